Source: an optimization exercise on an open RTL-to-GDS flow (aim: small area). Production flows keep margins and buffers that such runs may drop.
At most, simulation tests tie the RTL to the original design; equivalence was not proved.
Order is by start time. A run may have started before the one above it ended, and the first run may already hold edits.
Not every run is shown, and edits may drop behaviour that the tests do not exercise.
The RTL of run 14 was laid out without a check of its function.
No activity file was given, so power comes from the tool's default toggle rates. No driver is modelled on the clock port, so clocking that relies on it looks cheaper here than on a real chip.

## flow/config.mk

```make
export PLATFORM = sky130hd
export DESIGN_NAME = row_replay_reader
export DESIGN_NICKNAME = row_replay_reader
export VERILOG_FILES = /design/flow/design.v
export SDC_FILE = /design/flow/constraint.sdc
export NUM_CORES = 4
export LEC_CHECK = 0
export ABC_CLOCK_PERIOD_IN_PS = 6000
export CAP_MARGIN = 20
export CORE_MARGIN = 2
export CORE_UTILIZATION = 45
export PLACE_DENSITY = 0.6
export SLEW_MARGIN = 20
```

## flow/constraint.sdc

```tcl
create_clock -name core_clock -period 15.0 [get_ports {clk}]
set_input_delay 3.0000 -clock core_clock [delete_from_list [all_inputs] [get_ports {clk}]]
set_output_delay 3.0000 -clock core_clock [all_outputs]
set_load 0.01 [all_outputs]
```

## flow/run.sh

```bash
#!/bin/bash
# synth_recipe.tcl (not shown) runs the flow's synth.tcl, then flattens the netlist and writes it again
# the make line also repeats each setting of config.mk as NAME=value (left out here)
make -C /OpenROAD-flow-scripts/flow DESIGN_CONFIG=/design/flow/config.mk WORK_HOME=/design/flow/orfs CLKGATE_MAP_FILE= SYNTH_SCRIPT=/design/flow/synth_recipe.tcl finish
```

## flow/design.v

```verilog
module row_replay_reader #(
    parameter int DATA_WIDTH = 24,
    parameter int IMG_WIDTH  = 128,
    parameter int SCALE      = 2
) (
    input  logic                  clk,
    input  logic                  rst,
    input  logic                  ce,
    input  logic [DATA_WIDTH-1:0] s_data,
    input  logic                  s_valid,
    output logic                  s_ready,
    output logic [DATA_WIDTH-1:0] m_data,
    output logic                  m_valid,
    input  logic                  m_ready,
    output logic                  m_last,
    output logic                  m_done
);
    localparam int CW = $clog2(IMG_WIDTH);
    localparam int RW = (SCALE > 1) ? $clog2(SCALE) : 1;
    localparam int NW = RW + CW + RW;
    logic                  replay;
    logic [NW-1:0]         cnt;
    logic [DATA_WIDTH-1:0] store [IMG_WIDTH];
    logic                  accept;
    logic                  emit;
    logic                  h_end;
    logic                  shift;
    assign s_ready = ce & ~rst & ~replay;
    assign m_valid = ce & replay;
    assign accept  = s_valid & s_ready;
    assign emit    = m_valid & m_ready;
    assign h_end   = &cnt[RW-1:0];
    assign shift   = accept | (emit & h_end);
    assign m_data  = store[0];
    assign m_last  = &cnt[RW+CW-1:0];
    assign m_done  = &cnt;
    always_ff @(posedge clk or posedge rst) begin
        if (rst) begin
            replay <= 1'b0;
            cnt    <= '0;
        end else begin
            if (accept) begin
                cnt[RW+CW-1:RW] <= cnt[RW+CW-1:RW] + 1'b1;
                if (&cnt[RW+CW-1:RW]) replay <= 1'b1;
            end
            if (emit) begin
                cnt <= cnt + 1'b1;
                if (&cnt) replay <= 1'b0;
            end
        end
    end
    always_ff @(posedge clk) begin
        if (shift) begin
            for (int i = 0; i < IMG_WIDTH - 1; i++) begin
                store[i] <= store[i+1];
            end
            store[IMG_WIDTH-1] <= replay ? store[0] : s_data;
        end
    end
endmodule
```

==> results of run 1 <==
## cell usage in the layout (no fill, tap or decap), types with 2 or more instances in the layout
cell type / n
bufinv_16: 15
buf_4: 15
nand4_1: 2
inv_6: 5
buf_6: 2
edfxtp_1: 3072
xnor2_1: 4
clkinv_2: 49
clkbuf_8: 2
dfrtp_1: 9
clkdlybuf4s50_1: 56
a21oi_1: 2
clkinv_1: 67
xor2_1: 3
nor2_1: 3
clkinv_4: 3
clkinvlp_4: 6
and3_1: 3
mux2_2: 24
clkbuf_1: 61
nand2_1: 9
buf_12: 10
clkbuf_16: 324
ha_1: 3
## power by group through the flow
stage / registers (mW) / logic, mW / clock network (mW)
after floorplan: 10.1 / 0.0981 / 0
after global placement: 9.91 / 0.148 / 0
after global routing: 9.75 / 0.166 / 7.79
after detailed placement: 9.91 / 0.153 / 0
final: 9.73 / 0.146 / 7.16
after CTS: 9.74 / 0.152 / 7.45
## final timing paths
kind                                          from                  endpoint  slack (ns)  cells past startpoint
max                                             ce                   s_ready        7.66                      3
min                        store[66][10]$_DFFE_PP_   store[65][10]$_DFFE_PP_        0.38                      0
max reg2reg                       replay$_DFF_PP0_  store[105][18]$_DFFE_PP_       10.09                      5
min reg2reg                store[66][10]$_DFFE_PP_   store[65][10]$_DFFE_PP_        0.38                      0
max in group asynchronous                      rst          replay$_DFF_PP0_       12.19                      2
min in group asynchronous                      rst        cnt[7]$_DFFE_PP0P_        2.50                      2
## area by class of cell
| class | instances | share of cell area |
|---|---|---|
| Sequential cell | 3082 | 0.866 |
| Clock buffer | 387 | 0.0783 |
| Tap cell | 2688 | 0.0315 |
| Clock inverter | 146 | 0.0101 |
| Timing Repair Buffer | 83 | 0.00839 |
| Multi-Input combinational cell | 62 | 0.00515 |
| Inverter | 1 | 0.0000352 |
| Antenna cell | 1 | 0.0000234 |
## critical path, cell delays in order
cell,delay [ns]
clkdlybuf4s50_1,0.55
nor3b_1,0.22
clkdlybuf4s50_1,0.57
## through the flow
step / util / std cells / instance area, um2
floorplan: - / 3150 / 93100
global placement: 0.474 / 5916 / 97300
detailed placement: 0.474 / 5916 / 97300
CTS: 0.520 / 6449 / 107000
global route: 0.520 / 6450 / 107000
finish: 0.520 / 6450 / 107000
## routing by layer
| layer | vias to the layer above | GRT usage | share of wire |
|---|---|---|---|
| li1 | 13703 | - | - |
| met1 | 15884 | 0.171 | 0.54 |
| met2 | 507 | 0.122 | 0.39 |
| met3 | 244 | 0.0294 | 0.049 |
| met4 | 0 | 0.0418 | 0.026 |
| met5 | - | 0 | 0 |
## registers in the layout (all words and copies together) (netlist names)
signal  cells
replay      1
store    3072
cnt         9
## cells by family after synthesis
logic type | count (synthesis) | share of synthesized area
compound gates | 7 | 0.000699
xor+xnor | 7 | 0.000659
fa+ha+maj | 3 | 0.000403
buf+inv | 6 | 0.000403
flops | 3082 | 0.994
mux | 24 | 0.00290
simple gates | 21 | 0.00117
==> summary.md, run 1 <==
| Metric | Value |
|---|---|
| Area taken by multi-input logic gates | 549 um2 |
| Die Wd | 459 um |
| GRT Util Overall | 0.102 |
| CTS tree | done |
| Leading area contributor after synthesis | edfxtp_1 |
| Top-level I/O count | between 50 and 60 |
| Htree depth | 5 |
| Leakage | ~34 nW |
| Number of CTS-inserted buffers | between 300 and 400 |
| Startpoint Class | primary input |
| DIE HEIGHT | between 400 and 500 um |
| Ratio of cells with drive above 1 in the final layout | 0.123 |
| PortBufs | between 50 and 60 |
| Worst skew pair latency | around 0.90 ns |
| #FFs+latches synth | 3082 |
| RSZ-0062 raised after global routing | false |
| Max Cap Viol | 0 |
| Sequential Power Share | 0.571 |
| Vias/cell | ~4.7 |
| Number of synthesized flops with an enable pin | 3072 |
| Aggregate routed wire length | roughly 110 mm |
| Fin crit share | 0.489 |
| Residual DRC | 0 |
| Final Power | about 17 mW |
| Post-CTS Setup Inserts | 0 |
| Least-Margin Pin Slew | between 1 and 1.5 ns |
| Initial antenna violation count | 6 |
| Hold Path Class | reg2reg |
| P&R area growth vs syn | 14.7% |
| Top-count cell post-synth | edfxtp_1 |
| Clock buffer depth | 4 |
| Routed via count | between 30000 and 40000 |
| Synth unique cells | 24 |
| Fin worst setup slack | roughly 7.7 ns |
| Syn Area/Cell | between 20 and 30 um2 |
| Starting density of the core | 0.454 |
| Overall die area | approximately 210000 um2 |
| Post-Syn Instances | around 3200 |
| WHS | 0.384 ns |
| Slew Viols, Final | 0 |
| Crit path DAT | around 4.3 ns |
| Dpl ws | 6.98 ns |
| Run status | timing/DRC/antenna clean |
| Synth area leaders | edfxtp_1 (99%), mux2_2 (0.29%), dfrtp_1 (0.27%), ha_1 (0.040%), xnor2_1 (0.038%) |
| Row count | 166 |
| CP max FO | 5 |
| Sw Pwr | between 3 and 4 mW |
| DR iter-0 viols | about 3300 |
| # fillers | 15363 |
| # clock sinks | slightly above 3000 |
| Sw frac | 0.185 |
| Synth Cell Area | roughly 93000 um2 |
| Post-CTS sizing | 0 |
| Slew HR | 0.258 |
| Fin nets | ~3600 |
| CP Class | in2out |
| Cell area power density | 160 nW/um2 |
| Yosys top cell area share | 0.991 |
| WL per Instance | about 17 um |
| Power share of the clock group | 0.420 |
| Register Area | 92500 um2 |
| GPL Wtd Cong | approximately 0.7 |
| Root Buffer | clkbuf_16 |
| First-pass GRT wire length | ~170 mm |
| Combinational power share | 0.009 |
| Synth Warn # | 2 |
| Most common library cells after synthesis | edfxtp_1 (3072), mux2_2 (24), dfrtp_1 (10), nand2_1 (9), xnor2_1 (4) |
| Fmax | ~140 MHz |
| Post-CTS Hold Buffers | 0 |
| Setup crit end kind | output pin |
| Clock transition at path regs | around 0.060 ns |
| Peak supply drop | about 0.10 mV |
| DP HPWL | approximately 44 mm |
| Async set or reset register ratio after synthesis | 0.00324 |
| Layout Skew | between 0.04 and 0.05 ns |
| Vias in the first global route | 29620 |
| Largest net degree at the start of global routing | between 200 and 250 |
| Sequential-to-total area share from yosys stat | 0.994 |
| GRT overflow | 0 |
| Routed Antenna Nets | 0 |
| Endpoints failing setup | 0 |
| Top_reg_cell synth | edfxtp_1 |
| Synthesized net count | between 3000 and 4000 |
| Count of final hold-check violations | 0 |
| Core area | around 210000 um2 |
| Min Tclk post-route | around 7.3 ns |
| Setup_tns | 0 ns |
| Detailed Routing Iterations Pass 1 | 5 |
| P_int | roughly 14 mW |
| WP data required | 12.00 ns |
==> inputs of run 2 (changes only) <==
==> flow/design.v (replaced) <==
module row_replay_reader #(
    parameter int DATA_WIDTH = 24,
    parameter int IMG_WIDTH  = 128,
    parameter int SCALE      = 2
) (
    input  logic                  clk,
    input  logic                  rst,
    input  logic                  ce,
    input  logic [DATA_WIDTH-1:0] s_data,
    input  logic                  s_valid,
    output logic                  s_ready,
    output logic [DATA_WIDTH-1:0] m_data,
    output logic                  m_valid,
    input  logic                  m_ready,
    output logic                  m_last,
    output logic                  m_done
);
    localparam int CW = $clog2(IMG_WIDTH);
    localparam int RW = (SCALE > 1) ? $clog2(SCALE) : 1;
    localparam int NW = RW + CW + RW;
    localparam int K  = 8;                
    localparam int KW = $clog2(K);
    localparam int R  = IMG_WIDTH / K;    
    logic                                  replay;
    logic [NW-1:0]                         cnt;
    logic [CW-1:0]                         col;
    logic [KW-1:0]                         ph;
    logic [K-1:0]                          pend;
    logic [R-1:0][K-1:0][DATA_WIDTH-1:0]   st;
    logic                                  accept;
    logic                                  emit;
    logic                                  h_end;
    logic                                  req;
    logic                                  sh;
    logic [KW-1:0]                         chain;
    logic [KW-1:0]                         wslot;
    logic [KW-1:0]                         rslot;
    assign s_ready = ce & ~rst & ~replay;
    assign m_valid = ce & replay;
    assign accept  = s_valid & s_ready;
    assign emit    = m_valid & m_ready;
    assign col     = cnt[RW+CW-1:RW];
    assign h_end   = &cnt[RW-1:0];
    assign m_last  = &cnt[RW+CW-1:0];
    assign m_done  = &cnt;
    assign chain   = col[KW-1:0];
    assign rslot   = ph - chain - 1'b1;
    assign wslot   = ph - chain;
    assign m_data  = st[0][rslot];
    assign req     = (accept & ~(&col[CW-1:KW])) | (emit & h_end);
    assign sh      = pend[ph];
    always_ff @(posedge clk or posedge rst) begin
        if (rst) begin
            replay <= 1'b0;
            cnt    <= '0;
            ph     <= '0;
            pend   <= '0;
        end else begin
            ph <= ph + 1'b1;
            for (int p = 0; p < K; p++) begin
                if (req && chain == KW'(p)) begin
                    pend[p] <= 1'b1;
                end else if (ph == KW'(p)) begin
                    pend[p] <= 1'b0;
                end
            end
            if (accept) begin
                cnt[RW+CW-1:RW] <= col + 1'b1;
                if (&col) replay <= 1'b1;
            end
            if (emit) begin
                cnt <= cnt + 1'b1;
                if (&cnt) replay <= 1'b0;
            end
        end
    end
    for (genvar i = 0; i < R; i++) begin : g_ring
        localparam int NXT = (i + 1) % R;
        always_ff @(posedge clk) begin
            if (i == R - 1 && accept && wslot == '0) begin
                st[i][0] <= s_data;
            end else begin
                st[i][0] <= sh ? st[NXT][K-1] : st[i][K-1];
            end
        end
        for (genvar s = 1; s < K; s++) begin : g_slot
            always_ff @(posedge clk) begin
                if (i == R - 1 && accept && wslot == KW'(s)) begin
                    st[i][s] <= s_data;
                end else begin
                    st[i][s] <= st[i][s-1];
                end
            end
        end
    end
endmodule
--- a/flow/config.mk
+++ b/flow/config.mk
@@ -9,5 +9,8 @@
 export CAP_MARGIN = 20
 export CORE_MARGIN = 2
 export CORE_UTILIZATION = 45
+export CTS_BUF_LIST = sky130_fd_sc_hd__clkbuf_16
+export CTS_CLUSTER_DIAMETER = 60
+export CTS_CLUSTER_SIZE = 26
 export PLACE_DENSITY = 0.6
 export SLEW_MARGIN = 20
==> summary.md, run 2 <==
| Metric | Value |
|---|---|
| Top-count cell post-synth | dfxtp_1 |
| Worst skew pair latency | a little under 0.8 ns |
| Largest net degree at the start of global routing | 160 |
| WHS | ~0.32 ns |
| Synth area leaders | dfxtp_1 (86%), mux2_2 (9.4%), mux4_2 (1.6%), dfrtp_1 (0.74%), buf_4 (0.44%) |
| WL per Instance | approximately 14 um |
| Combinational power share | 0.052 |
| Setup_tns | 0 ns |
| Peak supply drop | 0.130 mV |
| Hold Path Class | reg2reg |
| Leakage | 31.5 nW |
| CP Class | reg2out |
| Top_reg_cell synth | dfxtp_1 |
| Most common library cells after synthesis | dfxtp_1 (3072), mux2_2 (593), mux4_2 (50), buf_4 (42), buf_2 (26) |
| Htree depth | 4 |
| Slew HR | 0.327 |
| WL met1 | ~45 mm |
| R2r setup slk | around 11 ns |
| Number of synthesized flops with an enable pin | 0 |
| Vias/cell | between 4 and 5 |
| Crit path DAT | about 4.6 ns |
| GRT overflow | 0 |
| Detailed Routing Iterations Pass 1 | 4 |
| Fin nets | between 4000 and 5000 |
| P&R area growth vs syn | 9.87% |
| First-pass GRT wire length | 140 mm |
| Sequential-to-total area share from yosys stat | 0.871 |
| Synthesized net count | approximately 4000 |
| Count of final hold-check violations | 0 |
| Least-Margin Pin Slew | just over 1 ns |
| Power share of the clock group | 0.306 |
| Clock buffer depth | 3 |
| Setup crit end kind | output pin |
| Initial antenna violation count | 10 |
| Most common cell after layout, fill and taps aside | dfxtp_1 |
| Run status | timing/DRC/antenna clean |
| WP data required | 12.00 ns |
| Layout Skew | between 0.015 and 0.02 ns |
| Aggregate routed wire length | 86.6 mm |
| Routed Antenna Nets | 0 |
| Final Util | 0.500 |
| Startpoint Class | flop |
| Core area | between 150000 and 200000 um2 |
| Synth Warn # | 1 |
| CTS tree | done |
| Final Power | approximately 14 mW |
| DIE HEIGHT | around 400 um |
| # clock sinks | 3093 |
| Overall die area | roughly 160000 um2 |
| Area post-placement | around 74000 um2 |
| GRT Util Overall | 0.108 |
| Cell area power density | around 180 nW/um2 |
| Top routing layer in use | met4 |
| Reg2reg start | ph[0]$_DFF_PP0_ |
| Synth unique cells | 41 |
| Ratio of cells with drive above 1 in the final layout | 0.207 |
| Min Tclk post-route | 7.55 ns |
| Max reg flops | 3072 |
| Number of CTS-inserted buffers | 144 |
| Clock transition at path regs | about 0.09 ns |
| Async set or reset register ratio after synthesis | 0.00679 |
| WL met2 | roughly 36 mm |
| Top-level I/O count | 57 |
| Slew Viols, Final | 0 |
| Crit path to | m_data[10] |
| Row count | between 100 and 150 |
| CP max FO | between 50 and 60 |
| Root Buffer | clkbuf_16 |
| Sw frac | 0.206 |
| PortBufs | 56 |
| Starting density of the core | 0.455 |
| P_int | 11.0 mW |
| Metal3 WL | 3.39 mm |
| Reg with most FFs | st |
| Max Cap Viol | 0 |
| # fillers | between 10000 and 15000 |
| DR iter-0 viols | 1152 |
| RR Endpoint | st[2884]$_DFF_P_ |
| Post-CTS sizing | 0 |
| Syn Area/Cell | between 15 and 20 um2 |
| Most frequent cells in the layout | dfxtp_1 (3072), mux2_2 (593), clkbuf_16 (149) |
| Endpoints failing setup | 0 |
| Top Registers | st: 3072 flops, cnt: 9 flops, pend: 8 flops |
| Post-CTS Hold Buffers | 0 |
| Routed via count | around 26000 |
| RSZ-0062 raised after global routing | false |
| Sw Pwr | approximately 2.9 mW |
| Fin area | 78200 um2 |
| Fin crit share | 0.503 |
| Post-Syn Instances | just under 4000 |
| Die Wd | around 400 um |
| DP HPWL | 49.7 mm |
| Vias in the first global route | approximately 26000 |
| Synth Cell Area | just over 70000 um2 |
| Residual DRC | 0 |
| Yosys top cell area share | 0.864 |
| Crit path launch | ph[0]$_DFF_PP0_ |
| Fmax | 132 MHz |
| #FFs+latches synth | around 3100 |
| Post-CTS Setup Inserts | 0 |
| GPL Wtd Cong | between 0.7 and 0.8 |
| R2R depth | 6 |
| Leading area contributor after synthesis | dfxtp_1 |
| Sequential Power Share | 0.642 |
-- run 2: cell count changes after synthesis, moves of 10 or more --
| cell | previous run | this run |
|---|---|---|
| buf_4 | 1 | 42 |
| ha_1 | 3 | 15 |
| mux2_2 | 24 | 593 |
| edfxtp_1 | 3072 | 0 |
| dfrtp_1 | 10 | 21 |
| buf_2 | 3 | 26 |
| dfxtp_1 | 0 | 3072 |
| mux4_2 | 0 | 50 |
| nand2_1 | 9 | 19 |
-- run 2: cell families after synthesis --
logic type | count (synthesis) | synth area share
muxes | 651 | 0.111
buffers and inverters | 88 | 0.00752
DFF | 3093 | 0.871
xor gates and xnor gates | 9 | 0.00142
adders and majority gates | 16 | 0.00292
AOI/OAI and AO/OA | 20 | 0.00193
and+or+nand+nor | 47 | 0.00395
-- run 2: routing by layer --
layer / vias up / global-route usage
met5: - / 0
met4: 0 / 0.0416
met3: 149 / 0.0255
met2: 240 / 0.158
met1: 12270 / 0.155
li1: 13009 / -
-- run 2: how the worst min path moves through the flow --
stage | start | end | depth (start not counted)
final | st[1300]$_DFF_P_ | st[1324]$_DFF_P_ | 0
after global routing | st[1300]$_DFF_P_ | st[1324]$_DFF_P_ | 0
after CTS | st[825]$_DFF_P_ | st[849]$_DFF_P_ | 0
after detailed placement | st[1066]$_DFF_P_ | st[1090]$_DFF_P_ | 0
after global placement | st[2712]$_DFF_P_ | st[2736]$_DFF_P_ | 0
after floorplan | st[976]$_DFF_P_ | st[1000]$_DFF_P_ | 0
-- run 2: power groups by stage --
stage               Clock (mW)  Sequential [mW]  Combinational [mW]
CTS                       4.42             8.92               0.725
global placement             0             9.10               0.708
finish                    4.25             8.91               0.717
global route              4.70             8.97               0.783
floorplan                    0             9.03               0.606
detailed placement           0             9.11               0.721
-- run 2: layout make-up --
class / instances / area [um2] / share of cell area
antenna: 6 / 15.0 / 0.000192
clock buffer: 149 / 3730 / 0.0477
clock inverter: 41 / 470 / 0.00602
inverter: 10 / 37.5 / 0.000480
multi-input combinational: 743 / 8670 / 0.111
sequential: 3093 / 62000 / 0.793
tap: 2058 / 2570 / 0.0329
timing repair buffer: 69 / 691 / 0.00883
-- run 2: metrics by stage --
step	setup WS, ns	cells
floorplan	8.69	3924
global placement	7.67	5972
detailed placement	7.65	5972
CTS	7.33	6162
global route	7.17	6165
finish	7.45	6169
-- run 2: critical path, cell delays in order (launching register included) --
cell             delay [ns]
dfrtp_1                0.47
inv_1                  0.16
ha_4                   0.19
fa_2                   0.51
buf_4                  0.62
nand2_1                0.28
xor2_2                 0.65
mux2_2                 0.43
clkdlybuf4s50_1        0.48
==> inputs of run 3 (changes only) <==
--- a/flow/config.mk
+++ b/flow/config.mk
@@ -9,8 +9,8 @@
 export CAP_MARGIN = 20
 export CORE_MARGIN = 2
 export CORE_UTILIZATION = 45
-export CTS_BUF_LIST = sky130_fd_sc_hd__clkbuf_16
-export CTS_CLUSTER_DIAMETER = 60
-export CTS_CLUSTER_SIZE = 26
+export CTS_BUF_LIST = sky130_fd_sc_hd__clkbuf_8
+export CTS_CLUSTER_DIAMETER = 50
+export CTS_CLUSTER_SIZE = 20
 export PLACE_DENSITY = 0.6
 export SLEW_MARGIN = 20
==> summary.md, run 3 <==
| Metric | Value |
|---|---|
| Most common cell after layout, fill and taps aside | dfxtp_1 |
| Root Buffer | clkbuf_8 |
| Most common library cells after synthesis | dfxtp_1 (3072), mux2_2 (593), mux4_2 (50), buf_4 (42), buf_2 (26) |
| GRT Util Overall | 0.109 |
| Post-CTS Hold Buffers | 0 |
| Post-Syn Instances | between 3000 and 4000 |
| Final Power | around 13 mW |
| Leading area contributor after synthesis | dfxtp_1 |
| Die Wd | ~400 um |
| Htree depth | 4 |
| R2r setup slk | approximately 11 ns |
| Synth Warn # | 1 |
| Hold Path Class | reg2reg |
| Synth unique cells | between 40 and 50 |
| Async set or reset register ratio after synthesis | 0.00679 |
| RSZ-0062 raised after global routing | false |
| GRT overflow | 0 |
| Routed via count | approximately 26000 |
| Residual DRC | 0 |
| Routed Antenna Nets | 0 |
| Synth area leaders | dfxtp_1 (86%), mux2_2 (9.4%), mux4_2 (1.6%), dfrtp_1 (0.74%), buf_4 (0.44%) |
| Row count | roughly 150 |
| CP Class | reg2out |
| Number of CTS-inserted buffers | between 150 and 200 |
| Final Util | 0.493 |
| DR iter-0 viols | between 1000 and 1500 |
| #FFs+latches synth | 3093 |
| Vias in the first global route | between 20000 and 30000 |
| Post-CTS sizing | 0 |
| Vias/cell | slightly above 4 |
| Overall die area | between 150000 and 200000 um2 |
| WP data required | between 10 and 15 ns |
| DP HPWL | 49.7 mm |
| Core area | between 150000 and 200000 um2 |
| Least-Margin Pin Slew | around 1.0 ns |
| Setup_tns | 0 ns |
| Ratio of cells with drive above 1 in the final layout | 0.217 |
| Initial antenna violation count | 12 |
| Slew HR | 0.306 |
| Cell area power density | about 170 nW/um2 |
| Clock buffer depth | 3 |
| P&R area growth vs syn | 8.47% |
| Setup crit end kind | output pin |
| Detailed Routing Iterations Pass 1 | 4 |
| CP max FO | between 50 and 60 |
| Crit path DAT | ~4.7 ns |
| Max Cap Viol | 0 |
| Reg with most FFs | st |
| Min Tclk post-route | 7.70 ns |
| Run status | timing/DRC/antenna clean |
| # clock sinks | a little over 3000 |
| Top-level I/O count | 57 |
| Max reg flops | 3072 |
| Peak supply drop | between 0.1 and 0.15 mV |
| PortBufs | 56 |
| Number of synthesized flops with an enable pin | 0 |
| Fin crit share | 0.514 |
| Endpoints failing setup | 0 |
| Synthesized net count | 3969 |
| Startpoint Class | flop |
| GPL Wtd Cong | 0.738 |
| Clock transition at path regs | 0.11 ns |
| Fin nets | roughly 4100 |
| Worst skew pair latency | 0.91 ns |
| Fmax | 130 MHz |
| DIE HEIGHT | 402 um |
| # fillers | approximately 13000 |
| Most frequent cells in the layout | dfxtp_1 (3072), mux2_2 (593), clkbuf_8 (195) |
| Synth Cell Area | around 70000 um2 |
| Sequential-to-total area share from yosys stat | 0.871 |
| Leakage | 31.1 nW |
| Count of final hold-check violations | 0 |
| CTS tree | done |
| Starting density of the core | 0.455 |
| Slew Viols, Final | 0 |
| Yosys top cell area share | 0.864 |
| First-pass GRT wire length | roughly 140 mm |
| Top_reg_cell synth | dfxtp_1 |
| WL per Instance | approximately 14 um |
| Aggregate routed wire length | 87.0 mm |
| Largest net degree at the start of global routing | 160 |
| Top-count cell post-synth | dfxtp_1 |
| Top Registers | st: 3072 flops, cnt: 9 flops, pend: 8 flops |
| Layout Skew | around 0.043 ns |
| Syn Area/Cell | 18.1 um2 |
| Post-CTS Setup Inserts | 0 |
[run 3: cells by family after synthesis]
logic type,after synthesis,synth area share
adder cells (fa/ha/maj),16,0.00292
XOR/XNOR,9,0.00142
buffers and inverters,88,0.00752
AND/OR/NAND/NOR,47,0.00395
AO/OA/AOI/OAI,20,0.00193
multiplexers,651,0.111
flip-flops,3093,0.871
[run 3: per-layer routing]
metal,vias to the layer above,global-route usage,share of wire,wire (um)
li1,13033,-,-,-
met3,185,0.0289,0.042,3690
met1,12278,0.157,0.52,45100
met4,8,0.0389,0.026,2250
met5,-,0,0.00060,52
met2,248,0.158,0.41,35900
[run 3: where the power goes]
group | internal, mW | switching [mW] | leakage, nW | total, mW
Combinational | 0.395 | 0.322 | 4.35 | 0.717
Sequential | 8.75 | 0.158 | 25.1 | 8.91
Clock | 1.30 | 2.31 | 1.68 | 3.61
[run 3: per-stage QoR]
step,hold WS [ns],setup slack [ns],instances,area (um2)
after floorplan,0.310,8.69,3924,71200
after global placement,0.310,7.67,5972,74000
after detailed placement,0.312,7.65,5972,74000
after CTS,0.302,7.13,6215,77200
after global routing,0.313,7.00,6221,77200
final,0.311,7.30,6224,77200
[run 3: cell type report]
cell class	instances	area, um2	share of cell area
Multi-Input combinational cell	743	8670	0.112
Timing Repair Buffer	69	691	0.00894
Inverter	10	37.5	0.000486
Tap cell	2058	2570	0.0333
Antenna cell	8	20.0	0.000259
Clock inverter	48	513	0.00664
Clock buffer	195	2680	0.0348
Sequential cell	3093	62000	0.803
[run 3: final timing paths]
check	start	cells past startpoint	endpoint
hold / removal	st[2045]$_DFF_P_	0	st[2069]$_DFF_P_
min in group asynchronous	rst	2	pend[5]$_DFFE_PP0P_
setup reg to reg	ph[0]$_DFF_PP0_	6	st[2884]$_DFF_P_
hold reg to reg	st[2045]$_DFF_P_	0	st[2069]$_DFF_P_
max in group asynchronous	rst	2	cnt[8]$_DFFE_PP0N_
setup / recovery	ph[0]$_DFF_PP0_	8	m_data[10]
[run 3: critical path: stages, from the launching register on]
cell,delay (ns)
dfrtp_1,0.48
inv_1,0.16
ha_4,0.19
fa_2,0.51
buf_4,0.62
nand2_1,0.28
xor2_2,0.65
mux2_2,0.43
clkdlybuf4s50_1,0.48
==> inputs of run 4 (changes only) <==
--- a/flow/config.mk
+++ b/flow/config.mk
@@ -9,8 +9,8 @@
 export CAP_MARGIN = 20
 export CORE_MARGIN = 2
 export CORE_UTILIZATION = 45
-export CTS_BUF_LIST = sky130_fd_sc_hd__clkbuf_8
-export CTS_CLUSTER_DIAMETER = 50
-export CTS_CLUSTER_SIZE = 20
+export CTS_BUF_LIST = sky130_fd_sc_hd__clkbuf_4
+export CTS_CLUSTER_DIAMETER = 35
+export CTS_CLUSTER_SIZE = 11
 export PLACE_DENSITY = 0.6
 export SLEW_MARGIN = 20
==> summary.md, run 4 <==
| Metric | Value |
|---|---|
| CP Cell Sequence | inv_1, ha_4, fa_2, buf_4, nand2_1, xor2_2, mux2_2, clkdlybuf4s50_1 |
| Slew HR | 0.333 |
| Min Tclk post-route | 8.02 ns |
| Power share of the clock group | 0.285 |
| Syn Area/Cell | between 15 and 20 um2 |
| Final Util | 0.496 |
| Top Registers | st: 3072 flops, cnt: 9 flops, pend: 8 flops |
| Number of synthesized flops with an enable pin | 0 |
| Endpoints failing setup | 0 |
| Fin crit share | 0.535 |
| Leading area contributor after synthesis | dfxtp_1 |
| Metal3 WL | 4.23 mm |
| Max Cap Viol | 0 |
| Most common library cells after synthesis | dfxtp_1 (3072), mux2_2 (593), mux4_2 (50), buf_4 (42), buf_2 (26) |
| Worst path slowest cell | xor2_2 |
| Combinational power share | 0.053 |
| Startpoint Class | flop |
| Aggregate routed wire length | around 89 mm |
| Leakage | around 32 nW |
| R2r setup slk | roughly 11 ns |
| First-pass GRT wire length | 146 mm |
| Residual DRC | 0 |
| Most common cell after layout, fill and taps aside | dfxtp_1 |
| Count of final hold-check violations | 0 |
| WP data required | 12.00 ns |
| Synth unique cells | 41 |
| Post-CTS Hold Buffers | 0 |
| Post-Syn Instances | slightly below 4000 |
| XOR/XNOR Fraction of Synth Area | 0.00142 |
| Peak supply drop | between 0.09 and 0.1 mV |
| DIE HEIGHT | 402 um |
| Clock transition at path regs | around 0.11 ns |
| Number of CTS-inserted buffers | roughly 350 |
| Cell area power density | around 170 nW/um2 |
| Least-Margin Pin Slew | between 1 and 1.5 ns |
| DR iter-0 viols | 1119 |
| Simple logic cell fraction of the synthesized area | 0.00395 |
| Synthesized net count | around 4000 |
| Compound-gate portion of the synthesized area | 0.00193 |
| Post-CTS sizing | 0 |
| Overall die area | about 160000 um2 |
| Fmax | 125 MHz |
| R2R depth | 6 |
| Crit-path max cell delay | 0.65 ns |
| Row count | about 150 |
| CP Class | reg2out |
| Initial antenna violation count | 12 |
| Detailed Routing Iterations Pass 1 | 4 |
| # clock sinks | a little over 3000 |
| Sw Pwr | 2.86 mW |
| Vias in the first global route | approximately 28000 |
| GPL Wtd Cong | between 0.7 and 0.8 |
| Synth Cell Area | slightly above 70000 um2 |
| Yosys top cell area share | 0.864 |
| Ratio of cells with drive above 1 in the final layout | 0.253 |
| Top routing layer in use | met5 |
| Worst skew pair latency | 1.26 ns |
| Routed via count | ~27000 |
| Max reg flops | 3072 |
| Crit path DAT | 5.02 ns |
| P&R area growth vs syn | 9.08% |
| Routed Antenna Nets | 0 |
| Fin area | about 78000 um2 |
| Fin worst setup slack | around 7.0 ns |
| Sequential-to-total area share from yosys stat | 0.871 |
| CTS tree | done |
| Top_reg_cell synth | dfxtp_1 |
| CP max FO | 55 |
| Mux share of post-synthesis cell area | 0.111 |
| Layout Skew | 0.0674 ns |
| P_int | approximately 11 mW |
| Setup crit end kind | output pin |
| Clock buffer depth | 4 |
| Crit path to | m_data[10] |
| WHS Path Cells | 0 |
| Largest net degree at the start of global routing | between 150 and 200 |
| Crit path launch | ph[0]$_DFF_PP0_ |
| RSZ-0062 raised after global routing | false |
| GRT Util Overall | 0.113 |
| Setup_tns | 0 ns |
| #FFs+latches synth | slightly above 3000 |
| Largest family of logic cells by synthesized area | multiplexers |
| DP HPWL | ~50 mm |
| WL met2 | 37.5 mm |
| Top-count cell post-synth | dfxtp_1 |
| Vias/cell | around 4.2 |
| PortBufs | 56 |
| Synth Warn # | 1 |
| WL met1 | approximately 45 mm |
| RR Endpoint | st[2884]$_DFF_P_ |
| Htree depth | 5 |
| Die Wd | 402 um |
| Slew Viols, Final | 0 |
| Reg2reg start | ph[0]$_DFF_PP0_ |
| Area post-placement | roughly 74000 um2 |
| Post-synthesis adder-cell area fraction | 0.00292 |
| Post-CTS Setup Inserts | 0 |
| Top-level I/O count | 57 |
| Fin nets | about 4300 |
| GRT overflow | 0 |
| Run status | timing/DRC/antenna clean |
| Sw frac | 0.213 |
| Async set or reset register ratio after synthesis | 0.00679 |
| Sequential Power Share | 0.662 |
| WL per Instance | roughly 14 um |
| Dpl ws | between 7 and 8 ns |
| Root Buffer | clkbuf_4 |
| Core area | about 160000 um2 |
| # fillers | ~13000 |
| Most frequent cells in the layout | dfxtp_1 (3072), mux2_2 (593), clkbuf_4 (382) |
| Synth area leaders | dfxtp_1 (86%), mux2_2 (9.4%), mux4_2 (1.6%), dfrtp_1 (0.74%), buf_4 (0.44%) |
| Starting density of the core | 0.455 |
| Reg with most FFs | st |
| Hold Path Class | reg2reg |
## run 4: how the worst min path moves through the flow
stage / from / end
after floorplan: st[976]$_DFF_P_ / st[1000]$_DFF_P_
final: st[975]$_DFF_P_ / st[999]$_DFF_P_
after global routing: st[655]$_DFF_P_ / st[679]$_DFF_P_
after global placement: st[2712]$_DFF_P_ / st[2736]$_DFF_P_
after detailed placement: st[1066]$_DFF_P_ / st[1090]$_DFF_P_
after CTS: st[2045]$_DFF_P_ / st[2069]$_DFF_P_
## run 4: kinds of logic after synthesis
family,Yosys count
AND/OR/NAND/NOR,47
XOR/XNOR,9
buffers and inverters,88
adder cells (fa/ha/maj),16
flip-flops,3093
multiplexers,651
AO/OA/AOI/OAI,20
## run 4: routing by layer
| layer | GRT usage | vias up |
|---|---|---|
| met4 | 0.0543 | 2 |
| li1 | - | 13574 |
| met5 | 0 | - |
| met2 | 0.161 | 405 |
| met1 | 0.157 | 12751 |
| met3 | 0.0322 | 239 |
## run 4: cell type report
class | count | area [um2] | share of cell area
inverter | 10 | 37.5 | 0.000483
antenna | 12 | 30.0 | 0.000387
tap | 2058 | 2570 | 0.0332
timing repair buffer | 69 | 691 | 0.00889
sequential | 3093 | 62000 | 0.799
clock inverter | 75 | 751 | 0.00967
clock buffer | 382 | 2870 | 0.0369
multi-input combinational | 743 | 8670 | 0.112
## run 4: critical path, delay by kind of cell, from the launching register on
family | cells | cell delay (ns)
flops | 1 | 0.48
fa+ha+maj | 2 | 0.70
mux | 1 | 0.43
xor+xnor | 1 | 0.65
buf+inv | 3 | 1.25
simple gates | 1 | 0.28
## run 4: through the flow
stage / total power, mW / hold slack, ns / cells
after detailed placement: 9.83 / 0.312 / 5972
after CTS: 13.7 / 0.272 / 6429
after floorplan: 9.63 / 0.310 / 3924
after global placement: 9.80 / 0.310 / 5972
final: 13.5 / 0.279 / 6442
after global routing: 14.1 / 0.294 / 6438
## run 4: power by group through the flow
stage	clock, mW	sequential, mW	combinational (mW)
final	3.84	8.91	0.716
after global routing	4.37	8.97	0.781
after CTS	4.04	8.92	0.724
after detailed placement	0	9.11	0.721
after global placement	0	9.10	0.708
after floorplan	0	9.03	0.606
==> inputs of run 5 (changes only) <==
==> flow/design.v (replaced) <==
module row_replay_reader #(
    parameter int DATA_WIDTH = 24,
    parameter int IMG_WIDTH  = 128,
    parameter int SCALE      = 2
) (
    input  logic                  clk,
    input  logic                  rst,
    input  logic                  ce,
    input  logic [DATA_WIDTH-1:0] s_data,
    input  logic                  s_valid,
    output logic                  s_ready,
    output logic [DATA_WIDTH-1:0] m_data,
    output logic                  m_valid,
    input  logic                  m_ready,
    output logic                  m_last,
    output logic                  m_done
);
    localparam int CW = $clog2(IMG_WIDTH);
    localparam int RW = (SCALE > 1) ? $clog2(SCALE) : 1;
    localparam int NW = RW + CW + RW;
    localparam int K  = 8;                
    localparam int KW = $clog2(K);
    localparam int R  = IMG_WIDTH / K;    
    logic                                  replay;
    logic                                  replay_d;
    logic [NW-1:0]                         cnt;
    logic [NW-1:0]                         cnt_d;
    logic [CW-1:0]                         col;
    logic [KW:0]                           cyc;       
    logic [KW-1:0]                         ph;
    logic [K-1:0]                          pend;
    logic [K-1:0]                          pend_d;
    logic                                  accept;
    logic                                  emit;
    logic                                  h_end;
    logic                                  req;
    logic [KW-1:0]                         chain;
    logic [KW-1:0]                         chain_d;
    logic [KW:0]                           wpos;
    logic [KW:0]                           rpos_d;
    logic                                  sh_q;
    logic                                  shn_q;
    logic [K-1:0]                          wsel;
    logic [K-1:0]                          rsel_q;
    logic                                  winv_q;
    logic [KW:0]                           wpos_d;
    logic                                  rinv_q;
    logic [DATA_WIDTH-1:0]                 wdata;
    logic [DATA_WIDTH-1:0]                 rdata;
    logic [R-1:0][K-1:0][DATA_WIDTH-1:0]   st;
    assign s_ready = ce & ~rst & ~replay;
    assign m_valid = ce & replay;
    assign accept  = s_valid & s_ready;
    assign emit    = m_valid & m_ready;
    assign col     = cnt[RW+CW-1:RW];
    assign h_end   = &cnt[RW-1:0];
    assign chain   = col[KW-1:0];
    assign ph      = cyc[KW-1:0];
    assign m_last  = &cnt[RW+CW-1:0];
    assign m_done  = &cnt;
    assign req     = (accept & ~(&col[CW-1:KW])) | (emit & h_end);
    always_comb begin
        cnt_d    = cnt;
        replay_d = replay;
        if (accept) begin
            cnt_d[RW+CW-1:RW] = col + 1'b1;
            if (&col) replay_d = 1'b1;
        end
        if (emit) begin
            cnt_d = cnt + 1'b1;
            if (&cnt) replay_d = 1'b0;
        end
        for (int p = 0; p < K; p++) begin
            pend_d[p] = (req && chain == KW'(p)) || (pend[p] && ph != KW'(p));
        end
    end
    assign chain_d = cnt_d[RW+KW-1:RW];
    assign rpos_d  = cyc - chain_d;
    assign wpos    = cyc - chain;
    assign wpos_d  = cyc + 1'b1 - chain_d;
    for (genvar s = 0; s < K; s++) begin : g_wsel
        assign wsel[s] = accept & (wpos[KW-1:0] == KW'(s));
    end
    always_ff @(posedge clk or posedge rst) begin
        if (rst) begin
            replay <= 1'b0;
            cnt    <= '0;
            cyc    <= '0;
            pend   <= '0;
            winv_q <= 1'b1;
        end else begin
            replay <= replay_d;
            cnt    <= cnt_d;
            cyc    <= cyc + 1'b1;
            pend   <= pend_d;
            winv_q <= ~wpos_d[KW];
        end
    end
    always_ff @(posedge clk) begin
        sh_q   <= pend_d[ph + 1'b1];
        shn_q  <= ~pend_d[ph + 1'b1];
        rinv_q <= ~rpos_d[KW];
        for (int s = 0; s < K; s++) begin
            rsel_q[s] <= (rpos_d[KW-1:0] == KW'(s));
        end
    end
    logic [K-1:0][DATA_WIDTH-1:0] rterm;
    for (genvar s = 0; s < K; s++) begin : g_rd
        assign rterm[s] = st[0][s] & {DATA_WIDTH{rsel_q[s]}};
    end
    always_comb begin
        rdata = '0;
        for (int s = 0; s < K; s++) begin
            rdata = rdata | rterm[s];
        end
    end
    assign m_data = rdata ^ {DATA_WIDTH{rinv_q}};
    assign wdata  = s_data ^ {DATA_WIDTH{winv_q}};
    for (genvar i = 0; i < R; i++) begin : g_ring
        localparam int NXT = (i + 1) % R;
        always_ff @(posedge clk) begin
            if (i == R - 1 && wsel[0]) begin
                st[i][0] <= wdata;
            end else begin
                st[i][0] <= ~((st[NXT][K-1] | {DATA_WIDTH{shn_q}}) &
                              (st[i][K-1]   | {DATA_WIDTH{sh_q}}));
            end
        end
        for (genvar s = 1; s < K; s++) begin : g_slot
            always_ff @(posedge clk) begin
                if (i == R - 1 && wsel[s]) begin
                    st[i][s] <= wdata;
                end else begin
                    st[i][s] <= st[i][s-1];
                end
            end
        end
    end
endmodule
--- a/flow/config.mk
+++ b/flow/config.mk
@@ -9,8 +9,8 @@
 export CAP_MARGIN = 20
 export CORE_MARGIN = 2
 export CORE_UTILIZATION = 45
-export CTS_BUF_LIST = sky130_fd_sc_hd__clkbuf_4
-export CTS_CLUSTER_DIAMETER = 35
-export CTS_CLUSTER_SIZE = 11
+export CTS_BUF_LIST = sky130_fd_sc_hd__clkbuf_8
+export CTS_CLUSTER_DIAMETER = 50
+export CTS_CLUSTER_SIZE = 20
 export PLACE_DENSITY = 0.6
 export SLEW_MARGIN = 20
==> summary.md, run 5 <==
| Metric | Value |
|---|---|
| #FFs+latches synth | a little over 3000 |
| Root Buffer | clkbuf_8 |
| WP data required | between 10 and 15 ns |
| First-pass GRT wire length | 158 mm |
| Layout Skew | between 0.05 and 0.06 ns |
| Synthesized net count | 4391 |
| CP most frequent cell | clkdlybuf4s50_1 |
| DP HPWL | 54.3 mm |
| WL met1 | approximately 51 mm |
| Startpoint Class | primary input |
| Fin nets | around 4500 |
| CP max FO | 6 |
| R2R depth | 10 |
| Synth Warn # | 1 |
| Worst path slowest cell | clkdlybuf4s50_1 |
| P&R area growth vs syn | 8.43% |
| GRT overflow | 0 |
| Post-CTS Hold Buffers | 0 |
| Starting density of the core | 0.452 |
| Least-Margin Pin Slew | about 1.1 ns |
| Syn Area/Cell | 16.0 um2 |
| Async set or reset register ratio after synthesis | 0.00741 |
| Routed via count | 29176 |
| Top-count cell post-synth | dfxtp_1 |
| Fin crit share | 0.489 |
| Reg with most FFs | st |
| Most frequent cells in the layout | dfxtp_1 (3081), o22ai_1 (385), clkbuf_8 (193) |
| Post-Syn Instances | roughly 4300 |
| Min Tclk post-route | 7.33 ns |
| Max reg flops | between 3000 and 4000 |
| Number of CTS-inserted buffers | ~180 |
| Row count | about 140 |
| Setup_tns | 0 ns |
| # clock sinks | 3106 |
| Setup crit end kind | output pin |
| Crit path DAT | 4.33 ns |
| Die Wd | ~400 um |
| R2r setup slk | between 10 and 15 ns |
| Detailed Routing Iterations Pass 1 | 5 |
| Endpoints failing setup | 0 |
| Yosys top cell area share | 0.889 |
| Slew HR | 0.287 |
| Overall die area | roughly 160000 um2 |
| Top_reg_cell synth | dfxtp_1 |
| Top-level I/O count | 57 |
| CP Cell Sequence | clkdlybuf4s50_1, nor3b_1, clkdlybuf4s50_1 |
| Core area | around 150000 um2 |
| Reg2reg start | cyc[0]$_DFF_PP0_ |
| Crit-path max cell delay | approximately 0.57 ns |
| Initial antenna violation count | 2 |
| Cell area power density | approximately 240 nW/um2 |
| # fillers | 12893 |
| WHS Path Cells | 0 |
| DR iter-0 viols | between 1000 and 1500 |
| Final Util | 0.490 |
| Most common library cells after synthesis | dfxtp_1 (3083), o22ai_1 (385), nand2_1 (131), clkbuf_1 (99), a22oi_1 (96) |
| Htree depth | 4 |
| Max Cap Viol | 0 |
| PortBufs | 56 |
| Routed Antenna Nets | 0 |
| Top routing layer in use | met4 |
| Sequential-to-total area share from yosys stat | 0.897 |
| Ratio of cells with drive above 1 in the final layout | 0.0620 |
| Worst skew pair latency | about 0.94 ns |
| Residual DRC | 0 |
| WL per Instance | 15.0 um |
| Min-delay src | st[1412]$_DFF_P_ |
| Number of synthesized flops with an enable pin | 0 |
| Final Power | roughly 18 mW |
| Post-CTS Setup Inserts | 0 |
| Hold Path Class | reg2reg |
| GRT Util Overall | 0.125 |
| Clock buffer depth | 3 |
| CP Class | in2out |
| Vias/cell | roughly 4.4 |
| Synth unique cells | 54 |
| CTS tree | done |
| Post-CTS sizing | 0 |
| Metal3 WL | between 4 and 5 mm |
| Vias in the first global route | around 29000 |
| WL met2 | around 40 mm |
| DIE HEIGHT | 397 um |
| Leakage | 30.2 nW |
| Aggregate routed wire length | slightly below 100 mm |
| Leading area contributor after synthesis | dfxtp_1 |
| Synth Cell Area | between 60000 and 70000 um2 |
| Top Registers | st: 3072 flops, cnt: 9 flops |
| GPL Wtd Cong | approximately 0.76 |
| Run status | timing/DRC/antenna clean |
| Count of final hold-check violations | 0 |
| Largest net degree at the start of global routing | around 140 |
| Most common cell after layout, fill and taps aside | dfxtp_1 |
| RR Endpoint | st[3048]$_DFF_P_ |
| Clock transition at path regs | approximately 0.1 ns |
| Synth area leaders | dfxtp_1 (89%), o22ai_1 (3.5%), a22oi_1 (1.0%), dfrtp_1 (0.79%), nand2_1 (0.71%) |
| Hold path endpoint | st[1436]$_DFF_P_ |
| RSZ-0062 raised after global routing | false |
| Slew Viols, Final | 0 |
| Fmax | 136 MHz |
| Peak supply drop | around 0.12 mV |
[run 5: final cells by class]
type | instances | area (um2) | share of cell area
tap | 2044 | 2560 | 0.0340
antenna | 2 | 5.00 | 0.0000665
timing repair buffer | 79 | 746 | 0.00990
inverter | 20 | 75.1 | 0.000997
multi-input combinational | 1062 | 6420 | 0.0853
sequential | 3106 | 62300 | 0.827
clock inverter | 53 | 533 | 0.00708
clock buffer | 193 | 2660 | 0.0353
[run 5: layer usage]
layer | up-vias | global-route usage
li1 | 14561 | -
met1 | 14021 | 0.184
met2 | 395 | 0.177
met3 | 199 | 0.0276
met4 | 0 | 0.0519
met5 | - | 0
[run 5: per-stage QoR]
step           hold WS (ns)  setup WS [ns]  instances  area [um2]
2_1_floorplan         0.310           8.68       4342       69400
3_3_place_gp          0.310           7.66       6311       72100
3_5_place_dp          0.312           7.69       6311       72100
4_1_cts               0.297           7.66       6557       75300
5_1_grt               0.303           7.62       6559       75300
6_report              0.300           7.67       6559       75300
[run 5: worst max-delay path by stage]
stage,startpoint,end,slack [ns],depth (start not counted)
floorplan,rst,s_ready,8.68,1
global placement,ce,s_ready,7.66,3
detailed placement,ce,s_ready,7.69,3
CTS,ce,s_ready,7.66,3
global route,ce,s_ready,7.62,3
finish,ce,s_ready,7.67,3
[run 5: cell families after synthesis]
logic type,synth area share
buf+inv,0.0108
compound gates,0.0623
fa+ha+maj,0.00398
simple gates,0.0177
mux,0.000162
flops,0.897
xor+xnor,0.00802
[run 5: critical path: cells and delay by family]
family | cells | cell delay, ns
buffers and inverters | 2 | 1.12
and+or+nand+nor | 1 | 0.21
[run 5: where the power goes]
| part | switching [mW] | internal [mW] | total [mW] |
|---|---|---|---|
| clock network | 2.33 | 1.30 | 3.63 |
| logic | 0.943 | 0.654 | 1.60 |
| registers | 1.10 | 11.4 | 12.5 |
| total | 4.38 | 13.4 | 17.8 |
==> inputs of run 6 (changes only) <==
==> flow/flow/run.sh (new file) <==
#!/bin/bash
# Standard ORFS layout, with clock tree synthesis told not to add dummy loads.
set -e
export CTS_ARGS="-sink_clustering_enable -repair_clock_nets -sink_clustering_size 20 -sink_clustering_max_diameter 50 -buf_list sky130_fd_sc_hd__clkbuf_8 -dont_use_dummy_load"
bash standard.sh > standard.log 2>&1
==> flow/standard.sh (new file) <==
#!/bin/bash
# synth_recipe.tcl (not shown) runs the flow's synth.tcl, then flattens the netlist and writes it again
# the make line also repeats each setting of config.mk as NAME=value (left out here)
make -C /OpenROAD-flow-scripts/flow DESIGN_CONFIG=/design/flow/config.mk WORK_HOME=/design/flow/orfs CLKGATE_MAP_FILE= SYNTH_SCRIPT=/design/flow/synth_recipe.tcl "${@:-finish}"
removed: flow/run.sh
==> summary.md, run 6 <==
| Metric | Value |
|---|---|
| Run status | timing/DRC/antenna clean |
| WHS Path Cells | 0 |
| Residual DRC | 0 |
| Vias/cell | around 4.5 |
| Crit path DAT | approximately 4.3 ns |
| Fin area | ~75000 um2 |
| Number of CTS-inserted buffers | around 180 |
| GPL Wtd Cong | ~0.76 |
| Hold path endpoint | st[1436]$_DFF_P_ |
| First-pass GRT wire length | roughly 160 mm |
| Ratio of cells with drive above 1 in the final layout | 0.0506 |
| Fmax | ~140 MHz |
| Initial antenna violation count | 2 |
| Fin crit share | 0.489 |
| Startpoint Class | primary input |
| Min-delay src | st[1412]$_DFF_P_ |
| Min Tclk post-route | 7.33 ns |
| CP max FO | 6 |
| Count of final hold-check violations | 0 |
| RR Endpoint | st[3048]$_DFF_P_ |
| Syn Area/Cell | about 16 um2 |
| Top-level I/O count | 57 |
| Most common cell after layout, fill and taps aside | dfxtp_1 |
| Most frequent cells in the layout | dfxtp_1 (3081), o22ai_1 (385), clkbuf_8 (183) |
| Max reg flops | a little over 3000 |
| WP data required | 12.00 ns |
| Setup_tns | 0 ns |
| Top Registers | st: 3072 flops, cnt: 9 flops |
| Root Buffer | clkbuf_8 |
| Overall die area | between 150000 and 200000 um2 |
| Slew HR | 0.281 |
| Reg2reg start | cyc[0]$_DFF_PP0_ |
| Number of synthesized flops with an enable pin | 0 |
| Post-CTS Hold Buffers | 0 |
| Detailed Routing Iterations Pass 1 | 7 |
| Htree depth | 4 |
| Post-Syn Instances | between 4000 and 5000 |
| Synthesized net count | between 4000 and 5000 |
| Endpoints failing setup | 0 |
| Cell area power density | between 200 and 250 nW/um2 |
| Die Wd | roughly 400 um |
| Synth Cell Area | between 60000 and 70000 um2 |
| Sequential-to-total area share from yosys stat | 0.897 |
| #FFs+latches synth | a little over 3000 |
| GRT Util Overall | 0.124 |
| Largest net degree at the start of global routing | 141 |
| Hold Path Class | reg2reg |
| R2r setup slk | about 12 ns |
| Row count | about 140 |
| Leakage | between 20 and 30 nW |
| Vias in the first global route | about 29000 |
| Top_reg_cell synth | dfxtp_1 |
| DIE HEIGHT | 397 um |
| Async set or reset register ratio after synthesis | 0.00741 |
| P&R area growth vs syn | 7.47% |
| Layout Skew | 0.116 ns |
| Synth unique cells | between 50 and 60 |
| Least-Margin Pin Slew | around 1.1 ns |
| CP Class | in2out |
| Final Util | 0.486 |
| Worst skew pair latency | ~0.94 ns |
| Leading area contributor after synthesis | dfxtp_1 |
| Clock buffer depth | 3 |
| Post-CTS sizing | 0 |
| Most common library cells after synthesis | dfxtp_1 (3083), o22ai_1 (385), nand2_1 (131), clkbuf_1 (99), a22oi_1 (96) |
| Routed via count | 29036 |
| R2R depth | 10 |
| GRT overflow | 0 |
| PortBufs | 56 |
| Routed Antenna Nets | 0 |
| Synth area leaders | dfxtp_1 (89%), o22ai_1 (3.5%), a22oi_1 (1.0%), dfrtp_1 (0.79%), nand2_1 (0.71%) |
| Peak supply drop | approximately 0.12 mV |
| # clock sinks | between 3000 and 4000 |
| Starting density of the core | 0.452 |
| Setup crit end kind | output pin |
| Top-count cell post-synth | dfxtp_1 |
| RSZ-0062 raised after global routing | false |
| Post-CTS Setup Inserts | 0 |
| Yosys top cell area share | 0.889 |
| DR iter-0 viols | about 1500 |
| Area post-placement | 72100 um2 |
| Clock transition at path regs | roughly 0.10 ns |
| WL per Instance | ~15 um |
| Max Cap Viol | 0 |
| Synth Warn # | 1 |
| Slew Viols, Final | 0 |
| Reg with most FFs | st |
| DP HPWL | between 50 and 60 mm |
| CTS tree | done |
| Core area | between 150000 and 200000 um2 |
| Aggregate routed wire length | about 98 mm |
| Fin nets | 4501 |
-- run 6: cell counts after synthesis --
Identical to the previous run, type by type.
-- run 6: worst max-delay path by stage --
stage | start | depth (start not counted) | slack [ns] | end
global placement | ce | 3 | 7.66 | s_ready
global route | ce | 3 | 7.62 | s_ready
CTS | ce | 3 | 7.66 | s_ready
finish | ce | 3 | 7.67 | s_ready
detailed placement | ce | 3 | 7.69 | s_ready
floorplan | rst | 1 | 8.68 | s_ready
-- run 6: layout make-up --
type / instances / area [um2]
antenna: 3 / 7.51
clock buffer: 183 / 2520
fill: 12930 / 79100
inverter: 20 / 75.1
multi-input combinational: 1062 / 6420
sequential: 3106 / 62300
tap: 2044 / 2560
timing repair buffer: 79 / 746
-- run 6: metrics by stage --
stage               hold slack, ns  setup WS [ns]  power [mW]  std cells
detailed placement           0.312           7.69        14.4       6311
CTS                          0.235           7.66        17.7       6494
floorplan                    0.310           8.68        13.3       4342
global placement             0.310           7.66        14.2       6311
global route                 0.243           7.62        18.4       6497
finish                       0.239           7.67        17.4       6497
-- run 6: power breakdown --
| group | switching [mW] | leakage, nW | internal [mW] | total [mW] |
|---|---|---|---|---|
| registers | 1.10 | 26.1 | 11.4 | 12.5 |
| clock network | 2.20 | 1.32 | 1.10 | 3.30 |
| logic | 0.939 | 2.46 | 0.654 | 1.59 |
-- run 6: kinds of logic (layout without fill, tap and decap cells) --
group	count (synthesis)	after routing	synth area share
AOI/OAI and AO/OA	705	705	0.0623
xor gates and xnor gates	61	61	0.00802
adders and majority gates	21	21	0.00398
buffers and inverters	174	282	0.0108
DFF	3106	3106	0.897
muxes	1	1	0.000162
other	0	3	0
and+or+nand+nor	274	274	0.0177
-- run 6: routing by layer --
layer | global-route usage | part of all wire | routed length, um
met2 | 0.177 | 0.41 | 40000
met3 | 0.0270 | 0.038 | 3690
met4 | 0.0516 | 0.032 | 3110
met5 | 0 | 0 | 0
met1 | 0.183 | 0.52 | 51200
-- run 6: critical path: stages --
cell             delay (ns)
clkdlybuf4s50_1        0.55
nor3b_1                0.20
clkdlybuf4s50_1        0.57
==> inputs of run 7 (changes only) <==
==> flow/flow/run.sh (replaced) <==
#!/bin/bash
# Standard ORFS layout; clock tree synthesis without dummy loads, ports buffered with buf_1.
set -e
export CTS_ARGS="-sink_clustering_enable -repair_clock_nets -sink_clustering_size 34 -sink_clustering_max_diameter 70 -buf_list sky130_fd_sc_hd__clkbuf_16 -dont_use_dummy_load"
export BUFFER_PORTS_ARGS="-buffer_cell sky130_fd_sc_hd__buf_1"
bash standard.sh > standard.log 2>&1
==> summary.md, run 7 <==
| Metric | Value |
|---|---|
| Run status | timing/DRC/antenna clean |
| Startpoint Class | primary input |
| GPL Wtd Cong | 0.759 |
| Detailed Routing Iterations Pass 1 | 5 |
| Sequential Power Share | 0.713 |
| Overall die area | ~160000 um2 |
| WP buf/inv | 2 |
| Hold Path Class | reg2reg |
| Crit-path max cell delay | around 0.23 ns |
| Post-CTS Setup Inserts | 0 |
| Final Power | around 18 mW |
| Top Registers | st: 3072 flops, cnt: 9 flops |
| Largest net degree at the start of global routing | roughly 180 |
| Syn Area/Cell | approximately 16 um2 |
| Die Wd | approximately 400 um |
| R2R depth | 8 |
| Sw frac | 0.240 |
| Top-count cell post-synth | dfxtp_1 |
| Layout Skew | approximately 0.09 ns |
| Htree depth | 3 |
| PortBufs | between 50 and 60 |
| Vias/cell | between 4 and 5 |
| Core area | roughly 150000 um2 |
| Reg2reg start | cyc[0]$_DFF_PP0_ |
| Synth unique cells | 54 |
| Sw Pwr | roughly 4.2 mW |
| #FFs+latches synth | a little over 3000 |
| Slew HR | 0.293 |
| Post-Syn Instances | 4342 |
| Peak supply drop | 0.155 mV |
| Post-CTS sizing | 0 |
| Endpoints failing setup | 0 |
| Worst path slowest cell | and2_1 |
| DP HPWL | approximately 53 mm |
| Synthesized net count | ~4400 |
| Yosys top cell area share | 0.889 |
| P_int | ~13 mW |
| Top_reg_cell synth | dfxtp_1 |
| Most common library cells after synthesis | dfxtp_1 (3083), o22ai_1 (385), nand2_1 (131), clkbuf_1 (99), a22oi_1 (96) |
| Min Tclk post-route | about 6.6 ns |
| WP data required | about 12 ns |
| Crit path DAT | 3.59 ns |
| Clock transition at path regs | 0.11 ns |
| Fin nets | 4429 |
| Starting density of the core | 0.452 |
| Clock buffer depth | 3 |
| Synth Cell Area | between 60000 and 70000 um2 |
| CP max FO | 6 |
| Synth area leaders | dfxtp_1 (89%), o22ai_1 (3.5%), a22oi_1 (1.0%), dfrtp_1 (0.79%), nand2_1 (0.71%) |
| Post-CTS Hold Buffers | 0 |
| Routed via count | 28697 |
| Hold path endpoint | st[1447]$_DFF_P_ |
| Largest delay share family, worst path | buffers and inverters |
| Async set or reset register ratio after synthesis | 0.00741 |
| Leading area contributor after synthesis | dfxtp_1 |
| P&R area growth vs syn | 7.33% |
| Root Buffer | clkbuf_16 |
| RR Endpoint | st[3023]$_DFF_P_ |
| Setup crit end kind | output pin |
| Initial antenna violation count | 0 |
| Reg with most FFs | st |
| WL per Instance | 15.0 um |
| WHS | ~0.27 ns |
| Fin crit share | 0.439 |
| CP Cell Sequence | buf_1, and2_1, buf_1 |
| Leakage | ~30 nW |
| DR iter-0 viols | 1431 |
| # fillers | 12959 |
| Max Cap Viol | 0 |
| Cell area power density | between 200 and 250 nW/um2 |
| DIE HEIGHT | 397 um |
| CTS tree | done |
| # clock sinks | slightly above 3000 |
| Power share of the clock group | 0.200 |
| WHS Path Cells | 0 |
| Most common cell after layout, fill and taps aside | dfxtp_1 |
| CP Class | in2out |
| R2r setup slk | 11.70 ns |
| Most frequent cells in the layout | dfxtp_1 (3081), o22ai_1 (385), nand2_1 (131) |
| Min-delay src | st[1423]$_DFF_P_ |
| Residual DRC | 0 |
| ANT cells | 0 |
| Routed Antenna Nets | 0 |
| Count of final hold-check violations | 0 |
| Worst skew pair latency | roughly 0.75 ns |
| Ratio of cells with drive above 1 in the final layout | 0.0349 |
| Fmax | roughly 150 MHz |
| Number of synthesized flops with an enable pin | 0 |
| Top-level I/O count | 57 |
| Number of CTS-inserted buffers | 111 |
| First-pass GRT wire length | 155 mm |
| Max reg flops | roughly 3100 |
| RSZ-0062 raised after global routing | false |
| Combinational power share | 0.087 |
| Setup_tns | 0 ns |
| Aggregate routed wire length | roughly 96 mm |
| Least-Margin Pin Slew | 1.06 ns |
| Slew Viols, Final | 0 |
| Row count | ~140 |
| Sequential-to-total area share from yosys stat | 0.897 |
| GRT overflow | 0 |
| Synth Warn # | 1 |
| Vias in the first global route | 28022 |
| GRT Util Overall | 0.121 |
| CP most frequent cell | buf_1 |
## run 7: cell types whose count changed in the layout (fill, tap and decap cells not counted)
cell	delta
buf_1	+56
clkbuf_16	+111
clkbuf_8	-183
clkdlybuf4s50_1	-56
diode_2	-3
## run 7: cell families (layout without fill, tap and decap cells)
family / after synthesis / count (layout) / share of synthesized area
XOR/XNOR: 61 / 61 / 0.00802
adder cells (fa/ha/maj): 21 / 21 / 0.00398
multiplexers: 1 / 1 / 0.000162
AND/OR/NAND/NOR: 274 / 274 / 0.0177
AO/OA/AOI/OAI: 705 / 705 / 0.0623
buffers and inverters: 174 / 210 / 0.0108
flip-flops: 3106 / 3106 / 0.897
## run 7: layout make-up
| cell class | count | area (um2) | share of cell area |
|---|---|---|---|
| multi-input cells | 1062 | 6420 | 0.0862 |
| clock buffers | 111 | 2780 | 0.0373 |
| repair buffers | 79 | 395 | 0.00530 |
| flip-flops and latches | 3106 | 62300 | 0.836 |
| inverters | 20 | 75.1 | 0.00101 |
| well taps | 2044 | 2560 | 0.0343 |
## run 7: worst max path at each step
stage | from | to | slack (ns) | depth (start not counted)
global placement | ce | s_ready | 8.45 | 3
global route | ce | s_ready | 8.33 | 3
floorplan | rst | s_ready | 8.68 | 1
detailed placement | ce | s_ready | 8.43 | 3
finish | ce | m_valid | 8.41 | 3
CTS | ce | s_ready | 8.43 | 3
## run 7: through the flow
| step | instances | cell area [um2] | util | setup WS, ns |
|---|---|---|---|---|
| CTS | 6422 | 74500 | 0.485 | 8.43 |
| floorplan | 4342 | 69400 | - | 8.68 |
| global placement | 6311 | 71800 | 0.467 | 8.45 |
| global route | 6422 | 74500 | 0.485 | 8.33 |
| finish | 6422 | 74500 | 0.485 | 8.41 |
| detailed placement | 6311 | 71800 | 0.467 | 8.43 |
## run 7: power groups by stage
| stage | sequential, mW | clock (mW) | combinational [mW] |
|---|---|---|---|
| global route | 12.9 | 3.92 | 1.72 |
| detailed placement | 12.7 | 0 | 1.54 |
| CTS | 12.6 | 3.64 | 1.56 |
| global placement | 12.6 | 0 | 1.52 |
| floorplan | 12.2 | 0 | 1.11 |
| finish | 12.5 | 3.51 | 1.53 |
## run 7: routing by layer
layer,track usage,share of wire
met5,0,0
met4,0.0348,0.024
met3,0.0206,0.031
met2,0.176,0.41
met1,0.185,0.54
==> inputs of run 8 (changes only) <==
==> flow/flow/run.sh (replaced) <==
#!/bin/bash
# Standard ORFS layout; clock tree synthesis without dummy loads, ports buffered with buf_1.
set -e
export CTS_ARGS="-sink_clustering_enable -repair_clock_nets -sink_clustering_size 11 -sink_clustering_max_diameter 35 -buf_list sky130_fd_sc_hd__clkbuf_4 -dont_use_dummy_load"
export BUFFER_PORTS_ARGS="-buffer_cell sky130_fd_sc_hd__buf_1"
bash standard.sh > standard.log 2>&1
==> summary.md, run 8 <==
| Metric | Value |
|---|---|
| Htree depth | 5 |
| Die Wd | 397 um |
| Overall die area | between 150000 and 200000 um2 |
| WL per Instance | between 10 and 15 um |
| Clock buffer depth | 4 |
| Routed Antenna Nets | 0 |
| Most common cell after layout, fill and taps aside | dfxtp_1 |
| First-pass GRT wire length | roughly 160 mm |
| CTS tree | done |
| Sw Pwr | around 4.3 mW |
| Sequential-to-total area share from yosys stat | 0.897 |
| GPL Wtd Cong | between 0.7 and 0.8 |
| Endpoints failing setup | 0 |
| Most frequent cells in the layout | dfxtp_1 (3081), o22ai_1 (385), clkbuf_4 (353) |
| Max Cap Viol | 0 |
| Post-Syn Instances | between 4000 and 5000 |
| Max reg flops | between 3000 and 4000 |
| Fin crit share | 0.439 |
| Post-CTS Hold Buffers | 0 |
| GRT overflow | 0 |
| Count of final hold-check violations | 0 |
| Row count | ~140 |
| Top-level I/O count | 57 |
| Fin nets | around 4700 |
| Synth Warn # | 1 |
| Initial antenna violation count | 2 |
| Post-CTS sizing | 0 |
| Worst skew pair latency | ~1.2 ns |
| Hold Path Class | reg2reg |
| Top-count cell post-synth | dfxtp_1 |
| Fin worst setup slack | around 8.4 ns |
| Detailed Routing Iterations Pass 1 | 5 |
| Leakage | around 30 nW |
| Min Tclk post-route | ~6.6 ns |
| Final Power | approximately 17 mW |
| DP HPWL | between 50 and 60 mm |
| Starting density of the core | 0.452 |
| Async set or reset register ratio after synthesis | 0.00741 |
| Combinational power share | 0.088 |
| Synth unique cells | 54 |
| Dpl ws | between 8 and 9 ns |
| Setup_tns | 0 ns |
| Cell area power density | 234 nW/um2 |
| Layout Skew | 0.108 ns |
| DR iter-0 viols | between 1000 and 1500 |
| Synthesized net count | about 4400 |
| Sw frac | 0.248 |
| WP data required | 12.00 ns |
| # clock sinks | roughly 3100 |
| Core area | around 150000 um2 |
| Routed via count | roughly 30000 |
| Residual DRC | 0 |
| Crit path DAT | ~3.6 ns |
| Slew Viols, Final | 0 |
| Vias in the first global route | ~30000 |
| Largest net degree at the start of global routing | around 180 |
| Synth Cell Area | approximately 69000 um2 |
| Synth area leaders | dfxtp_1 (89%), o22ai_1 (3.5%), a22oi_1 (1.0%), dfrtp_1 (0.79%), nand2_1 (0.71%) |
| Fmax | around 150 MHz |
| Sequential Power Share | 0.719 |
| Aggregate routed wire length | 98.7 mm |
| Most common library cells after synthesis | dfxtp_1 (3083), o22ai_1 (385), nand2_1 (131), clkbuf_1 (99), a22oi_1 (96) |
| #FFs+latches synth | 3106 |
| CP max FO | 6 |
| Post-CTS Setup Inserts | 0 |
| Root Buffer | clkbuf_4 |
| P_int | approximately 13 mW |
| Ratio of cells with drive above 1 in the final layout | 0.0855 |
| Run status | timing/DRC/antenna clean |
| P&R area growth vs syn | 7.16% |
| Vias/cell | 4.50 |
| Top_reg_cell synth | dfxtp_1 |
| Power share of the clock group | 0.193 |
| RSZ-0062 raised after global routing | false |
| Number of synthesized flops with an enable pin | 0 |
| CP Class | in2out |
| GRT Util Overall | 0.128 |
| Startpoint Class | primary input |
| Peak supply drop | between 0.1 and 0.15 mV |
| PortBufs | 56 |
| Setup crit end kind | output pin |
| Clock transition at path regs | 0.09 ns |
| Top Registers | st: 3072 flops, cnt: 9 flops |
| DIE HEIGHT | slightly below 400 um |
| Yosys top cell area share | 0.889 |
| Least-Margin Pin Slew | 1.05 ns |
| Syn Area/Cell | about 16 um2 |
| Reg with most FFs | st |
| Number of CTS-inserted buffers | about 350 |
| Leading area contributor after synthesis | dfxtp_1 |
| Slew HR | 0.303 |
## run 8: cell counts after synthesis
No cell type changed its count.
## run 8: area by class of cell
type                            instances  area, um2
Antenna cell                            4       10.0
Sequential cell                      3106      62300
Timing Repair Buffer                   79        395
Inverter                               20       75.1
Fill cell                           13139      79300
Clock buffer                          353       2650
Tap cell                             2044       2560
Multi-Input combinational cell       1062       6420
## run 8: power by group through the flow
stage	combinational, mW	sequential (mW)	clock [mW]
after global placement	1.52	12.6	0
after detailed placement	1.54	12.7	0
final	1.53	12.5	3.36
after CTS	1.56	12.6	3.54
after floorplan	1.11	12.2	0
after global routing	1.72	12.9	3.88
## run 8: kinds of logic after synthesis
group / count (synthesis) / synth area share
simple gates: 274 / 0.0177
mux: 1 / 0.000162
fa+ha+maj: 21 / 0.00398
compound gates: 705 / 0.0623
buf+inv: 174 / 0.0108
flops: 3106 / 0.897
xor+xnor: 61 / 0.00802
## run 8: critical path: stages
cell and delay (ns):
buf_1 0.20, and2_1 0.22, buf_1 0.17
## run 8: path summary, 6_finish.rpt
| path | from | endpoint | depth (start not counted) | slack [ns] |
|---|---|---|---|---|
| worst max-delay path | ce | m_valid | 3 | 8.42 |
| worst min-delay path | st[2630]$_DFF_P_ | st[2654]$_DFF_P_ | 0 | 0.27 |
| worst max register to register | cyc[0]$_DFF_PP0_ | st[3002]$_DFF_P_ | 9 | 11.73 |
| worst min register to register | st[2630]$_DFF_P_ | st[2654]$_DFF_P_ | 0 | 0.27 |
| max in group asynchronous | rst | cnt[6]$_DFFE_PP0P_ | 2 | 12.33 |
| min in group asynchronous | rst | cyc[0]$_DFF_PP0_ | 2 | 2.04 |
## run 8: stage by stage
| step | instance area [um2] | hold WS, ns | instances | utilization |
|---|---|---|---|---|
| 2_1_floorplan | 69400 | 0.310 | 4342 | - |
| 3_3_place_gp | 71800 | 0.310 | 6311 | 0.467 |
| 3_5_place_dp | 71800 | 0.312 | 6311 | 0.467 |
| 4_1_cts | 74400 | 0.256 | 6664 | 0.484 |
| 5_1_grt | 74400 | 0.264 | 6668 | 0.484 |
| 6_report | 74400 | 0.268 | 6668 | 0.484 |
## run 8: per-layer routing
| layer | GRT usage | vias to the layer above | wire (um) |
|---|---|---|---|
| met5 | 0 | - | 0 |
| met4 | 0.0595 | 0 | 2740 |
| met3 | 0.0286 | 210 | 3860 |
| met2 | 0.179 | 502 | 40200 |
| met1 | 0.187 | 14334 | 51800 |
| li1 | - | 14971 | - |
==> inputs of run 9 (changes only) <==
==> flow/flow/run.sh (replaced) <==
#!/bin/bash
# Standard ORFS layout; clock tree synthesis without dummy loads, ports buffered with buf_1.
set -e
export CTS_ARGS="-sink_clustering_enable -repair_clock_nets -sink_clustering_size 22 -sink_clustering_max_diameter 40 -buf_list sky130_fd_sc_hd__clkbuf_8 -dont_use_dummy_load"
export BUFFER_PORTS_ARGS="-buffer_cell sky130_fd_sc_hd__buf_1"
bash standard.sh > standard.log 2>&1
==> summary.md, run 9 <==
| Metric | Value |
|---|---|
| Run status | timing/DRC/antenna clean |
| Vias/cell | roughly 4.5 |
| CP Cell Sequence | buf_1, and2_1, buf_1 |
| Power share of the clock group | 0.194 |
| DIE HEIGHT | approximately 400 um |
| Routed via count | slightly below 30000 |
| Ratio of cells with drive above 1 in the final layout | 0.0533 |
| Area taken by multi-input logic gates | between 6000 and 7000 um2 |
| Htree depth | 4 |
| Hold Path Class | reg2reg |
| Aggregate routed wire length | 96.8 mm |
| Endpoints failing setup | 0 |
| Top-count cell post-synth | dfxtp_1 |
| Post-CTS sizing | 0 |
| Vias in the first global route | 28782 |
| Most frequent cells in the layout | dfxtp_1 (3081), o22ai_1 (385), clkbuf_8 (196) |
| Top_reg_cell synth | dfxtp_1 |
| Least-Margin Pin Slew | around 1.0 ns |
| Post-CTS Hold Buffers | 0 |
| CP Class | in2out |
| Reg with most FFs | st |
| Detailed Routing Iterations Pass 1 | 5 |
| Register Area | about 62000 um2 |
| Min Tclk post-route | between 6 and 7 ns |
| Worst path slowest cell | and2_1 |
| Syn Area/Cell | ~16 um2 |
| CP max FO | 6 |
| Peak supply drop | 0.140 mV |
| Leading area contributor after synthesis | dfxtp_1 |
| Starting density of the core | 0.452 |
| PortBufs | 56 |
| Fin crit share | 0.440 |
| #FFs+latches synth | between 3000 and 4000 |
| Slew HR | 0.307 |
| Crit path DAT | 3.59 ns |
| Residual DRC | 0 |
| Number of synthesized flops with an enable pin | 0 |
| GPL Wtd Cong | between 0.7 and 0.8 |
| Count of final hold-check violations | 0 |
| Final Power | approximately 17 mW |
| Clock transition at path regs | between 0.1 and 0.15 ns |
| Crit-path max cell delay | 0.23 ns |
| Most common library cells after synthesis | dfxtp_1 (3083), o22ai_1 (385), nand2_1 (131), clkbuf_1 (99), a22oi_1 (96) |
| Combinational power share | 0.088 |
| Top Registers | st: 3072 flops, cnt: 9 flops |
| Most common cell after layout, fill and taps aside | dfxtp_1 |
| Sequential Power Share | 0.718 |
| Number of CTS-inserted buffers | between 150 and 200 |
| Synth area leaders | dfxtp_1 (89%), o22ai_1 (3.5%), a22oi_1 (1.0%), dfrtp_1 (0.79%), nand2_1 (0.71%) |
| RSZ-0062 raised after global routing | false |
| Sequential-to-total area share from yosys stat | 0.897 |
| Fmax | between 150 and 200 MHz |
| WP data required | around 12 ns |
| Synth unique cells | 54 |
| Max reg flops | 3072 |
| CP most frequent cell | buf_1 |
| Yosys top cell area share | 0.889 |
| GRT Util Overall | 0.123 |
| Top-level I/O count | 57 |
| Async set or reset register ratio after synthesis | 0.00741 |
| Largest net degree at the start of global routing | roughly 180 |
| Overall die area | approximately 160000 um2 |
| Synth Cell Area | between 60000 and 70000 um2 |
| Slew Viols, Final | 0 |
| Routed Antenna Nets | 0 |
| DR iter-0 viols | 1342 |
| # fillers | ~13000 |
| Initial antenna violation count | 1 |
| Sw Pwr | roughly 4.3 mW |
| Max Cap Viol | 0 |
| CTS tree | done |
| Leakage | 29.8 nW |
| P_int | 13.2 mW |
| Setup crit end kind | output pin |
| GRT overflow | 0 |
| Post-Syn Instances | between 4000 and 5000 |
| Post-CTS Setup Inserts | 0 |
| # clock sinks | between 3000 and 4000 |
| Fin nets | between 4000 and 5000 |
| P&R area growth vs syn | 7.21% |
| Synth Warn # | 1 |
| Row count | 144 |
| Worst skew pair latency | 0.92 ns |
| Clock buffer depth | 3 |
| WL per Instance | 14.9 um |
| Layout Skew | between 0.1 and 0.15 ns |
| Cell area power density | about 230 nW/um2 |
| Root Buffer | clkbuf_8 |
| DP HPWL | roughly 53 mm |
| Sw frac | 0.244 |
| Startpoint Class | primary input |
| Die Wd | 397 um |
| First-pass GRT wire length | around 160 mm |
| Core area | roughly 150000 um2 |
| Setup_tns | 0 ns |
| Synthesized net count | roughly 4400 |
-- run 9: layout make-up --
cell class,instances,share of cell area
repair buffers,79,0.00531
well taps,2044,0.0343
multi-input cells,1062,0.0862
diodes,1,0.0000336
inverters,20,0.00101
flip-flops and latches,3106,0.837
clock buffers,196,0.0362
-- run 9: power by group through the flow --
stage	Clock (mW)	Combinational, mW	Sequential [mW]
after global routing	3.83	1.72	12.9
after floorplan	0	1.11	12.2
final	3.39	1.53	12.5
after detailed placement	0	1.54	12.7
after global placement	0	1.52	12.6
after CTS	3.53	1.56	12.6
-- run 9: worst max-delay path: cells and delay by family --
kind / cells / cell delay, ns
AND/OR/NAND/NOR: 1 / 0.23
buffers and inverters: 2 / 0.37
-- run 9: layer usage --
layer	GRT usage	part of all wire	wire, um	vias up
met4	0.0418	0.024	2320	0
met3	0.0276	0.043	4170	188
met1	0.184	0.53	51300	13976
met2	0.176	0.40	39100	434
li1	-	-	-	14522
met5	0	0	0	-
-- run 9: final timing paths --
kind                             startpoint          endpoint  slack, ns  depth (start not counted)
setup / recovery                         ce           m_valid       8.41                          3
hold / removal             st[1235]$_DFF_P_  st[1259]$_DFF_P_       0.23                          0
setup reg to reg           cyc[0]$_DFF_PP0_  st[3023]$_DFF_P_      11.71                          8
hold reg to reg            st[1235]$_DFF_P_  st[1259]$_DFF_P_       0.23                          0
max in group asynchronous               rst  cnt[2]$_DFF_PP0_      11.97                          2
min in group asynchronous               rst  cyc[1]$_DFF_PP0_       2.37                          2
-- run 9: kinds of logic (layout without fill, tap and decap cells) --
family          after synthesis  in the layout  share of synthesized area
flops                      3106           3106                      0.897
xor+xnor                     61             61                    0.00802
fa+ha+maj                    21             21                    0.00398
compound gates              705            705                     0.0623
other cells                   0              1                          0
mux                           1              1                   0.000162
simple gates                274            274                     0.0177
buf+inv                     174            295                     0.0108
-- run 9: stage by stage --
step,instances,hold slack [ns],instance area [um2],utilization,setup slack (ns)
finish,6508,0.235,74500,0.484,8.41
global route,6508,0.222,74500,0.484,8.33
CTS,6507,0.232,74500,0.484,8.43
detailed placement,6311,0.312,71800,0.467,8.43
global placement,6311,0.310,71800,0.467,8.45
floorplan,4342,0.310,69400,-,8.68
==> inputs of run 10 (changes only) <==
==> flow/flow/run.sh (replaced) <==
#!/bin/bash
# Standard ORFS layout; clock tree synthesis without dummy loads, ports buffered with buf_1.
set -e
export CTS_ARGS="-sink_clustering_enable -repair_clock_nets -sink_clustering_size 21 -sink_clustering_max_diameter 45 -buf_list sky130_fd_sc_hd__clkbuf_8 -dont_use_dummy_load"
export BUFFER_PORTS_ARGS="-buffer_cell sky130_fd_sc_hd__buf_1"
bash standard.sh > standard.log 2>&1
==> summary.md, run 10 <==
| Metric | Value |
|---|---|
| CP max FO | 6 |
| WP data required | 12.00 ns |
| Synth Cell Area | about 69000 um2 |
| First-pass GRT wire length | 156 mm |
| Cell area power density | around 230 nW/um2 |
| # clock sinks | roughly 3100 |
| Aggregate routed wire length | between 90 and 100 mm |
| Fin nets | roughly 4500 |
| #FFs+latches synth | 3106 |
| Fmax | approximately 150 MHz |
| Least-Margin Pin Slew | approximately 1.0 ns |
| Synthesized net count | between 4000 and 5000 |
| Fin worst setup slack | approximately 8.4 ns |
| Clock buffer depth | 3 |
| Min Tclk post-route | roughly 6.6 ns |
| Htree depth | 4 |
| Largest family of logic cells by synthesized area | compound AO/OA/AOI/OAI gates |
| GRT overflow | 0 |
| Initial antenna violation count | 2 |
| Number of synthesized flops with an enable pin | 0 |
| Post-CTS Setup Inserts | 0 |
| Post-CTS sizing | 0 |
| Hold Path Class | reg2reg |
| Async set or reset register ratio after synthesis | 0.00741 |
| Vias/cell | around 4.5 |
| Most common cell after layout, fill and taps aside | dfxtp_1 |
| Most common library cells after synthesis | dfxtp_1 (3083), o22ai_1 (385), nand2_1 (131), clkbuf_1 (99), a22oi_1 (96) |
| Post-Syn Instances | between 4000 and 5000 |
| GRT Util Overall | 0.124 |
| Routed Antenna Nets | 0 |
| Detailed Routing Iterations Pass 1 | 5 |
| Reg with most FFs | st |
| CTS tree | done |
| Largest net degree at the start of global routing | about 180 |
| Most frequent cells in the layout | dfxtp_1 (3081), o22ai_1 (385), clkbuf_8 (184) |
| Slew Viols, Final | 0 |
| Compound-gate portion of the synthesized area | 0.0623 |
| Top-level I/O count | 57 |
| DP HPWL | 53.2 mm |
| Max reg flops | approximately 3000 |
| DR iter-0 viols | 1339 |
| Met3 GRT Util | 0.0272 |
| Syn Area/Cell | 16.0 um2 |
| P&R area growth vs syn | 6.98% |
| Synth unique cells | 54 |
| Setup_tns | 0 ns |
| Overall die area | 157000 um2 |
| Crit path DAT | approximately 3.6 ns |
| Yosys top cell area share | 0.889 |
| Ratio of cells with drive above 1 in the final layout | 0.0508 |
| Count of final hold-check violations | 0 |
| Min-delay src | st[2212]$_DFF_P_ |
| Fin crit share | 0.439 |
| Top Registers | st: 3072 flops, cnt: 9 flops |
| Synth area leaders | dfxtp_1 (89%), o22ai_1 (3.5%), a22oi_1 (1.0%), dfrtp_1 (0.79%), nand2_1 (0.71%) |
| M2 GR Usage | 0.175 |
| WHS | 0.267 ns |
| Synth Warn # | 1 |
| Slew HR | 0.306 |
| Residual DRC | 0 |
| Run status | timing/DRC/antenna clean |
| Crit path launch | ce |
| Peak-usage layer in the global routing report | met1 |
| Simple logic cell fraction of the synthesized area | 0.0177 |
| Layout Skew | between 0.09 and 0.1 ns |
| Final Power | ~17 mW |
| Root Buffer | clkbuf_8 |
| CP Class | in2out |
| Reg2reg start | cyc[0]$_DFF_PP0_ |
| Worst skew pair latency | roughly 0.88 ns |
| Met1 usage | 0.185 |
| XOR/XNOR Fraction of Synth Area | 0.00802 |
| Sequential-to-total area share from yosys stat | 0.897 |
| Max Cap Viol | 0 |
| Number of CTS-inserted buffers | between 150 and 200 |
| Post-synthesis adder-cell area fraction | 0.00398 |
| Setup crit end kind | output pin |
| Mux share of post-synthesis cell area | 0.000162 |
| RSZ-0062 raised after global routing | false |
| Top-count cell post-synth | dfxtp_1 |
| Post-CTS Hold Buffers | 0 |
| Endpoints failing setup | 0 |
| GPL Wtd Cong | ~0.76 |
| Leading area contributor after synthesis | dfxtp_1 |
| # fillers | 13046 |
| Startpoint Class | primary input |
| Starting density of the core | 0.452 |
| Vias in the first global route | approximately 29000 |
| DIE HEIGHT | about 400 um |
| Die Wd | just under 400 um |
| WL per Instance | about 15 um |
| PortBufs | 56 |
| Dpl ws | 8.43 ns |
| Leakage | about 30 nW |
| Clock transition at path regs | approximately 0.10 ns |
| Row count | around 140 |
| Core area | approximately 150000 um2 |
| Peak supply drop | roughly 0.14 mV |
| Top_reg_cell synth | dfxtp_1 |
| Routed via count | slightly below 30000 |
[run 10: cell counts after synthesis]
Identical to the previous run, type by type.
[run 10: cell type report]
cell class	count	area, um2	share of cell area
Clock buffer	184	2530	0.0341
Tap cell	2044	2560	0.0344
Sequential cell	3106	62300	0.839
Antenna cell	2	5.00	0.0000674
Multi-Input combinational cell	1062	6420	0.0864
Timing Repair Buffer	79	395	0.00532
Inverter	20	75.1	0.00101
[run 10: path summary, 6_finish.rpt]
| path | endpoint | slack [ns] | cells past startpoint |
|---|---|---|---|
| worst max-delay path | m_valid | 8.42 | 3 |
| worst min-delay path | st[2236]$_DFF_P_ | 0.27 | 0 |
| worst max register to register | st[3023]$_DFF_P_ | 11.71 | 8 |
| worst min register to register | st[2236]$_DFF_P_ | 0.27 | 0 |
| max in group asynchronous | cnt[0]$_DFFE_PP0N_ | 12.00 | 2 |
| min in group asynchronous | pend[1]$_DFF_PP0_ | 2.38 | 2 |
[run 10: stage by stage]
step	instances	utilization	area, um2
floorplan	4342	-	69400
global placement	6311	0.467	71800
detailed placement	6311	0.467	71800
CTS	6495	0.483	74300
global route	6497	0.483	74300
finish	6497	0.483	74300
[run 10: critical path, cell delays in order]
cell    delay (ns)
buf_1         0.19
and2_1        0.22
buf_1         0.17
[run 10: cells by family after synthesis]
family                   after synthesis
AO/OA/AOI/OAI                        705
XOR/XNOR                              61
adder cells (fa/ha/maj)               21
buffers and inverters                174
flip-flops                          3106
multiplexers                           1
AND/OR/NAND/NOR                      274
[run 10: power breakdown]
group          internal [mW]  total [mW]  switching [mW]
Clock                   1.11        3.31            2.20
Combinational          0.569        1.53           0.959
Sequential              11.4        12.5            1.08
Total                   13.1        17.4            4.24
[run 10: layer usage]
layer / up-vias / part of all wire / wire, um
met5: - / 0 / 0
met2: 403 / 0.40 / 39000
met4: 0 / 0.024 / 2350
li1: 14493 / - / -
met1: 13908 / 0.53 / 51700
met3: 167 / 0.040 / 3920
==> inputs of run 11 (changes only) <==
==> flow/flow/run.sh (replaced) <==
#!/bin/bash
# Standard ORFS layout; clock tree synthesis without dummy loads, ports buffered with buf_1.
set -e
export CTS_ARGS="-sink_clustering_enable -repair_clock_nets -sink_clustering_size 20 -sink_clustering_max_diameter 50 -buf_list sky130_fd_sc_hd__clkbuf_8 -dont_use_dummy_load"
export BUFFER_PORTS_ARGS="-buffer_cell sky130_fd_sc_hd__buf_1"
bash standard.sh > standard.log 2>&1
==> summary.md, run 11 <==
| Metric | Value |
|---|---|
| Worst skew pair latency | ~0.90 ns |
| Initial antenna violation count | 2 |
| DIE HEIGHT | between 300 and 400 um |
| Fin nets | 4500 |
| Synthesized net count | between 4000 and 5000 |
| Max reg flops | about 3000 |
| Synth unique cells | 54 |
| Reg2reg start | cyc[0]$_DFF_PP0_ |
| RSZ-0062 raised after global routing | false |
| Synth Cell Area | roughly 69000 um2 |
| Sequential-to-total area share from yosys stat | 0.897 |
| Final Util | 0.483 |
| Syn Area/Cell | between 15 and 20 um2 |
| CP Class | in2out |
| PortBufs | 56 |
| Top_reg_cell synth | dfxtp_1 |
| Most common library cells after synthesis | dfxtp_1 (3083), o22ai_1 (385), nand2_1 (131), clkbuf_1 (99), a22oi_1 (96) |
| Max Cap Viol | 0 |
| CP max FO | 6 |
| Most frequent cells in the layout | dfxtp_1 (3081), o22ai_1 (385), clkbuf_8 (182) |
| Area post-placement | just over 70000 um2 |
| Leakage | about 30 nW |
| Core area | roughly 150000 um2 |
| Die Wd | between 300 and 400 um |
| Combinational power share | 0.088 |
| Fmax | around 150 MHz |
| Row count | around 140 |
| Hold path endpoint | st[1436]$_DFF_P_ |
| Routed Antenna Nets | 0 |
| WHS Path Cells | 0 |
| Clock transition at path regs | around 0.11 ns |
| Async set or reset register ratio after synthesis | 0.00741 |
| CP most frequent cell | buf_1 |
| Number of synthesized flops with an enable pin | 0 |
| RR Endpoint | st[3023]$_DFF_P_ |
| Ratio of cells with drive above 1 in the final layout | 0.0503 |
| Setup crit end kind | output pin |
| Least-Margin Pin Slew | approximately 1.0 ns |
| Peak supply drop | around 0.15 mV |
| Min Tclk post-route | ~6.6 ns |
| Area taken by multi-input logic gates | roughly 6400 um2 |
| Top Registers | st: 3072 flops, cnt: 9 flops |
| Crit path DAT | about 3.6 ns |
| Reg with most FFs | st |
| P&R area growth vs syn | 6.94% |
| Clock buffer depth | 3 |
| Synth Warn # | 1 |
| Layout Skew | roughly 0.086 ns |
| Sequential Power Share | 0.722 |
| Overall die area | approximately 160000 um2 |
| Leading area contributor after synthesis | dfxtp_1 |
| Fin area | ~74000 um2 |
| Run status | timing/DRC/antenna clean |
| Root Buffer | clkbuf_8 |
| Hold Path Class | reg2reg |
| Post-CTS sizing | 0 |
| Endpoints failing setup | 0 |
| Count of final hold-check violations | 0 |
| Most common cell after layout, fill and taps aside | dfxtp_1 |
| Yosys top cell area share | 0.889 |
| Largest net degree at the start of global routing | approximately 180 |
| Aggregate routed wire length | just under 100 mm |
| Fin worst setup slack | 8.42 ns |
| WP data required | around 12 ns |
| CP Cell Sequence | buf_1, and2_1, buf_1 |
| Min-delay src | st[1412]$_DFF_P_ |
| Crit-path max cell delay | between 0.2 and 0.25 ns |
| Htree depth | 4 |
| Post-Syn Instances | ~4300 |
| Setup_tns | 0 ns |
| #FFs+latches synth | between 3000 and 4000 |
| DR iter-0 viols | approximately 1400 |
| R2R depth | 8 |
| Starting density of the core | 0.452 |
| Worst path slowest cell | and2_1 |
| CTS tree | done |
| Startpoint Class | primary input |
| Power share of the clock group | 0.190 |
| P_int | 13.1 mW |
| GRT overflow | 0 |
| Cell area power density | between 200 and 250 nW/um2 |
| Detailed Routing Iterations Pass 1 | 5 |
| WL per Instance | ~15 um |
| Fin crit share | 0.439 |
| Synth area leaders | dfxtp_1 (89%), o22ai_1 (3.5%), a22oi_1 (1.0%), dfrtp_1 (0.79%), nand2_1 (0.71%) |
| Top-level I/O count | between 50 and 60 |
| Top-count cell post-synth | dfxtp_1 |
| # clock sinks | approximately 3100 |
| Sw frac | 0.244 |
| Post-CTS Setup Inserts | 0 |
| Sw Pwr | approximately 4.2 mW |
| Slew Viols, Final | 0 |
| Number of CTS-inserted buffers | roughly 180 |
| Residual DRC | 0 |
| GPL Wtd Cong | roughly 0.76 |
| # fillers | about 13000 |
| Vias in the first global route | around 29000 |
| Vias/cell | 4.47 |
| Register Area | 62300 um2 |
| Routed via count | 29017 |
| Post-CTS Hold Buffers | 0 |
| R2r setup slk | ~12 ns |
| GRT Util Overall | 0.124 |
| Dpl ws | between 8 and 9 ns |
| Final Power | 17.3 mW |
| DP HPWL | between 50 and 60 mm |
| Slew HR | 0.302 |
| First-pass GRT wire length | approximately 160 mm |
==> run 11: cell types whose count changed in the layout (fill, tap and decap cells not counted), sizes merged <==
| cell | before | now |
|---|---|---|
| clkbuf | 184 | 182 |
==> run 11: cell type report <==
class,count,area share
well taps,2044,0.0344
inverters,20,0.00101
multi-input cells,1062,0.0865
clock buffers,182,0.0337
diodes,2,0.0000674
repair buffers,79,0.00532
flip-flops and latches,3106,0.839
==> run 11: kinds of logic (layout without fill, tap and decap cells) <==
group,Yosys count,in the layout,synth area share
flops,3106,3106,0.897
compound gates,705,705,0.0623
simple gates,274,274,0.0177
buf+inv,174,281,0.0108
xor+xnor,61,61,0.00802
fa+ha+maj,21,21,0.00398
mux,1,1,0.000162
other cells,0,2,0
==> run 11: power groups by stage <==
stage	clock, mW	sequential [mW]	combinational (mW)
final	3.29	12.5	1.53
after global routing	3.74	12.9	1.72
after CTS	3.44	12.6	1.56
after detailed placement	0	12.7	1.54
after global placement	0	12.6	1.52
after floorplan	0	12.2	1.11
==> run 11: worst max path at each step <==
stage | from | end | slack [ns] | depth (start not counted)
floorplan | rst | s_ready | 8.68 | 1
global placement | ce | s_ready | 8.45 | 3
detailed placement | ce | s_ready | 8.43 | 3
CTS | ce | s_ready | 8.43 | 3
global route | ce | s_ready | 8.33 | 3
finish | ce | m_valid | 8.42 | 3
==> run 11: stage by stage <==
step           hold slack (ns)  std cells
2_1_floorplan            0.310       4342
3_3_place_gp             0.310       6311
3_5_place_dp             0.312       6311
4_1_cts                  0.258       6493
5_1_grt                  0.267       6495
6_report                 0.251       6495
==> run 11: routing by layer <==
| layer | track usage | share of wire |
|---|---|---|
| met1 | 0.184 | 0.53 |
| met5 | 0 | 0 |
| met2 | 0.176 | 0.41 |
| met3 | 0.0269 | 0.041 |
| met4 | 0.0439 | 0.025 |
==> run 11: worst max-delay path: cells and delay by family <==
| kind | cells | cell delay, ns |
|---|---|---|
| buffers and inverters | 2 | 0.36 |
| and+or+nand+nor | 1 | 0.22 |
==> inputs of run 12 (changes only) <==
==> flow/flow/run.sh (replaced) <==
#!/bin/bash
# Standard ORFS layout; clock tree synthesis without dummy loads, ports buffered with buf_1.
set -e
export CTS_ARGS="-sink_clustering_enable -repair_clock_nets -sink_clustering_size 20 -sink_clustering_max_diameter 50 -buf_list {sky130_fd_sc_hd__clkbuf_4 sky130_fd_sc_hd__clkbuf_8} -dont_use_dummy_load"
export BUFFER_PORTS_ARGS="-buffer_cell sky130_fd_sc_hd__buf_1"
bash standard.sh > standard.log 2>&1
--- a/flow/config.mk
+++ b/flow/config.mk
@@ -9,7 +9,6 @@
 export CAP_MARGIN = 20
 export CORE_MARGIN = 2
 export CORE_UTILIZATION = 45
-export CTS_BUF_LIST = sky130_fd_sc_hd__clkbuf_8
 export CTS_CLUSTER_DIAMETER = 50
 export CTS_CLUSTER_SIZE = 20
 export PLACE_DENSITY = 0.6
==> summary.md, run 12 <==
| Metric | Value |
|---|---|
| WL per Instance | ~15 um |
| Routed via count | just under 30000 |
| P&R area growth vs syn | 6.94% |
| Top-count cell post-synth | dfxtp_1 |
| R2R depth | 8 |
| Overall die area | roughly 160000 um2 |
| CP Cell Sequence | buf_1, and2_1, buf_1 |
| GPL Wtd Cong | between 0.7 and 0.8 |
| RSZ-0062 raised after global routing | false |
| Worst skew pair latency | roughly 0.9 ns |
| Hold Path Class | reg2reg |
| Least-Margin Pin Slew | around 1.0 ns |
| DIE HEIGHT | around 400 um |
| Post-CTS sizing | 0 |
| Hold path endpoint | st[1436]$_DFF_P_ |
| DP HPWL | 53.2 mm |
| GRT overflow | 0 |
| Aggregate routed wire length | between 90 and 100 mm |
| R2r setup slk | 11.73 ns |
| Cell area power density | approximately 230 nW/um2 |
| Clock buffer depth | 3 |
| # clock sinks | 3106 |
| CTS tree | done |
| Max reg flops | between 3000 and 4000 |
| Synth unique cells | between 50 and 60 |
| Leakage | slightly below 30 nW |
| XOR/XNOR Fraction of Synth Area | 0.00802 |
| CP Class | in2out |
| Reg with most FFs | st |
| Ratio of cells with drive above 1 in the final layout | 0.0503 |
| Post-synthesis adder-cell area fraction | 0.00398 |
| WP data required | ~12 ns |
| Fmax | between 150 and 200 MHz |
| Sequential-to-total area share from yosys stat | 0.897 |
| Starting density of the core | 0.452 |
| Area post-placement | around 72000 um2 |
| CP most frequent cell | buf_1 |
| Synth Warn # | 1 |
| Mux share of post-synthesis cell area | 0.000162 |
| Routed Antenna Nets | 0 |
| Count of final hold-check violations | 0 |
| #FFs+latches synth | just over 3000 |
| PortBufs | 56 |
| Run status | timing/DRC/antenna clean |
| Reg2reg start | cyc[0]$_DFF_PP0_ |
| Core area | approximately 150000 um2 |
| Htree depth | 4 |
| GRT Util Overall | 0.124 |
| Worst path slowest cell | and2_1 |
| Min Tclk post-route | ~6.6 ns |
| Endpoints failing setup | 0 |
| Number of CTS-inserted buffers | around 180 |
| Post-CTS Setup Inserts | 0 |
| Detailed Routing Iterations Pass 1 | 5 |
| Fin nets | 4500 |
| DR iter-0 viols | roughly 1400 |
| Vias/cell | approximately 4.5 |
| Top_reg_cell synth | dfxtp_1 |
| Synth area leaders | dfxtp_1 (89%), o22ai_1 (3.5%), a22oi_1 (1.0%), dfrtp_1 (0.79%), nand2_1 (0.71%) |
| Crit path DAT | 3.58 ns |
| Setup_tns | 0 ns |
| Synthesized net count | 4391 |
| RR Endpoint | st[3023]$_DFF_P_ |
| Final Power | 17.3 mW |
| Top-level I/O count | 57 |
| WHS | roughly 0.25 ns |
| Slew Viols, Final | 0 |
| First-pass GRT wire length | about 160 mm |
| Crit-path max cell delay | between 0.2 and 0.25 ns |
| Die Wd | roughly 400 um |
| WHS Path Cells | 0 |
| Fin crit share | 0.439 |
| Min-delay src | st[1412]$_DFF_P_ |
| Layout Skew | 0.0865 ns |
| Number of synthesized flops with an enable pin | 0 |
| Top Registers | st: 3072 flops, cnt: 9 flops |
| Max Cap Viol | 0 |
| Yosys top cell area share | 0.889 |
| Fin area | ~74000 um2 |
| Largest net degree at the start of global routing | approximately 180 |
| Startpoint Class | primary input |
| Largest family of logic cells by synthesized area | compound AO/OA/AOI/OAI gates |
| CP max FO | 6 |
| Syn Area/Cell | roughly 16 um2 |
| Leading area contributor after synthesis | dfxtp_1 |
| Row count | ~140 |
| Most common cell after layout, fill and taps aside | dfxtp_1 |
| # fillers | between 10000 and 15000 |
| Simple logic cell fraction of the synthesized area | 0.0177 |
| Async set or reset register ratio after synthesis | 0.00741 |
| Clock transition at path regs | roughly 0.11 ns |
| Residual DRC | 0 |
| Initial antenna violation count | 2 |
| Peak supply drop | between 0.15 and 0.2 mV |
| Most common library cells after synthesis | dfxtp_1 (3083), o22ai_1 (385), nand2_1 (131), clkbuf_1 (99), a22oi_1 (96) |
| Post-Syn Instances | roughly 4300 |
| Slew HR | 0.302 |
| Compound-gate portion of the synthesized area | 0.0623 |
| Synth Cell Area | 69400 um2 |
| Vias in the first global route | roughly 29000 |
| Most frequent cells in the layout | dfxtp_1 (3081), o22ai_1 (385), clkbuf_8 (182) |
| Root Buffer | clkbuf_8 |
| Setup crit end kind | output pin |
| Post-CTS Hold Buffers | 0 |
[run 12: cell families after synthesis]
kind of cell | Yosys count
DFF | 3106
AOI/OAI and AO/OA | 705
and+or+nand+nor | 274
buffers and inverters | 174
xor gates and xnor gates | 61
adders and majority gates | 21
muxes | 1
[run 12: cell type report]
cell class | count | area (um2) | area share
Antenna cell | 2 | 5.00 | 0.0000674
Clock buffer | 182 | 2500 | 0.0337
Inverter | 20 | 75.1 | 0.00101
Multi-Input combinational cell | 1062 | 6420 | 0.0865
Sequential cell | 3106 | 62300 | 0.839
Tap cell | 2044 | 2560 | 0.0344
Timing Repair Buffer | 79 | 395 | 0.00532
[run 12: routing by layer]
metal | wire (um) | up-vias | GRT usage
met5 | 0 | - | 0
met4 | 2430 | 0 | 0.0439
met3 | 3930 | 188 | 0.0269
met2 | 39300 | 387 | 0.176
met1 | 51300 | 13946 | 0.184
li1 | - | 14496 | -
[run 12: worst max-delay path, delay by kind of cell]
family,cells,cell delay [ns]
buffers and inverters,2,0.36
and+or+nand+nor,1,0.22
[run 12: through the flow]
step,setup slack (ns),cells,util
final,8.42,6495,0.483
after global routing,8.33,6495,0.483
after CTS,8.43,6493,0.483
after detailed placement,8.43,6311,0.467
after global placement,8.45,6311,0.467
after floorplan,8.68,4342,-
[run 12: worst max-delay path by stage]
stage | start | end | slack (ns)
6_report | ce | m_valid | 8.42
5_1_grt | ce | s_ready | 8.33
3_3_place_gp | ce | s_ready | 8.45
2_1_floorplan | rst | s_ready | 8.68
4_1_cts | ce | s_ready | 8.43
3_5_place_dp | ce | s_ready | 8.43
[run 12: power by group]
part | switching (mW) | internal (mW)
combinational | 0.957 | 0.569
sequential | 1.08 | 11.4
clock | 2.20 | 1.09
total | 4.24 | 13.1
==> inputs of run 13 (changes only) <==
==> flow/flow/run.sh (replaced) <==
#!/bin/bash
# Standard ORFS layout; clock tree synthesis without dummy loads, ports buffered with buf_1.
set -e
export CTS_ARGS="-sink_clustering_enable -repair_clock_nets -sink_clustering_size 20 -sink_clustering_max_diameter 45 -buf_list {sky130_fd_sc_hd__clkbuf_8} -dont_use_dummy_load"
export BUFFER_PORTS_ARGS="-buffer_cell sky130_fd_sc_hd__buf_1"
bash standard.sh > standard.log 2>&1
--- a/flow/config.mk
+++ b/flow/config.mk
@@ -8,8 +8,8 @@
 export ABC_CLOCK_PERIOD_IN_PS = 6000
 export CAP_MARGIN = 20
 export CORE_MARGIN = 2
-export CORE_UTILIZATION = 45
-export CTS_CLUSTER_DIAMETER = 50
+export CORE_UTILIZATION = 55
+export CTS_CLUSTER_DIAMETER = 45
 export CTS_CLUSTER_SIZE = 20
-export PLACE_DENSITY = 0.6
+export PLACE_DENSITY = 0.7
 export SLEW_MARGIN = 20
==> summary.md, run 13 <==
| Metric | Value |
|---|---|
| Run status | timing/DRC/antenna clean |
| Initial antenna violation count | 1 |
| Largest net degree at the start of global routing | 182 |
| Die Wd | roughly 360 um |
| CP max FO | 6 |
| P_int | about 13 mW |
| Vias/cell | approximately 4.8 |
| #FFs+latches synth | 3106 |
| # clock sinks | roughly 3100 |
| Power share of the clock group | 0.191 |
| Vias in the first global route | 28770 |
| Min Tclk post-route | approximately 6.6 ns |
| Fin nets | approximately 4500 |
| Clock transition at path regs | roughly 0.10 ns |
| Top Registers | st: 3072 flops, cnt: 9 flops |
| CP Cell Sequence | buf_1, nor3b_1, buf_1 |
| Startpoint Class | primary input |
| Most frequent cells in the layout | dfxtp_1 (3081), o22ai_1 (385), clkbuf_8 (187) |
| Htree depth | 4 |
| Largest delay share family, worst path | buffers and inverters |
| Fmax | between 150 and 200 MHz |
| Combinational power share | 0.090 |
| Detailed Routing Iterations Pass 1 | 5 |
| CP most frequent cell | buf_1 |
| Sequential-to-total area share from yosys stat | 0.897 |
| Post-CTS sizing | 0 |
| Slew Viols, Final | 0 |
| WL per Instance | around 16 um |
| Yosys top cell area share | 0.889 |
| Routed via count | approximately 29000 |
| Synth unique cells | 54 |
| Max Cap Viol | 0 |
| Root Buffer | clkbuf_8 |
| Residual DRC | 0 |
| GPL Wtd Cong | about 0.8 |
| Least-Margin Pin Slew | between 1 and 1.5 ns |
| Crit path DAT | 3.59 ns |
| GRT Util Overall | 0.149 |
| Crit-path max cell delay | between 0.2 and 0.25 ns |
| Count of final hold-check violations | 0 |
| Row count | 130 |
| Endpoints failing setup | 0 |
| DIE HEIGHT | approximately 360 um |
| Final Util | 0.589 |
| Dpl ws | about 8.4 ns |
| Top_reg_cell synth | dfxtp_1 |
| PortBufs | between 50 and 60 |
| R2r setup slk | ~12 ns |
| Worst skew pair latency | between 0.8 and 0.9 ns |
| CTS tree | done |
| Synthesized net count | between 4000 and 5000 |
| Core area | around 130000 um2 |
| Post-CTS Hold Buffers | 0 |
| DP HPWL | ~54 mm |
| Synth Cell Area | 69400 um2 |
| Worst path slowest cell | nor3b_1 |
| Max reg flops | between 3000 and 4000 |
| Sw Pwr | ~4.3 mW |
| Most common cell after layout, fill and taps aside | dfxtp_1 |
| Aggregate routed wire length | approximately 97 mm |
| RSZ-0062 raised after global routing | false |
| Overall die area | approximately 130000 um2 |
| Fin crit share | 0.439 |
| Number of synthesized flops with an enable pin | 0 |
| Routed Antenna Nets | 0 |
| Syn Area/Cell | roughly 16 um2 |
| WHS | approximately 0.25 ns |
| Number of CTS-inserted buffers | ~190 |
| Cell area power density | 236 nW/um2 |
| Clock buffer depth | 3 |
| Ratio of cells with drive above 1 in the final layout | 0.0508 |
| Setup_tns | 0 ns |
| Leading area contributor after synthesis | dfxtp_1 |
| Slew HR | 0.240 |
| Synth area leaders | dfxtp_1 (89%), o22ai_1 (3.5%), a22oi_1 (1.0%), dfrtp_1 (0.79%), nand2_1 (0.71%) |
| Most common library cells after synthesis | dfxtp_1 (3083), o22ai_1 (385), nand2_1 (131), clkbuf_1 (99), a22oi_1 (96) |
| Top-count cell post-synth | dfxtp_1 |
| WP data required | 12.00 ns |
| Hold Path Class | reg2reg |
| Layout Skew | about 0.08 ns |
| Top-level I/O count | 57 |
| Leakage | between 20 and 30 nW |
| Sw frac | 0.245 |
| Async set or reset register ratio after synthesis | 0.00741 |
| DR iter-0 viols | 1864 |
| Fin worst setup slack | between 8 and 9 ns |
| Post-CTS Setup Inserts | 0 |
| Post-Syn Instances | 4342 |
| Starting density of the core | 0.554 |
| Setup crit end kind | output pin |
| GRT overflow | 0 |
| Sequential Power Share | 0.720 |
| Synth Warn # | 1 |
| CP Class | in2out |
| Peak supply drop | 0.157 mV |
| P&R area growth vs syn | 6.36% |
| Reg with most FFs | st |
| First-pass GRT wire length | about 150 mm |
| WP buf/inv | 2 |
[run 13: cell counts after synthesis]
No cell type changed its count.
[run 13: layout make-up]
type | instances | area (um2)
repair buffers | 76 | 418
flip-flops and latches | 3106 | 62300
well taps | 1650 | 2060
multi-input cells | 1062 | 6420
clock buffers | 187 | 2570
inverters | 20 | 75.1
fillers | 9365 | 51500
diodes | 1 | 2.50
[run 13: worst paths after layout]
path                             startpoint           endpoint  cells after the start
min in group asynchronous               rst  pend[5]$_DFF_PP0_                      2
max in group asynchronous               rst   cyc[3]$_DFF_PP0_                      2
max reg2reg                cyc[0]$_DFF_PP0_   st[3065]$_DFF_P_                     10
min                        st[1634]$_DFF_P_   st[1658]$_DFF_P_                      0
min reg2reg                st[1634]$_DFF_P_   st[1658]$_DFF_P_                      0
max                                      ce            s_ready                      3
[run 13: kinds of logic after synthesis]
| family | after synthesis | synth area share |
|---|---|---|
| xor+xnor | 61 | 0.00802 |
| fa+ha+maj | 21 | 0.00398 |
| flops | 3106 | 0.897 |
| mux | 1 | 0.000162 |
| compound gates | 705 | 0.0623 |
| simple gates | 274 | 0.0177 |
| buf+inv | 174 | 0.0108 |
[run 13: power groups by stage]
stage	clock [mW]	combinational [mW]	sequential (mW)
final	3.32	1.56	12.5
after global routing	3.72	1.74	12.8
after CTS	3.42	1.58	12.6
after detailed placement	0	1.57	12.7
after global placement	0	1.52	12.6
after floorplan	0	1.11	12.2
[run 13: per-stage QoR]
step | power (mW) | area [um2] | instances
3_5_place_dp | 14.3 | 71300 | 5914
6_report | 17.4 | 73900 | 6102
3_3_place_gp | 14.1 | 71300 | 5913
2_1_floorplan | 13.3 | 69400 | 4342
5_1_grt | 18.3 | 73900 | 6102
4_1_cts | 17.6 | 73900 | 6101
[run 13: worst register-to-register path, stage by stage (launching register included)]
cell and delay (ns):
dfrtp_1 0.54, inv_1 0.30, ha_1 0.20, inv_1 0.05, fa_1 0.38, xnor3_2 0.48
and2b_4 0.22, nand3_2 0.49, buf_16 0.41, nand2_1 0.09, o21ai_1 0.06
[run 13: per-layer routing]
metal,part of all wire,wire (um),track usage,vias up
li1,-,-,-,14478
met1,0.52,49800,0.217,14052
met2,0.42,40700,0.220,415
met3,0.038,3690,0.0307,174
met4,0.026,2500,0.0531,0
met5,0,0,0,-
==> inputs of run 14 (changes only) <==
--- a/flow/design.v
+++ b/flow/design.v
@@ -41,7 +41,7 @@
     logic                                  sh_q;
     logic                                  shn_q;
     logic [K-1:0]                          wsel;
-    logic [K-1:0]                          rsel_q;
+    logic [KW-1:0]                         rslot_q;
     logic                                  winv_q;
     logic [KW:0]                           wpos_d;
     logic                                  rinv_q;
@@ -86,27 +86,24 @@
             replay <= 1'b0;
             cnt    <= '0;
             cyc    <= '0;
-            pend   <= '0;
             winv_q <= 1'b1;
         end else begin
             replay <= replay_d;
             cnt    <= cnt_d;
             cyc    <= cyc + 1'b1;
-            pend   <= pend_d;
             winv_q <= ~wpos_d[KW];
         end
     end
     always_ff @(posedge clk) begin
+        pend   <= pend_d;
         sh_q   <= pend_d[ph + 1'b1];
         shn_q  <= ~pend_d[ph + 1'b1];
         rinv_q <= ~rpos_d[KW];
-        for (int s = 0; s < K; s++) begin
-            rsel_q[s] <= (rpos_d[KW-1:0] == KW'(s));
-        end
+        rslot_q <= rpos_d[KW-1:0];
     end
     logic [K-1:0][DATA_WIDTH-1:0] rterm;
     for (genvar s = 0; s < K; s++) begin : g_rd
-        assign rterm[s] = st[0][s] & {DATA_WIDTH{rsel_q[s]}};
+        assign rterm[s] = st[0][s] & {DATA_WIDTH{rslot_q == KW'(s)}};
     end
     always_comb begin
         rdata = '0;
==> flow/flow/run.sh (replaced) <==
#!/bin/bash
# Standard ORFS layout; clock tree synthesis without dummy loads, ports buffered with buf_1.
set -e
export CTS_ARGS="-sink_clustering_enable -repair_clock_nets -sink_clustering_size 20 -sink_clustering_max_diameter 50 -buf_list sky130_fd_sc_hd__clkbuf_8 -dont_use_dummy_load"
export BUFFER_PORTS_ARGS="-buffer_cell sky130_fd_sc_hd__buf_1"
bash standard.sh > standard.log 2>&1
--- a/flow/config.mk
+++ b/flow/config.mk
@@ -8,8 +8,9 @@
 export ABC_CLOCK_PERIOD_IN_PS = 6000
 export CAP_MARGIN = 20
 export CORE_MARGIN = 2
-export CORE_UTILIZATION = 55
-export CTS_CLUSTER_DIAMETER = 45
+export CORE_UTILIZATION = 45
+export CTS_BUF_LIST = sky130_fd_sc_hd__clkbuf_8
+export CTS_CLUSTER_DIAMETER = 50
 export CTS_CLUSTER_SIZE = 20
-export PLACE_DENSITY = 0.7
+export PLACE_DENSITY = 0.6
 export SLEW_MARGIN = 20
==> summary.md, run 14 <==
| Metric | Value |
|---|---|
| Run status | timing/DRC/antenna clean |
| Dpl ws | 8.44 ns |
| Reg with most FFs | st |
| CP Class | in2out |
| Placed cells | between 6000 and 7000 |
| Yosys top cell area share | 0.891 |
| Vias/cell | ~4.5 |
| Vias in the first global route | 28586 |
| Ratio of cells with drive above 1 in the final layout | 0.0508 |
| Top-count cell post-synth | dfxtp_1 |
| Most common cell after layout, fill and taps aside | dfxtp_1 |
| Sequential-to-total area share from yosys stat | 0.897 |
| Top Registers | st: 3072 flops, cnt: 9 flops, pend: 8 flops |
| Syn Area/Cell | roughly 16 um2 |
| Most frequent cells in the layout | dfxtp_1 (3084), o22ai_1 (384), clkbuf_8 (183) |
| Layout Skew | around 0.14 ns |
| WP buf/inv | 2 |
| GRT overflow | 0 |
| Leading area contributor after synthesis | dfxtp_1 |
| Largest delay share family, worst path | buffers and inverters |
| Top_reg_cell synth | dfxtp_1 |
| Cell area power density | around 240 nW/um2 |
| Post-CTS sizing | 0 |
| Startpoint Class | primary input |
| Fin crit share | 0.439 |
| Fin area | 74200 um2 |
| CP most frequent cell | buf_1 |
| Worst path slowest cell | and2_1 |
| Max Cap Viol | 0 |
| P&R area growth vs syn | 6.99% |
| Worst skew pair latency | about 0.88 ns |
| CTS tree | done |
| WHS | 0.244 ns |
| Clock transition at path regs | roughly 0.11 ns |
| Post-CTS Hold Buffers | 0 |
| Number of CTS-inserted buffers | 183 |
| Crit-path max cell delay | between 0.2 and 0.25 ns |
| Crit path DAT | roughly 3.6 ns |
| Synth Cell Area | roughly 70000 um2 |
| Synth Warn # | 1 |
| DR iter-0 viols | around 1400 |
| Overall die area | 157000 um2 |
| Fin nets | ~4500 |
| Leakage | approximately 30 nW |
| Residual DRC | 0 |
| WL per Instance | between 10 and 15 um |
| Routed Antenna Nets | 0 |
| DIE HEIGHT | roughly 400 um |
| #FFs+latches synth | between 3000 and 4000 |
| Sw frac | 0.239 |
| Row count | approximately 140 |
| Peak supply drop | about 0.10 mV |
| Min Tclk post-route | 6.58 ns |
| Slew HR | 0.293 |
| CP max FO | 6 |
| Area post-placement | just over 70000 um2 |
| GPL Wtd Cong | about 0.74 |
| Async set or reset register ratio after synthesis | 0.00484 |
| Post-route insts no fill | 6496 |
| Routed via count | ~29000 |
| Final Util | 0.483 |
| Setup_tns | 0 ns |
| Sequential Power Share | 0.733 |
| Top-level I/O count | 57 |
| Hold Path Class | reg2reg |
| First-pass GRT wire length | roughly 160 mm |
| # clock sinks | about 3100 |
| Fmax | between 150 and 200 MHz |
| Max reg flops | 3072 |
| Post-Syn Instances | between 4000 and 5000 |
| Setup crit end kind | output pin |
| Largest net degree at the start of global routing | 88 |
| Root Buffer | clkbuf_8 |
| Most common library cells after synthesis | dfxtp_1 (3086), o22ai_1 (384), clkbuf_1 (112), nand2_1 (111), a21oi_1 (100) |
| Post-CTS Setup Inserts | 0 |
| Clock buffer depth | 3 |
| Sw Pwr | approximately 4.2 mW |
| Die Wd | ~400 um |
| Endpoints failing setup | 0 |
| Count of final hold-check violations | 0 |
| Number of synthesized flops with an enable pin | 0 |
| GRT Util Overall | 0.123 |
| Synth unique cells | 47 |
| Synth area leaders | dfxtp_1 (89%), o22ai_1 (3.5%), a22oi_1 (1.1%), a21oi_1 (0.72%), o21ai_0 (0.71%) |
| Core area | 154000 um2 |
| Power share of the clock group | 0.185 |
| DP HPWL | about 54 mm |
| Starting density of the core | 0.452 |
| Final Power | 17.8 mW |
| WP data required | ~12 ns |
| Synthesized net count | approximately 4400 |
| Slew Viols, Final | 0 |
| Initial antenna violation count | 1 |
| Least-Margin Pin Slew | 1.06 ns |
| Detailed Routing Iterations Pass 1 | 5 |
| Htree depth | 4 |
| RSZ-0062 raised after global routing | false |
| PortBufs | 56 |
| CP Cell Sequence | buf_1, and2_1, buf_1 |
| Combinational power share | 0.081 |
| Fin worst setup slack | 8.42 ns |
| # fillers | between 10000 and 15000 |
| Aggregate routed wire length | a little under 100 mm |
| P_int | between 10 and 15 mW |
==> run 14: changes by cell type in the layout (fill, tap and decap cells not counted), moves of 6 or more <==
cell / before / now
a211oi_1: 1 / 7
dfrtp_1: 22 / 14
nor2_1: 86 / 99
o21ai_0: 80 / 99
buf_4: 16 / 26
a21oi_1: 75 / 100
nand2_1: 131 / 111
o21ai_1: 50 / 5
==> run 14: power by group through the flow <==
stage / combinational [mW] / sequential [mW] / clock, mW
6_report: 1.45 / 13.0 / 3.29
5_1_grt: 1.65 / 13.4 / 3.73
4_1_cts: 1.47 / 13.1 / 3.44
3_5_place_dp: 1.46 / 13.2 / 0
3_3_place_gp: 1.42 / 13.1 / 0
2_1_floorplan: 1.07 / 12.7 / 0
==> run 14: worst reg2reg max path, delay by kind of cell (launching register included) <==
| kind | cells | cell delay [ns] |
|---|---|---|
| DFF | 1 | 0.66 |
| and+or+nand+nor | 1 | 0.14 |
| AOI/OAI and AO/OA | 2 | 0.31 |
| buffers and inverters | 2 | 1.75 |
==> run 14: kinds of logic after synthesis <==
family	count (synthesis)	share of synthesized area
buf+inv	171	0.0109
xor+xnor	61	0.00782
fa+ha+maj	23	0.00437
flops	3101	0.897
simple gates	277	0.0176
compound gates	706	0.0625
mux	1	0.000162
==> run 14: final cells by class <==
class	instances	area, um2	area share
clock buffers	183	2520	0.0340
inverters	17	63.8	0.000860
well taps	2044	2560	0.0345
multi-input cells	1068	6440	0.0869
repair buffers	82	405	0.00547
diodes	1	2.50	0.0000337
flip-flops and latches	3101	62200	0.838
==> run 14: per-layer routing <==
| metal | GRT usage | share of wire | up-vias |
|---|---|---|---|
| met4 | 0.0425 | 0.028 | 0 |
| li1 | - | - | 14492 |
| met1 | 0.183 | 0.53 | 13882 |
| met5 | 0 | 0 | - |
| met3 | 0.0280 | 0.041 | 199 |
| met2 | 0.175 | 0.40 | 395 |
==> run 14: path summary, 6_finish.rpt <==
check                                endpoint             start  slack, ns  depth (start not counted)
min reg2reg                  st[1707]$_DFF_P_  st[1683]$_DFF_P_       0.24                          0
max reg2reg                  st[2890]$_DFF_P_     shn_q$_DFF_P_      11.94                          5
min                          st[1707]$_DFF_P_  st[1683]$_DFF_P_       0.24                          0
max in group asynchronous  cnt[4]$_DFFE_PP0P_               rst      12.35                          2
max                                   m_valid                ce       8.42                          3
min in group asynchronous    cyc[2]$_DFF_PP0_               rst       2.20                          2
==> inputs of run 15 (changes only) <==
--- a/flow/design.v
+++ b/flow/design.v
@@ -25,6 +25,7 @@
     logic                                  replay_d;
     logic [NW-1:0]                         cnt;
     logic [NW-1:0]                         cnt_d;
+    logic [NW-1:0]                         cnt_inc;
     logic [CW-1:0]                         col;
     logic [KW:0]                           cyc;       
     logic [KW-1:0]                         ph;
@@ -59,17 +60,10 @@
     assign m_last  = &cnt[RW+CW-1:0];
     assign m_done  = &cnt;
     assign req     = (accept & ~(&col[CW-1:KW])) | (emit & h_end);
+    assign cnt_inc  = cnt + {accept, emit};
+    assign cnt_d    = {cnt_inc[NW-1] & ~accept, cnt_inc[NW-2:0]};
+    assign replay_d = replay ? ~(emit & (&cnt)) : (accept & (&col));
     always_comb begin
-        cnt_d    = cnt;
-        replay_d = replay;
-        if (accept) begin
-            cnt_d[RW+CW-1:RW] = col + 1'b1;
-            if (&col) replay_d = 1'b1;
-        end
-        if (emit) begin
-            cnt_d = cnt + 1'b1;
-            if (&cnt) replay_d = 1'b0;
-        end
         for (int p = 0; p < K; p++) begin
             pend_d[p] = (req && chain == KW'(p)) || (pend[p] && ph != KW'(p));
         end
==> summary.md, run 15 <==
| Metric | Value |
|---|---|
| Run status | timing/DRC/antenna clean |
| Aggregate routed wire length | a little under 100 mm |
| Vias in the first global route | 28722 |
| Sw frac | 0.248 |
| RSZ-0062 raised after global routing | false |
| Top_reg_cell synth | dfxtp_1 |
| Most common library cells after synthesis | dfxtp_1 (3086), o22ai_1 (386), clkbuf_1 (122), nand2_1 (105), nor2_1 (104) |
| Combinational power share | 0.097 |
| Vias/cell | 4.44 |
| GRT overflow | 0 |
| CP Cell Sequence | buf_1, nor3b_1, buf_1 |
| Syn Area/Cell | ~16 um2 |
| WHS | between 0.2 and 0.25 ns |
| Slew Viols, Final | 0 |
| Worst skew pair latency | approximately 0.91 ns |
| Synth Warn # | 1 |
| Register Area | roughly 62000 um2 |
| Layout Skew | roughly 0.12 ns |
| Number of CTS-inserted buffers | 182 |
| Initial antenna violation count | 1 |
| Most frequent cells in the layout | dfxtp_1 (3084), o22ai_1 (386), clkbuf_8 (182) |
| CP most frequent cell | buf_1 |
| Htree depth | 4 |
| Top-count cell post-synth | dfxtp_1 |
| P&R area growth vs syn | 7.13% |
| Fmax | roughly 150 MHz |
| Routed via count | between 20000 and 30000 |
| First-pass GRT wire length | approximately 160 mm |
| Detailed Routing Iterations Pass 1 | 6 |
| DR iter-0 viols | 1441 |
| Sequential Power Share | 0.718 |
| Number of synthesized flops with an enable pin | 0 |
| Yosys top cell area share | 0.895 |
| Least-Margin Pin Slew | 1.10 ns |
| CP Class | in2out |
| Largest net degree at the start of global routing | 157 |
| Post-Syn Instances | between 4000 and 5000 |
| Fin nets | approximately 4500 |
| Synth area leaders | dfxtp_1 (89%), o22ai_1 (3.5%), a22oi_1 (1.0%), o21ai_1 (0.72%), a21oi_1 (0.71%) |
| WP data required | roughly 12 ns |
| Clock transition at path regs | 0.11 ns |
| #FFs+latches synth | 3101 |
| Slew HR | 0.261 |
| Max reg flops | between 3000 and 4000 |
| PortBufs | 56 |
| Post-CTS Hold Buffers | 0 |
| Top-level I/O count | 57 |
| Endpoints failing setup | 0 |
| Final Util | 0.486 |
| CP max FO | 4 |
| Post-CTS Setup Inserts | 0 |
| GPL Wtd Cong | between 0.7 and 0.8 |
| # clock sinks | 3101 |
| Power share of the clock group | 0.185 |
| Setup_tns | 0 ns |
| Peak supply drop | about 0.12 mV |
| Core area | ~150000 um2 |
| Setup crit end kind | output pin |
| Top Registers | st: 3072 flops, cnt: 9 flops, pend: 8 flops |
| Count of final hold-check violations | 0 |
| Synthesized net count | 4370 |
| Overall die area | ~160000 um2 |
| # fillers | 12990 |
| WP buf/inv | 2 |
| Leakage | 29.5 nW |
| Fin crit share | 0.430 |
| Die Wd | just under 400 um |
| Row count | between 100 and 150 |
| Ratio of cells with drive above 1 in the final layout | 0.0505 |
| CTS tree | done |
| Cell area power density | 240 nW/um2 |
| DP HPWL | between 50 and 60 mm |
| Sw Pwr | around 4.4 mW |
| Synth unique cells | between 40 and 50 |
| Reg with most FFs | st |
| Startpoint Class | primary input |
| Residual DRC | 0 |
| Leading area contributor after synthesis | dfxtp_1 |
| P_int | 13.3 mW |
| Min Tclk post-route | 6.46 ns |
| Post-CTS sizing | 0 |
| WL per Instance | 15.0 um |
| Most common cell after layout, fill and taps aside | dfxtp_1 |
| Max Cap Viol | 0 |
| Starting density of the core | 0.454 |
| Largest delay share family, worst path | buffers and inverters |
| DIE HEIGHT | ~400 um |
| Crit path DAT | 3.46 ns |
| Clock buffer depth | 3 |
| Sequential-to-total area share from yosys stat | 0.900 |
| Routed Antenna Nets | 0 |
| Hold Path Class | reg2reg |
| Crit-path max cell delay | ~0.18 ns |
| Synth Cell Area | 69100 um2 |
| GRT Util Overall | 0.124 |
| Worst path slowest cell | nor3b_1 |
| Async set or reset register ratio after synthesis | 0.00484 |
| Area taken by multi-input logic gates | ~6300 um2 |
| Root Buffer | clkbuf_8 |
## run 15: cell count changes after synthesis, sizes merged, moves of 3 or more
| cell | delta |
|---|---|
| o21ai | +3 |
| a21o | -3 |
| a211oi | -6 |
| nand3 | -3 |
| nand2 | -6 |
| nor2 | +5 |
| clkbuf | +9 |
| ha | -9 |
| xnor2 | +4 |
| inv | +3 |
| buf | -8 |
## run 15: cell families after synthesis
| logic type | after synthesis | synth area share |
|---|---|---|
| DFF | 3101 | 0.900 |
| AOI/OAI and AO/OA | 700 | 0.0618 |
| and+or+nand+nor | 271 | 0.0170 |
| buffers and inverters | 175 | 0.00991 |
| xor gates and xnor gates | 64 | 0.00812 |
| adders and majority gates | 16 | 0.00304 |
## run 15: routing by layer
metal	GRT usage	share of wire
met4	0.0443	0.026
met5	0	0
met1	0.182	0.52
met2	0.181	0.41
met3	0.0262	0.040
## run 15: through the flow
stage	setup WS [ns]	cells	area [um2]	power [mW]
after CTS	8.45	6467	74000	18.0
after global routing	8.33	6468	74000	18.8
after detailed placement	8.54	6285	71500	14.7
after global placement	8.47	6285	71500	14.5
after floorplan	8.68	4327	69100	13.6
final	8.54	6468	74000	17.7
## run 15: power groups by stage
stage | sequential [mW] | clock, mW | combinational [mW]
after floorplan | 12.4 | 0 | 1.28
after global placement | 12.8 | 0 | 1.71
after detailed placement | 12.9 | 0 | 1.74
after CTS | 12.8 | 3.43 | 1.75
after global routing | 13.1 | 3.72 | 1.94
final | 12.7 | 3.29 | 1.72
## run 15: final cells by class
class / instances / area share
multi-input cells: 1051 / 0.0847
inverters: 20 / 0.00101
repair buffers: 83 / 0.00575
diodes: 1 / 0.0000338
well taps: 2030 / 0.0343
flip-flops and latches: 3101 / 0.840
clock buffers: 182 / 0.0339
## run 15: final timing paths
check | start | end | slack (ns) | cells after the start
worst max-delay path | ce | s_ready | 8.54 | 3
worst min-delay path | st[1209]$_DFF_P_ | st[1233]$_DFF_P_ | 0.24 | 0
worst max register to register | cyc[0]$_DFF_PP0_ | st[2903]$_DFF_P_ | 12.05 | 9
worst min register to register | st[1209]$_DFF_P_ | st[1233]$_DFF_P_ | 0.24 | 0
max in group asynchronous | rst | cnt[0]$_DFF_PP0_ | 12.41 | 2
min in group asynchronous | rst | cyc[0]$_DFF_PP0_ | 2.14 | 2
==> inputs of run 16 (changes only) <==
==> flow/flow/run.sh (replaced) <==
#!/bin/bash
# Standard ORFS layout; clock tree synthesis without dummy loads, ports buffered with buf_1.
set -e
export CTS_ARGS="-sink_clustering_enable -repair_clock_nets -sink_clustering_size 20 -sink_clustering_max_diameter 100 -buf_list sky130_fd_sc_hd__clkbuf_8 -dont_use_dummy_load"
export BUFFER_PORTS_ARGS="-buffer_cell sky130_fd_sc_hd__buf_1"
bash standard.sh > standard.log 2>&1
--- a/flow/config.mk
+++ b/flow/config.mk
@@ -10,7 +10,7 @@
 export CORE_MARGIN = 2
 export CORE_UTILIZATION = 45
 export CTS_BUF_LIST = sky130_fd_sc_hd__clkbuf_8
-export CTS_CLUSTER_DIAMETER = 50
+export CTS_CLUSTER_DIAMETER = 100
 export CTS_CLUSTER_SIZE = 20
 export PLACE_DENSITY = 0.6
 export SLEW_MARGIN = 20
==> summary.md, run 16 <==
| Metric | Value |
|---|---|
| Most common cell after layout, fill and taps aside | dfxtp_1 |
| Fmax | 155 MHz |
| Max reg flops | ~3100 |
| Reg2reg start | cyc[0]$_DFF_PP0_ |
| Run status | timing/DRC/antenna clean |
| CP max FO | 4 |
| Most common library cells after synthesis | dfxtp_1 (3086), o22ai_1 (386), clkbuf_1 (122), nand2_1 (105), nor2_1 (104) |
| Number of synthesized flops with an enable pin | 0 |
| Top-count cell post-synth | dfxtp_1 |
| Post-CTS sizing | 0 |
| Min Tclk post-route | between 6 and 7 ns |
| Final Power | between 15 and 20 mW |
| Initial antenna violation count | 1 |
| WP data required | around 12 ns |
| Aggregate routed wire length | around 97 mm |
| Compound-gate portion of the synthesized area | 0.0618 |
| Post-CTS Hold Buffers | 0 |
| Routed via count | around 29000 |
| Synthesized net count | 4370 |
| Max Cap Viol | 0 |
| First-pass GRT wire length | 155 mm |
| Core area | ~150000 um2 |
| DP HPWL | 54.1 mm |
| P_int | between 10 and 15 mW |
| Die Wd | between 300 and 400 um |
| Crit path DAT | about 3.5 ns |
| Largest net degree at the start of global routing | approximately 160 |
| Simple logic cell fraction of the synthesized area | 0.0170 |
| Overall die area | about 160000 um2 |
| Crit path launch | ce |
| Syn Area/Cell | roughly 16 um2 |
| Post-route insts no fill | roughly 6500 |
| Synth Warn # | 1 |
| Yosys top cell area share | 0.895 |
| Cell area power density | about 240 nW/um2 |
| Ratio of cells with drive above 1 in the final layout | 0.0486 |
| XOR/XNOR Fraction of Synth Area | 0.00812 |
| Slew HR | 0.258 |
| Setup crit end kind | output pin |
| Number of CTS-inserted buffers | around 170 |
| DIE HEIGHT | 396 um |
| Power share of the clock group | 0.182 |
| Sw frac | 0.248 |
| Fin crit share | 0.430 |
| Residual DRC | 0 |
| Peak supply drop | around 0.12 mV |
| PortBufs | 56 |
| WL per Instance | 15.0 um |
| Vias/cell | roughly 4.5 |
| Detailed Routing Iterations Pass 1 | 5 |
| Startpoint Class | primary input |
| Most frequent cells in the layout | dfxtp_1 (3084), o22ai_1 (386), clkbuf_8 (173) |
| DR iter-0 viols | around 1400 |
| Row count | 143 |
| Endpoints failing setup | 0 |
| Clock buffer depth | 3 |
| GPL Wtd Cong | about 0.75 |
| CP Class | in2out |
| Post-Syn Instances | between 4000 and 5000 |
| Post-synthesis adder-cell area fraction | 0.00304 |
| Sw Pwr | approximately 4.4 mW |
| Mux share of post-synthesis cell area | 0 |
| Htree depth | 4 |
| Synth Cell Area | just under 70000 um2 |
| Top Registers | st: 3072 flops, cnt: 9 flops, pend: 8 flops |
| Clock transition at path regs | 0.11 ns |
| CTS tree | done |
| Routed Antenna Nets | 0 |
| Top-level I/O count | 57 |
| Setup_tns | 0 ns |
| Synth unique cells | 45 |
| P&R area growth vs syn | 6.95% |
| Min-delay src | st[334]$_DFF_P_ |
| Largest family of logic cells by synthesized area | compound AO/OA/AOI/OAI gates |
| Placed cells | between 6000 and 7000 |
| Starting density of the core | 0.454 |
| GRT Util Overall | 0.123 |
| # clock sinks | about 3100 |
| Layout Skew | approximately 0.14 ns |
| Count of final hold-check violations | 0 |
| Sequential-to-total area share from yosys stat | 0.900 |
| Post-CTS Setup Inserts | 0 |
| Worst skew pair latency | approximately 0.91 ns |
| Sequential Power Share | 0.720 |
| Least-Margin Pin Slew | about 1.1 ns |
| Hold Path Class | reg2reg |
| Synth area leaders | dfxtp_1 (89%), o22ai_1 (3.5%), a22oi_1 (1.0%), o21ai_1 (0.72%), a21oi_1 (0.71%) |
| Slew Viols, Final | 0 |
| Top_reg_cell synth | dfxtp_1 |
| Vias in the first global route | between 20000 and 30000 |
| Root Buffer | clkbuf_8 |
| Async set or reset register ratio after synthesis | 0.00484 |
| Reg with most FFs | st |
| Fin nets | 4473 |
| Combinational power share | 0.098 |
| RSZ-0062 raised after global routing | false |
| Leading area contributor after synthesis | dfxtp_1 |
| Leakage | ~29 nW |
| GRT overflow | 0 |
| #FFs+latches synth | 3101 |
[run 16: cell counts after synthesis]
No cell type changed its count.
[run 16: worst paths after layout]
check,slack (ns),endpoint,cells after the start
min,0.23,st[358]$_DFF_P_,0
min in group asynchronous,2.13,replay$_DFF_PP0_,2
min reg2reg,0.23,st[358]$_DFF_P_,0
max in group asynchronous,12.47,cyc[3]$_DFF_PP0_,2
max reg2reg,12.05,st[2885]$_DFF_P_,9
max,8.54,s_ready,3
[run 16: worst max-delay path: stages]
cell and delay (ns):
buf_1 0.11, nor3b_1 0.18, buf_1 0.17
[run 16: kinds of logic after synthesis]
kind of cell | after synthesis
xor+xnor | 64
flops | 3101
buf+inv | 175
compound gates | 700
fa+ha+maj | 16
simple gates | 271
[run 16: layout make-up]
cell class / instances / area [um2]
antenna: 1 / 2.50
clock buffer: 173 / 2380
fill: 13016 / 78200
inverter: 20 / 75.1
multi-input combinational: 1051 / 6270
sequential: 3101 / 62200
tap: 2030 / 2540
timing repair buffer: 83 / 425
[run 16: routing by layer]
layer,vias up,part of all wire,GRT usage
met2,375,0.41,0.180
met4,0,0.026,0.0423
met5,-,0,0
met3,187,0.038,0.0254
met1,13827,0.52,0.182
li1,14410,-,-
[run 16: through the flow]
stage | worst slack, ns | utilization | hold WS (ns) | instance area [um2]
after global placement | 8.47 | 0.470 | 0.310 | 71500
after CTS | 8.46 | 0.486 | 0.213 | 73900
final | 8.54 | 0.486 | 0.231 | 73900
after global routing | 8.34 | 0.486 | 0.235 | 73900
after detailed placement | 8.54 | 0.470 | 0.312 | 71500
after floorplan | 8.68 | - | 0.310 | 69100
[run 16: power groups by stage]
stage	Clock (mW)	Sequential, mW	Combinational, mW
after floorplan	0	12.4	1.28
after global placement	0	12.8	1.71
after detailed placement	0	12.9	1.74
after CTS	3.37	12.8	1.75
after global routing	3.65	13.1	1.94
final	3.22	12.7	1.72
==> inputs of run 17 (changes only) <==
==> flow/flow/run.sh (replaced) <==
#!/bin/bash
# Standard ORFS layout; clock tree synthesis without dummy loads, ports buffered with buf_1.
set -e
export CTS_ARGS="-sink_clustering_enable -repair_clock_nets -sink_clustering_size 20 -sink_clustering_max_diameter 65 -buf_list sky130_fd_sc_hd__clkbuf_8 -dont_use_dummy_load"
export BUFFER_PORTS_ARGS="-buffer_cell sky130_fd_sc_hd__buf_1"
bash standard.sh > standard.log 2>&1
--- a/flow/config.mk
+++ b/flow/config.mk
@@ -10,7 +10,7 @@
 export CORE_MARGIN = 2
 export CORE_UTILIZATION = 45
 export CTS_BUF_LIST = sky130_fd_sc_hd__clkbuf_8
-export CTS_CLUSTER_DIAMETER = 100
+export CTS_CLUSTER_DIAMETER = 65
 export CTS_CLUSTER_SIZE = 20
 export PLACE_DENSITY = 0.6
 export SLEW_MARGIN = 20
==> summary.md, run 17 <==
| Metric | Value |
|---|---|
| Top_reg_cell synth | dfxtp_1 |
| Slew Viols, Final | 0 |
| Setup_tns | 0 ns |
| Aggregate routed wire length | 97.2 mm |
| Starting density of the core | 0.454 |
| Overall die area | ~160000 um2 |
| Hold Path Class | reg2reg |
| Slew HR | 0.257 |
| Synth area leaders | dfxtp_1 (89%), o22ai_1 (3.5%), a22oi_1 (1.0%), o21ai_1 (0.72%), a21oi_1 (0.71%) |
| Min Tclk post-route | roughly 6.5 ns |
| Least-Margin Pin Slew | roughly 1.1 ns |
| Synth unique cells | 45 |
| # clock sinks | 3101 |
| Post-CTS Setup Inserts | 0 |
| Cell area power density | roughly 240 nW/um2 |
| Max reg flops | 3072 |
| Most common library cells after synthesis | dfxtp_1 (3086), o22ai_1 (386), clkbuf_1 (122), nand2_1 (105), nor2_1 (104) |
| Fin crit share | 0.430 |
| Post-route insts no fill | between 6000 and 7000 |
| Worst path slowest cell | nor3b_1 |
| WP data required | ~12 ns |
| Async set or reset register ratio after synthesis | 0.00484 |
| Detailed Routing Iterations Pass 1 | 5 |
| Crit-path max cell delay | around 0.18 ns |
| Fmax | between 150 and 200 MHz |
| Fin nets | ~4500 |
| RSZ-0062 raised after global routing | false |
| Worst skew pair latency | between 0.9 and 1 ns |
| Final Util | 0.486 |
| Post-CTS sizing | 0 |
| Most frequent cells in the layout | dfxtp_1 (3084), o22ai_1 (386), clkbuf_8 (176) |
| R2r setup slk | between 10 and 15 ns |
| PortBufs | between 50 and 60 |
| Residual DRC | 0 |
| Row count | approximately 140 |
| DR iter-0 viols | between 1000 and 1500 |
| CP max FO | 4 |
| GPL Wtd Cong | 0.754 |
| M2 GR Usage | 0.181 |
| First-pass GRT wire length | 156 mm |
| Met3 GRT Util | 0.0252 |
| WP buf/inv | 2 |
| Top-level I/O count | between 50 and 60 |
| Max Cap Viol | 0 |
| Placed cells | ~6300 |
| Peak-usage layer in the global routing report | met1 |
| Routed via count | approximately 29000 |
| WHS Path Cells | 0 |
| Layout Skew | roughly 0.16 ns |
| Startpoint Class | primary input |
| Hold path endpoint | st[1567]$_DFF_P_ |
| Post-Syn Instances | approximately 4300 |
| Run status | timing/DRC/antenna clean |
| Endpoints failing setup | 0 |
| WL per Instance | around 15 um |
| # fillers | 12987 |
| Top Registers | st: 3072 flops, cnt: 9 flops, pend: 8 flops |
| Count of final hold-check violations | 0 |
| GRT Util Overall | 0.124 |
| Crit path DAT | ~3.5 ns |
| #FFs+latches synth | 3101 |
| Min-delay src | st[1543]$_DFF_P_ |
| Routed Antenna Nets | 0 |
| Met1 usage | 0.182 |
| P&R area growth vs syn | 7.02% |
| R2R depth | 9 |
| CP Class | in2out |
| CTS tree | done |
| Htree depth | 4 |
| Number of CTS-inserted buffers | 176 |
| Initial antenna violation count | 2 |
| Reg2reg start | cyc[0]$_DFF_PP0_ |
| Clock buffer depth | 3 |
| GRT overflow | 0 |
| Top-count cell post-synth | dfxtp_1 |
| CP most frequent cell | buf_1 |
| Synth Cell Area | just under 70000 um2 |
| RR Endpoint | st[2903]$_DFF_P_ |
| Most common cell after layout, fill and taps aside | dfxtp_1 |
| Yosys top cell area share | 0.895 |
| Die Wd | around 400 um |
| Sequential-to-total area share from yosys stat | 0.900 |
| Root Buffer | clkbuf_8 |
| CP Cell Sequence | buf_1, nor3b_1, buf_1 |
| Vias/cell | between 4 and 5 |
| DIE HEIGHT | ~400 um |
| Leakage | between 20 and 30 nW |
| Vias in the first global route | between 20000 and 30000 |
| Post-CTS Hold Buffers | 0 |
| Synth Warn # | 1 |
| Synthesized net count | between 4000 and 5000 |
| Core area | 152000 um2 |
| Peak supply drop | about 0.14 mV |
| Ratio of cells with drive above 1 in the final layout | 0.0492 |
| DP HPWL | between 50 and 60 mm |
| Clock transition at path regs | 0.11 ns |
| Syn Area/Cell | 16.0 um2 |
| Number of synthesized flops with an enable pin | 0 |
| Setup crit end kind | output pin |
| Largest delay share family, worst path | buffers and inverters |
| Leading area contributor after synthesis | dfxtp_1 |
| Largest net degree at the start of global routing | 157 |
| Reg with most FFs | st |
## run 17: worst reg2reg max path, cell delays in order, from the launching register on
cell and delay (ns):
dfrtp_1 0.50, inv_1 0.33, ha_1 0.21, inv_1 0.05, fa_1 0.48, nand2b_1 0.23
nor3b_2 0.18, buf_4 0.53, nor2_1 0.14, a21oi_1 0.14
## run 17: logic make-up after synthesis
group | count (synthesis) | synth area share
AOI/OAI and AO/OA | 700 | 0.0618
DFF | 3101 | 0.900
buffers and inverters | 175 | 0.00991
xor gates and xnor gates | 64 | 0.00812
adders and majority gates | 16 | 0.00304
and+or+nand+nor | 271 | 0.0170
## run 17: routing by layer
layer	vias to the layer above	share of wire
li1	14419	-
met1	13751	0.52
met2	368	0.41
met3	188	0.040
met4	0	0.025
met5	-	0
## run 17: layout make-up
| cell class | instances | area [um2] | area share |
|---|---|---|---|
| diodes | 5 | 12.5 | 0.000169 |
| repair buffers | 83 | 425 | 0.00576 |
| clock buffers | 176 | 2420 | 0.0328 |
| multi-input cells | 1051 | 6270 | 0.0848 |
| well taps | 2030 | 2540 | 0.0344 |
| inverters | 20 | 75.1 | 0.00102 |
| flip-flops and latches | 3101 | 62200 | 0.841 |
## run 17: power breakdown
part	switching (mW)	internal, mW
sequential	1.13	11.6
combinational	1.08	0.646
clock	2.19	1.06
## run 17: through the flow
| stage | cell area, um2 | power, mW | setup WS, ns | hold slack [ns] |
|---|---|---|---|---|
| after floorplan | 69100 | 13.6 | 8.68 | 0.310 |
| after global placement | 71500 | 14.5 | 8.47 | 0.310 |
| after detailed placement | 71500 | 14.7 | 8.54 | 0.312 |
| after CTS | 73900 | 17.9 | 8.46 | 0.199 |
| after global routing | 73900 | 18.7 | 8.32 | 0.201 |
| final | 73900 | 17.7 | 8.54 | 0.209 |
## run 17: worst max path at each step
stage	from	to	depth (start not counted)
final	ce	s_ready	3
after detailed placement	ce	s_ready	3
after global routing	rslot_q[2]$_DFF_P_	m_data[20]	7
after CTS	rslot_q[1]$_DFF_P_	m_data[12]	7
after global placement	ce	s_ready	3
after floorplan	rst	s_ready	1

[what the ideal ports hide]
In the flow no input, the clock included, has a driving cell. The finished layouts below were timed again as built, in two steps. Step 1 (the two cells are an assumption about what drives the block):
set clk [get_ports {clk}]
set_driving_cell -lib_cell sky130_fd_sc_hd__clkbuf_16 $clk
set_driving_cell -lib_cell sky130_fd_sc_hd__buf_2 [delete_from_list [all_inputs] $clk]
Step 2, shift: input delay + t, output delay - t, t = (earliest + latest rising clock arrival at the registers) / 2. This alone moves slack from input paths to output paths. a / b / c = no drivers / after step 1 / after step 2; a / b = the first two.
run	shift t [ns]	slack for setup (ns)	worst setup path after step 2	latest minus earliest clock arrival (ns)
run 1	0.958	7.662 / 7.638 / 7.397	input to register	0.052 / 0.052
run 2	0.837	7.450 / 7.380 / 7.615	input to output	0.031 / 0.031
run 3	0.956	7.296 / 7.230 / 7.618	input to output	0.057 / 0.058
run 4	1.296	6.980 / 6.915 / 7.617	input to output	0.083 / 0.083
run 5	0.976	7.667 / 7.644 / 7.644	input to output	0.063 / 0.063
run 6	0.940	7.672 / 7.649 / 7.649	input to output	0.138 / 0.137
run 7	0.776	8.411 / 8.389 / 8.389	input to output	0.099 / 0.100
run 8	1.243	8.417 / 8.395 / 8.395	input to output	0.123 / 0.123
run 9	0.915	8.407 / 8.385 / 8.385	input to output	0.144 / 0.144
run 10	0.920	8.422 / 8.400 / 8.400	input to output	0.138 / 0.138
run 11	0.919	8.417 / 8.395 / 8.395	input to output	0.128 / 0.128
run 12	0.919	8.417 / 8.395 / 8.395	input to output	0.128 / 0.128
run 13	0.913	8.409 / 8.385 / 8.385	input to output	0.097 / 0.097
run 14	0.897	8.421 / 8.399 / 8.399	input to output	0.174 / 0.174
run 15	0.897	8.543 / 8.519 / 8.519	input to output	0.169 / 0.169
run 16	0.913	8.543 / 8.519 / 8.519	input to output	0.144 / 0.144
run 17	0.895	8.543 / 8.519 / 8.519	input to output	0.165 / 0.165
After both steps setup and hold are still met in every run listed. For run 1, which loses most, drivers alone change the setup slack by -0.024 ns; drivers and shift together by -0.265 ns.
